This design comes from an exercise in tuning for small area on the open sky130 flow, not from production work. Function was checked by simulation only, so behaviour that the tests miss may differ from the original. The runs stand in the order in which they began. Some may have run side by side, so a run need not build on the results above it, and the first need not be the original design. Some runs may be left out. An edit can pass the tests and still lose a function that they never use. No activity file was given, so power comes from the tool's default toggle rates.

$ cat run.sh
#!/bin/bash
# synth_recipe.tcl (not shown) runs the flow's synth.tcl, then flattens the netlist and writes it again
# the make line also repeats each setting of config.mk as NAME=value (left out here)
make -C /OpenROAD-flow-scripts/flow DESIGN_CONFIG=/design/flow/config.mk WORK_HOME=/design/flow/orfs CLKGATE_MAP_FILE= SYNTH_SCRIPT=/design/flow/synth_recipe.tcl finish
$ cat config.mk
export PLATFORM = sky130hd
export DESIGN_NAME = round_key_bank
export DESIGN_NICKNAME = round_key_bank
export VERILOG_FILES = /design/flow/design.v
export SDC_FILE = /design/flow/constraint.sdc
export NUM_CORES = 4
export LEC_CHECK = 0
export CAP_MARGIN = 20
export CORE_MARGIN = 2
export CORE_UTILIZATION = 50
export PLACE_DENSITY = 0.6
export SLEW_MARGIN = 20
$ cat constraint.sdc
create_clock -name core_clock -period 4.0 [get_ports {i_clk}]
set_input_delay 0.8000 -clock core_clock [delete_from_list [all_inputs] [get_ports {i_clk}]]
set_output_delay 0.8000 -clock core_clock [all_outputs]
set_load 0.01 [all_outputs]
$ cat design.v
module round_key_bank #(
  parameter int unsigned WIDTH = 128,
  parameter int unsigned DEPTH = 10,
  parameter int unsigned BANKS = 2,
  localparam int unsigned AW = (DEPTH > 1) ? $clog2(DEPTH) : 1,
  localparam int unsigned BW = (BANKS > 1) ? $clog2(BANKS) : 1
) (
  input  logic             i_clk,
  input  logic             i_rst,
  input  logic             i_wr_start,
  input  logic [BW-1:0]    i_wr_bank,
  input  logic             i_wr_valid,
  input  logic [WIDTH-1:0] i_wr_data,
  output logic             o_wr_ready,
  input  logic             i_zeroize,
  input  logic             i_rd_en,
  input  logic [BW-1:0]    i_rd_bank,
  input  logic [AW-1:0]    i_rd_addr,
  output logic [WIDTH-1:0] o_rd_data,
  output logic             o_rd_valid,
  output logic             o_rd_err,
  output logic [BANKS-1:0] o_bank_ready,
  output logic             o_busy
);
  localparam int unsigned NENT = BANKS * DEPTH;
  localparam int unsigned LW   = (NENT > 1) ? $clog2(NENT) : 1;
  typedef enum logic [1:0] {StIdle, StLoad, StZero} state_e;
  state_e           r_state;
  logic [BW-1:0]    r_bank;
  logic [AW-1:0]    r_ptr;
  logic [LW-1:0]    r_zidx;
  logic [BANKS-1:0] r_bank_ready;
  logic [WIDTH-1:0] r_rd_data;
  logic             r_rd_valid;
  logic             r_rd_err;
  logic [WIDTH-1:0] r_mem [NENT];
  logic             w_wr_bank_ok;
  logic             w_wr_fire;
  logic [LW-1:0]    w_wr_lin;
  logic             w_rd_ok;
  logic [LW-1:0]    w_rd_lin;
  logic [WIDTH-1:0] w_rd_word;
  assign o_wr_ready   = (r_state == StLoad);
  assign o_busy       = (r_state != StIdle);
  assign o_bank_ready = r_bank_ready;
  assign o_rd_data    = r_rd_data;
  assign o_rd_valid   = r_rd_valid;
  assign o_rd_err     = r_rd_err;
  assign w_wr_bank_ok = (32'(i_wr_bank) < BANKS);
  assign w_wr_fire    = (r_state == StLoad) && i_wr_valid && !i_zeroize;
  assign w_wr_lin     = LW'(r_bank) * LW'(DEPTH) + LW'(r_ptr);
  always_comb begin
    w_rd_ok   = 1'b0;
    w_rd_lin  = '0;
    w_rd_word = '0;
    if ((32'(i_rd_bank) < BANKS) && (32'(i_rd_addr) < DEPTH)) begin
      w_rd_ok  = r_bank_ready[i_rd_bank];
      w_rd_lin = LW'(i_rd_bank) * LW'(DEPTH) + LW'(i_rd_addr);
      if (w_wr_fire && (w_wr_lin == w_rd_lin)) begin
        w_rd_word = i_wr_data;
      end else begin
        w_rd_word = r_mem[w_rd_lin];
      end
    end
  end
  always_ff @(posedge i_clk or posedge i_rst) begin
    if (i_rst) begin
      r_state      <= StIdle;
      r_bank       <= '0;
      r_ptr        <= '0;
      r_zidx       <= '0;
      r_bank_ready <= '0;
    end else begin
      unique case (r_state)
        StIdle: begin
          if (i_zeroize) begin
            r_state      <= StZero;
            r_zidx       <= '0;
            r_bank_ready <= '0;
          end else if (i_wr_start && w_wr_bank_ok) begin
            r_state                 <= StLoad;
            r_bank                  <= i_wr_bank;
            r_ptr                   <= '0;
            r_bank_ready[i_wr_bank] <= 1'b0;
          end
        end
        StLoad: begin
          if (i_zeroize) begin
            r_state      <= StZero;
            r_ptr        <= '0;
            r_zidx       <= '0;
            r_bank_ready <= '0;
          end else if (i_wr_valid) begin
            if (r_ptr == AW'(DEPTH - 1)) begin
              r_ptr                <= '0;
              r_bank_ready[r_bank] <= 1'b1;
              r_state              <= StIdle;
            end else begin
              r_ptr <= r_ptr + AW'(1);
            end
          end
        end
        StZero: begin
          if (r_zidx == LW'(NENT - 1)) begin
            r_zidx  <= '0;
            r_state <= StIdle;
          end else begin
            r_zidx <= r_zidx + LW'(1);
          end
        end
        default: r_state <= StIdle;
      endcase
    end
  end
  always_ff @(posedge i_clk) begin
    if (w_wr_fire) begin
      r_mem[w_wr_lin] <= i_wr_data;
    end else if (r_state == StZero) begin
      r_mem[r_zidx] <= '0;
    end
  end
  always_ff @(posedge i_clk or posedge i_rst) begin
    if (i_rst) begin
      r_rd_data  <= '0;
      r_rd_valid <= 1'b0;
      r_rd_err   <= 1'b0;
    end else begin
      r_rd_valid <= i_rd_en;
      if (i_rd_en) begin
        if (w_rd_ok) begin
          r_rd_err  <= 1'b0;
          r_rd_data <= w_rd_word;
        end else begin
          r_rd_err  <= 1'b1;
          r_rd_data <= '0;
        end
      end
    end
  end
endmodule
==> results of run 1 <==
==> cells by family after synthesis <==
| family | synth area share, % |
|---|---|
| flops | 76.3 |
| mux | 16.3 |
| compound gates | 3.61 |
| simple gates | 1.92 |
| buf+inv | 1.69 |
| xor+xnor | 0.0972 |
| fa+ha+maj | 0.107 |
==> metrics by stage <==
step           TNS [ns]  std cells
2_1_floorplan  -3654.25       5008
3_3_place_gp     -0.636       8047
3_5_place_dp    -0.0147       8048
4_1_cts               0       8561
5_1_grt               0       8562
6_report              0       8563
==> per-layer routing <==
metal | vias to the layer above | share of wire [%] | GRT usage [%]
met5 | - | 0 | 0
met4 | 0 | 3.0 | 7.98
met3 | 507 | 7.4 | 4.29
met2 | 2367 | 49 | 42.0
met1 | 29226 | 41 | 36.9
li1 | 21971 | - | -
==> worst paths after layout <==
check	from	endpoint	slack, ns	cells past startpoint
worst max-delay path	r_state[1]	o_wr_ready	0.70	3
worst min-delay path	i_rd_en	r_rd_valid	0.24	1
worst max register to register	r_state[1]	r_mem[0][117]	0.74	5
worst min register to register	r_rd_data[115]	r_rd_data[115]	0.48	1
max in group asynchronous	i_rst	r_rd_data[63]	2.68	3
min in group asynchronous	i_rst	r_rd_data[30]	0.40	2
==> registers in the layout, indices dropped and copies added (netlist names) <==
register / flops
r_bank: 1
r_bank_ready: 2
r_mem: 2560
r_ptr: 4
r_rd_data: 128
r_rd_err: 1
r_rd_valid: 1
r_state: 2
r_zidx: 5
==> worst register-to-register path, delay by kind of cell (launching register included) <==
kind	cells	cell delay, ns
mux	1	0.35
buf+inv	1	0.40
simple gates	3	1.37
flops	1	0.70
==> final cells by class <==
| cell class | count | area (um2) | share of cell area, % |
|---|---|---|---|
| inverters | 93 | 358 | 0.289 |
| well taps | 2805 | 3510 | 2.84 |
| clock buffers | 420 | 8320 | 6.73 |
| flip-flops and latches | 2704 | 80500 | 65.1 |
| multi-input cells | 1890 | 23500 | 19.0 |
| repair buffers | 556 | 6700 | 5.42 |
| diodes | 2 | 5.00 | 0.00405 |
| clock inverters | 93 | 711 | 0.575 |
==> cells in the final DEF, fill, tap and decap left out, types with 35 or more instances in the layout <==
master / synthesis / final
edfxtp_1: 2560 / 2560
mux4_2: 640 / 640
clkbuf_16: 0 / 304
clkdlybuf4s50_1: 0 / 271
nand2_1: 228 / 228
buf_12: 0 / 147
dfrtp_1: 144 / 144
mux2i_1: 139 / 139
buf_4: 9 / 136
and2_1: 129 / 129
mux2_2: 123 / 123
a21oi_1: 93 / 93
inv_1: 93 / 91
a31oi_1: 89 / 89
clkbuf_1: 145 / 88
o21ai_0: 87 / 87
o2111ai_1: 87 / 87
o221ai_1: 87 / 87
o2bb2ai_1: 40 / 40
clkinv_2: 0 / 39
clkinv_1: 0 / 35
==> power by group <==
part / switching (mW) / total [mW] / internal [mW]
sequential: 1.04 / 38.6 / 37.6
combinational: 9.52 / 14.1 / 4.61
clock: 10.7 / 25.7 / 15.1
==> results.toml, run 1 <==
[final_layout]
fillers = 15193
fin_nets = 5689
drive_gt1_share_pct = 25.7
fin_util_pct = 59.0
design_area_um2 = 124000
synthToLayoutAreaGrowth_pct = 17.2

[clock_tree]
clk_latency_ns = 0.94
cts_buffers = 295
h-tree-depth = 5
cts_resized = 0
clockBufferDepth = 4
ctsHoldBuffers = 0
cts_sinks = 2704
cts_tree = "done"
ctsRootBufferMaster = "clkbuf_16"
post_cts.repair.setup_buffers = 0
clk_pin_slew_ns = 0.06

[synthesis]
syn-cell-area_um2 = 106000
yosysTopAreaCellShare_pct = 72.9
synth_ff_type = "edfxtp_1"
yosysSeqAreaShare_pct = 76.3
syn_avg_cell_area_um2 = 21.1
async_flop_share_pct = 5.33
synth_cells = 5008
yosysMostFrequentCell = "edfxtp_1"
synth.ff_latch_count = 2704
yosysUniqueCellTypes = 54
yosysWarnings = 1
synth_edf_count = 2560
syn-num-nets = 5157
yosysTopAreaCell = "edfxtp_1"
netlist_top_cells_area = "edfxtp_1 73%, mux4_2 14%, dfrtp_1 3.4%"
synthTopCellsByCount = "2560 x edfxtp_1, 640 x mux4_2, 228 x nand2_1"

[worst_setup_path]
crit_buf_inv = 2
startpoint_type = "flop"
crit_path_top_delay_cell = "dfrtp_1"
cp_top_family = "buffers and inverters"
max_stage_delay_ns = 0.59
arrival_ns = 2.50
worstSetupEndpointType = "primary output"
criticalPathCategory = "flop to primary output"
path_cells = "nand2b_1, inv_1, clkdlybuf4s50_1"
worstPathRequired_ns = 3.20
cp_max_fo = 15

[routing]
drt-pass1-iter-count = 5
drt_iter0_drc = 6024
wire_per_inst_um = 32.7
drc = 0
wl_um = 280000
via_per_inst = 6.31
via_count = 54071
drtAntennaViolNets = 0

[power_and_ir_drop]
pwr_density_cell_nw_per_um2 = 635
p_leak_nw = 40.1
power_mw = 78.5
ir_drop_v = 0.000544

[floorplanning]
fp.dieW_um = 463
initial_core_util_pct = 50.3
ioPinCount = 274
die_h_um = 463
rows = 168
core_um2 = 210000
die-area_um2 = 215000

[timing]
relSlewSlack_pct = 32.4
fin_skew_ns = 0.0532
hold_viol = 0
fin_crit_ns = 3.30
worstMarginPinSlew_ns = 1.01
setup_viol = 0
whs_ns = 0.242
rsz0062_at_grt = "no"
period_share_pct = 82.4
setup_ws_ns = 0.704
slew_violations = 0
max_freq_mhz = 303

[run_status]
status = "finished clean"

[grt]
overflow = 0
grt_max_degree = 131
grt_pass1_vias = 55144
grt_pass1_wl_um = 400000
antenna_found_initial = 5
grtUsageTotal_pct = 26.1

[placement]
place.gp.congestion = 0.768
dpl_cell_area_um2 = 115000
io_buffers = 273
dpl.hpwl_um = 149000
pre_cts_ws_ns = -0.0147

[job]
drv_cap = 0

[hold_path]
hp-class = "input pin to flop"
==> run 2: changes to the inputs <==
==> design.v (replaced) <==
module round_key_bank #(
  parameter int unsigned WIDTH = 128,
  parameter int unsigned DEPTH = 10,
  parameter int unsigned BANKS = 2,
  localparam int unsigned AW = (DEPTH > 1) ? $clog2(DEPTH) : 1,
  localparam int unsigned BW = (BANKS > 1) ? $clog2(BANKS) : 1
) (
  input  logic             i_clk,
  input  logic             i_rst,
  input  logic             i_wr_start,
  input  logic [BW-1:0]    i_wr_bank,
  input  logic             i_wr_valid,
  input  logic [WIDTH-1:0] i_wr_data,
  output logic             o_wr_ready,
  input  logic             i_zeroize,
  input  logic             i_rd_en,
  input  logic [BW-1:0]    i_rd_bank,
  input  logic [AW-1:0]    i_rd_addr,
  output logic [WIDTH-1:0] o_rd_data,
  output logic             o_rd_valid,
  output logic             o_rd_err,
  output logic [BANKS-1:0] o_bank_ready,
  output logic             o_busy
);
  localparam int unsigned NENT = BANKS * DEPTH;
  localparam int unsigned CW   = (NENT > 1) ? $clog2(NENT) : 1;
  logic             r_load;
  logic             r_zero;
  logic [BW-1:0]    r_bank;
  logic [CW-1:0]    r_cnt;
  logic [BANKS-1:0] r_bank_ready;
  logic             r_rd_valid;
  logic             r_rd_err;
  logic [NENT-1:0]  r_rd_sel;
  logic [WIDTH-1:0] r_mem [BANKS][DEPTH];
  logic             w_beat;
  logic [WIDTH-1:0] w_wd;
  assign o_wr_ready   = r_load;
  assign o_busy       = r_load | r_zero;
  assign o_bank_ready = r_bank_ready;
  assign o_rd_valid   = r_rd_valid;
  assign o_rd_err     = r_rd_err;
  assign w_beat = r_load & i_wr_valid & ~i_zeroize;
  assign w_wd   = r_zero ? '0 : i_wr_data;
  always_ff @(posedge i_clk or posedge i_rst) begin
    if (i_rst) begin
      r_load       <= 1'b0;
      r_zero       <= 1'b0;
      r_bank       <= '0;
      r_cnt        <= '0;
      r_bank_ready <= '0;
    end else begin
      if (r_zero) begin
        if (r_cnt == CW'(NENT - 1)) begin
          r_cnt  <= '0;
          r_zero <= 1'b0;
        end else begin
          r_cnt <= r_cnt + CW'(1);
        end
      end else if (i_zeroize) begin
        r_zero       <= 1'b1;
        r_load       <= 1'b0;
        r_cnt        <= '0;
        r_bank_ready <= '0;
      end else if (r_load) begin
        if (i_wr_valid) begin
          if (r_cnt == CW'(DEPTH - 1)) begin
            r_cnt                <= '0;
            r_load               <= 1'b0;
            r_bank_ready[r_bank] <= 1'b1;
          end else begin
            r_cnt <= r_cnt + CW'(1);
          end
        end
      end else if (i_wr_start && (32'(i_wr_bank) < BANKS)) begin
        r_load                  <= 1'b1;
        r_bank                  <= i_wr_bank;
        r_cnt                   <= '0;
        r_bank_ready[i_wr_bank] <= 1'b0;
      end
    end
  end
  for (genvar b = 0; b < BANKS; b++) begin : g_bank
    logic w_shift;
    assign w_shift = r_zero | (w_beat & (r_bank == BW'(b)));
    always_ff @(posedge i_clk) begin
      if (w_shift) begin
        for (int k = 0; k < DEPTH - 1; k++) r_mem[b][k] <= r_mem[b][k+1];
        r_mem[b][DEPTH-1] <= w_wd;
      end
    end
  end
  always_ff @(posedge i_clk or posedge i_rst) begin
    if (i_rst) r_rd_valid <= 1'b0;
    else       r_rd_valid <= i_rd_en;
  end
  always_ff @(posedge i_clk) begin
    r_rd_err <= ~((32'(i_rd_bank) < BANKS) && (32'(i_rd_addr) < DEPTH) && r_bank_ready[i_rd_bank]);
    for (int b = 0; b < BANKS; b++)
      for (int k = 0; k < DEPTH; k++)
        r_rd_sel[b*DEPTH+k] <= r_bank_ready[b] && (32'(i_rd_bank) == b) && (32'(i_rd_addr) == k);
  end
  always_comb begin
    o_rd_data = '0;
    for (int b = 0; b < BANKS; b++)
      for (int k = 0; k < DEPTH; k++)
        o_rd_data = o_rd_data | ({WIDTH{r_rd_sel[b*DEPTH+k]}} & r_mem[b][k]);
  end
endmodule
==> results.toml, run 2 <==
[synthesis]
synth_ff_type = "edfxtp_1"
synth.ff_latch_count = 2592
syn-cell-area_um2 = 92700
netlist_top_cells_area = "edfxtp_1 83%, a221oi_1 4.8%, a22o_1 4.8%"
yosysTopAreaCellShare_pct = 83.0
yosysMostFrequentCell = "edfxtp_1"
syn-num-nets = 4789
syn_avg_cell_area_um2 = 19.9
yosysTopAreaCell = "edfxtp_1"
yosysUniqueCellTypes = 43
async_flop_share_pct = 0.424
yosysSeqAreaShare_pct = 83.7
yosysWarnings = 2
synthTopCellsByCount = "2560 x edfxtp_1, 512 x a221oi_1, 512 x a22o_1"
synth_cells = 4647
synth_edf_count = 2560

[timing]
worstMarginPinSlew_ns = 0.746
hold_viol = 0
slew_violations = 0
fin_crit_ns = 3.92
period_share_pct = 98.1
rsz0062_at_grt = "no"
setup_ws_ns = 0.0778
relSlewSlack_pct = 50.3
fin_skew_ns = 0.0294
tns_ns = 0
max_freq_mhz = 255
setup_viol = 0

[worst_setup_path]
r2r_setup_slack_ns = 1.59
startpoint_type = "flop"
cp_max_fo = 9
crit_start = "r_rd_sel[4]"
r2r_cells = 5
timing.rr.start = "r_zero"
worstPathRequired_ns = 3.20
criticalPathCategory = "flop to primary output"
arrival_ns = 3.12
worstSetupEndpointType = "primary output"
reg2reg_to = "r_mem[14][39]"

[clock_tree]
ctsHoldBuffers = 0
cts_sinks = 2592
clockBufferDepth = 4
clk_latency_ns = 0.90
ctsRootBufferMaster = "clkbuf_16"
clk_pin_slew_ns = 0.06
h-tree-depth = 5
cts_tree = "done"
cts_buffers = 277

[power_and_ir_drop]
seq_power_share_pct = 62.6
p_leak_nw = 41.4
combPwrFrac_pct = 7.1
switching_share_pct = 25.1
power_mw = 79.0
clkPwrFrac_pct = 30.4
ir_drop_v = 0.000396
pwr_density_cell_nw_per_um2 = 722
p_int_mw = 59.2
p_sw_mw = 19.8

[final_layout]
fin_util_pct = 59.5
synthToLayoutAreaGrowth_pct = 18.0
top_register = "r_mem"
fin_cells = 7856
fillers = 13387
final_common_cell = "edfxtp_1"
multiInputGateArea_um2 = 13800
drive_gt1_share_pct = 12.6
fin_nets = 5343
layout_common_cells = "2560 x edfxtp_1, 512 x a22o_1, 511 x a221oi_1, 285 x clkbuf_16, 257 x a22oi_1"
largest_register_ffs = 2560
largestRegisters = "r_mem x2560, r_rd_sel x20, r_cnt x5"
register_area_um2 = 77600

[hold_path]
hp-class = "input pin to async pin"

[placement]
io_buffers = 273
dpl.hpwl_um = 144000
place_inst = 7317
pre_cts_ws_ns = 0.588
place.gp.congestion = 0.823

[grt]
grtUsageMet2_pct = 41.4
grtUsageTotal_pct = 26.8
grt_pass1_wl_um = 367000
grt_use_met3_pct = 4.53
use_met1_pct = 39.2
grt_busiest_layer = "met2"
grt_max_degree = 100
antenna_found_initial = 14
overflow = 0
grt_pass1_vias = 51533

[job]
drv_cap = 0

[floorplanning]
core_um2 = 184000
initial_core_util_pct = 50.4
die_h_um = 434
rows = 157
die-area_um2 = 189000
fp.dieW_um = 434
ioPinCount = 274

[routing]
drt-pass1-iter-count = 6
via_per_inst = 6.67
drc = 0
via_count = 52398
wire_per_inst_um = 32.7
wl_um = 257000
drt_iter0_drc = 6945
drtAntennaViolNets = 0

[run_status]
status = "finished clean"
-- run 2: power by group through the flow --
stage / clock network [mW] / logic (mW) / registers (mW)
finish: 24.0 / 5.59 / 49.4
global route: 25.4 / 6.01 / 50.3
CTS: 24.4 / 5.71 / 49.2
detailed placement: 0 / 5.66 / 49.5
global placement: 0 / 5.59 / 49.2
floorplan: 0 / 2.77 / 52.1
-- run 2: cell families after synthesis --
logic type	after synthesis	share of synthesized area, %
multiplexers	1	0.0122
flip-flops	2592	83.7
AO/OA/AOI/OAI	1300	11.9
AND/OR/NAND/NOR	448	2.94
adder cells (fa/ha/maj)	2	0.0270
buffers and inverters	304	1.38
-- run 2: through the flow --
step                      hold slack [ns]  cell area [um2]
after floorplan                     0.426            92700
after global placement              0.427           100000
after detailed placement            0.434           100000
after CTS                           0.165           109000
after global routing                0.244           109000
final                               0.208           109000
-- run 2: what timing repair did --
action,in CTS,in global routing
gates resized for setup,26,28
setup buffers,67,2
pin swaps,1,0
gates cloned,0,0
setup endpoints to repair,127,28
-- run 2: layout make-up --
type                    instances  share of cell area (%)
flip-flops and latches       2592                    71.0
well taps                    2464                    2.82
diodes                          7                  0.0160
clock inverters               112                   0.768
inverters                       5                  0.0172
repair buffers                574                    5.94
clock buffers                 351                    6.76
multi-input cells            1751                    12.7
-- run 2: worst max path at each step --
stage	to	slack, ns
finish	o_rd_data[79]	0.08
global route	o_rd_data[0]	0.0002
CTS	o_rd_data[51]	0.00009
detailed placement	o_rd_data[25]	0.59
global placement	o_rd_data[25]	0.59
floorplan	r_mem[0][0]	-29.01
-- run 2: per-layer routing --
metal	routed length (um)	share of wire [%]
met5	0	0
met4	8310	3.2
met3	22400	8.7
met2	119000	46
met1	107000	42
-- run 2: critical path, stage by stage, from the launching register on --
cell	delay, ns
dfxtp_4	0.45
buf_12	0.19
buf_4	0.14
a22o_1	0.20
a221oi_1	0.19
and3_1	0.20
nand4_1	0.27
clkdlybuf4s50_1	0.58
==> run 3: changes to the inputs <==
--- a/design.v
+++ b/design.v
@@ -30,4 +30,5 @@
   logic [CW-1:0]    r_cnt;
   logic [BANKS-1:0] r_bank_ready;
+  logic             r_pol;
   logic             r_rd_valid;
   logic             r_rd_err;
@@ -36,4 +37,5 @@
   logic             w_beat;
   logic [WIDTH-1:0] w_wd;
+  logic [WIDTH-1:0] w_word;
   assign o_wr_ready   = r_load;
   assign o_busy       = r_load | r_zero;
@@ -42,5 +44,5 @@
   assign o_rd_err     = r_rd_err;
   assign w_beat = r_load & i_wr_valid & ~i_zeroize;
-  assign w_wd   = r_zero ? '0 : i_wr_data;
+  assign w_wd   = i_wr_data ^ {WIDTH{r_pol}};
   always_ff @(posedge i_clk or posedge i_rst) begin
     if (i_rst) begin
@@ -50,5 +52,7 @@
       r_cnt        <= '0;
       r_bank_ready <= '0;
+      r_pol        <= 1'b0;
     end else begin
+      r_pol <= ~r_pol;
       if (r_zero) begin
         if (r_cnt == CW'(NENT - 1)) begin
@@ -81,12 +85,17 @@
     end
   end
+  logic w_clr;
+  assign w_clr = r_zero & r_pol;
   for (genvar b = 0; b < BANKS; b++) begin : g_bank
-    logic w_shift;
-    assign w_shift = r_zero | (w_beat & (r_bank == BW'(b)));
+    logic w_load_b;
+    logic w_sh;
+    logic w_hd;
+    assign w_load_b = w_beat & (r_bank == BW'(b));
+    assign w_sh     = w_load_b | w_clr;
+    assign w_hd     = ~w_load_b | w_clr;
     always_ff @(posedge i_clk) begin
-      if (w_shift) begin
-        for (int k = 0; k < DEPTH - 1; k++) r_mem[b][k] <= r_mem[b][k+1];
-        r_mem[b][DEPTH-1] <= w_wd;
-      end
+      for (int k = 0; k < DEPTH - 1; k++)
+        r_mem[b][k] <= ~((r_mem[b][k] | {WIDTH{w_sh}}) & (r_mem[b][k+1] | {WIDTH{w_hd}}));
+      r_mem[b][DEPTH-1] <= ~((r_mem[b][DEPTH-1] | {WIDTH{w_sh}}) & (w_wd | {WIDTH{w_hd}}));
     end
   end
@@ -102,8 +111,9 @@
   end
   always_comb begin
-    o_rd_data = '0;
+    w_word = '0;
     for (int b = 0; b < BANKS; b++)
       for (int k = 0; k < DEPTH; k++)
-        o_rd_data = o_rd_data | ({WIDTH{r_rd_sel[b*DEPTH+k]}} & r_mem[b][k]);
+        w_word = w_word | ({WIDTH{r_rd_sel[b*DEPTH+k]}} & r_mem[b][k]);
   end
+  assign o_rd_data = w_word ^ {WIDTH{r_pol & ~r_rd_err}};
 endmodule
==> results.toml, run 3 <==
[timing]
period_share_pct = 97.8
max_freq_mhz = 256
whs_ns = 0.225
slew_violations = 0
setup_viol = 0
rsz0062_at_grt = "no"
hold_viol = 0
fin_crit_ns = 3.91
relSlewSlack_pct = 43.3
fin_skew_ns = 0.0270
worstMarginPinSlew_ns = 0.851
setup_ws_ns = 0.0885

[synthesis]
yosysUniqueCellTypes = 38
syn-cell-area_um2 = 87600
netlist_top_cells_area = "dfxtp_1 59%, o22ai_1 18%, a22oi_1 4.4%"
synth_ff_type = "dfxtp_1"
yosysWarnings = 2
async_flop_share_pct = 0.463
syn-num-nets = 8195
syn_avg_cell_area_um2 = 10.9
synthTopCellsByCount = "2581 x dfxtp_1, 2560 x o22ai_1, 512 x a22oi_1"
yosysTopAreaCellShare_pct = 59.0
synth_cells = 8053
yosysSeqAreaShare_pct = 59.3
synth_edf_count = 0
synth.ff_latch_count = 2593
yosysTopAreaCell = "dfxtp_1"
yosysMostFrequentCell = "dfxtp_1"

[clock_tree]
cts_sinks = 2593
clk_latency_ns = 0.91
ctsRootBufferMaster = "clkbuf_16"
cts_tree = "done"
clockBufferDepth = 4
clk_pin_slew_ns = 0.06
ctsHoldBuffers = 0
h-tree-depth = 5
cts_buffers = 283

[run_status]
status = "finished clean"

[final_layout]
fin_util_pct = 59.6
layout_common_cells = "2561 x dfxtp_1, 2560 x o22ai_1, 512 x a22oi_1, 385 x a22o_1, 354 x a221oi_1"
drive_gt1_share_pct = 11.9
synthToLayoutAreaGrowth_pct = 18.3
largest_register_ffs = 2560
fin_nets = 8264
fillers = 14425
final_common_cell = "dfxtp_1"
top_register = "r_mem"
largestRegisters = "r_mem x2560, r_rd_sel x20, r_cnt x5"
design_area_um2 = 104000

[worst_setup_path]
crit_buf_inv = 3
startpoint_type = "flop"
crit_path_top_delay_cell = "dfxtp_4"
cp_top_family = "buffers and inverters"
criticalPathCategory = "flop to primary output"
path_cells = "buf_4, bufbuf_16, a22o_1, a221oi_2, nand3_1, nor2_4, xor2_4, clkdlybuf4s15_1"
arrival_ns = 3.11
worstPathRequired_ns = 3.20
max_stage_delay_ns = 0.40
worstSetupEndpointType = "primary output"
cp_max_fo = 18

[hold_path]
hp-class = "input pin to async pin"

[power_and_ir_drop]
power_mw = 64.8
pwr_density_cell_nw_per_um2 = 624
p_leak_nw = 36.6
ir_drop_v = 0.000408

[routing]
wl_um = 298000
wire_per_inst_um = 28.0
via_per_inst = 6.94
drt_iter0_drc = 9431
via_count = 73890
drtAntennaViolNets = 0
drt-pass1-iter-count = 6
drc = 0

[job]
drv_cap = 0

[floorplanning]
ioPinCount = 274
core_um2 = 174000
die_h_um = 423
die-area_um2 = 179000
rows = 153
fp.dieW_um = 423
initial_core_util_pct = 50.4

[grt]
grtUsageTotal_pct = 31.6
grt_max_degree = 166
grt_pass1_vias = 69441
antenna_found_initial = 6
overflow = 0
grt_pass1_wl_um = 442000

[placement]
io_buffers = 273
pre_cts_ws_ns = 0.291
place.gp.congestion = 0.827
dpl_cell_area_um2 = 92400
dpl.hpwl_um = 161000
==> run 3: changes by cell type after synthesis, sizes merged, moves of 129 or more <==
cell    delta
clkbuf   +242
buf      +342
xor2     +256
nand3    +129
a22oi    +255
dfxtp   +2560
o22ai   +2559
edfxtp  -2560
==> run 3: metal layers <==
layer	part of all wire, %	GRT usage (%)
met1	43	43.6
met2	45	48.6
met5	0.0044	0
met3	7.6	4.74
met4	4.9	14.8
==> run 3: cells by family (layout without fill, tap and decap cells) <==
family / count (synthesis) / in the layout / share of synthesized area, %
mux: 2 / 2 / 0.0257
simple gates: 450 / 450 / 2.56
compound gates: 3861 / 3861 / 30.5
other cells: 0 / 1 / 0
buf+inv: 889 / 1152 / 5.05
xor+xnor: 256 / 256 / 2.56
fa+ha+maj: 2 / 2 / 0.0285
flops: 2593 / 2593 / 59.3
==> run 3: report_power, final <==
part           switching (mW)  internal (mW)  leakage, nW
logic                    4.81           3.34         10.2
clock network            10.3           15.5         4.52
registers                2.45           28.4         21.9
==> run 3: cell type report <==
cell class / instances / area (um2) / share of cell area (%)
flip-flops and latches: 2593 / 52000 / 50.2
multi-input cells: 4571 / 32000 / 30.8
inverters: 6 / 22.5 / 0.0217
repair buffers: 667 / 7650 / 7.38
diodes: 1 / 2.50 / 0.00241
clock buffers: 409 / 8350 / 8.05
well taps: 2325 / 2910 / 2.80
clock inverters: 70 / 766 / 0.738
==> run 3: final timing paths <==
check                               from            end  slack, ns  cells after the start
setup / recovery             r_rd_sel[0]  o_rd_data[75]       0.09                      8
hold reg to reg            r_mem[10][26]  r_mem[10][26]       0.43                      1
setup reg to reg                   r_pol   r_mem[2][88]       1.27                      7
hold / removal                     i_rst     r_rd_valid       0.22                      2
max in group asynchronous          i_rst          r_pol       3.37                      2
min in group core_clock          i_rd_en     r_rd_valid       0.33                      1
==> run 3: worst register-to-register path, delay by kind of cell, from the launching register on <==
family / cells / cell delay (ns)
buf+inv: 4 / 1.33
compound gates: 2 / 0.55
flops: 1 / 0.42
simple gates: 1 / 0.29
==> run 3: repair_timing <==
| item | CTS | global route |
|---|---|---|
| gates cloned | 3 | 1 |
| endpoints found under the setup margin | 128 | 32 |
| resized for setup | 290 | 47 |
| pin swaps | 82 | 35 |
| setup buffers | 95 | 3 |
==> run 3: stage by stage <==
stage / setup TNS (ns) / instances
floorplan: 0 / 8053
global placement: 0 / 10060
detailed placement: 0 / 10060
CTS: -0.196 / 10637
global route: 0 / 10641
finish: 0 / 10642
==> run 4: changes to the inputs <==
--- a/config.mk
+++ b/config.mk
@@ -9,4 +9,6 @@
 export CORE_MARGIN = 2
 export CORE_UTILIZATION = 50
+export CTS_CLUSTER_DIAMETER = 100
+export CTS_CLUSTER_SIZE = 30
 export PLACE_DENSITY = 0.6
 export SLEW_MARGIN = 20
==> results.toml, run 4 <==
[final_layout]
fin_nets = 8096
synthToLayoutAreaGrowth_pct = 11.5
antenna_cells = 0
layout_common_cells = "2561 x dfxtp_1, 2560 x o22ai_1, 512 x a22oi_1, 385 x a22o_1, 335 x a221oi_1"
largest_register_ffs = 2560
largestRegisters = "r_mem x2560, r_rd_sel x20, r_cnt x5"
top_register = "r_mem"
register_area_um2 = 52000
fin_cells = 10295
multiInputGateArea_um2 = 32100
final_common_cell = "dfxtp_1"
fillers = 14921
drive_gt1_share_pct = 8.85

[synthesis]
syn_avg_cell_area_um2 = 10.9
syn-cell-area_um2 = 87600
synth_compound_area_share_pct = 30.5
yosysTopAreaCellShare_pct = 59.0
yosysUniqueCellTypes = 38
yosysTopAreaCell = "dfxtp_1"
netlist_top_cells_area = "dfxtp_1 59%, o22ai_1 18%, a22oi_1 4.4%"
synth_edf_count = 0
synthAdderAreaFrac_pct = 0.0286
muxShareOfSynthArea_pct = 0.0257
async_flop_share_pct = 0.463
synth_comb_area_leader = "compound AO/OA/AOI/OAI gates"
synthTopCellsByCount = "2581 x dfxtp_1, 2560 x o22ai_1, 512 x a22oi_1"
synth_ff_type = "dfxtp_1"
synth-xor-area-share_pct = 2.56
synthSimpleGateAreaFrac_pct = 2.56
yosysMostFrequentCell = "dfxtp_1"
synth_cells = 8053
synth.ff_latch_count = 2593
yosysSeqAreaShare_pct = 59.3
yosysWarnings = 2
syn-num-nets = 8195

[routing]
drc = 0
drt_iter0_drc = 8583
via_per_inst = 7.00
wire_per_inst_um = 28.1
via_count = 72050
drt-pass1-iter-count = 6
wl_um = 289000
drtAntennaViolNets = 0

[placement]
io_buffers = 273
pre_cts_ws_ns = 0.291
place_inst = 10060
place.gp.congestion = 0.827
dpl.hpwl_um = 161000

[worst_setup_path]
cp_max_fo = 8
crit_start = "r_rd_sel[8]"
worstPathRequired_ns = 3.20
path_cells = "buf_6, buf_4, a22o_1, a221oi_1, nand4_1, nor2_4, xor2_1, clkdlybuf4s50_1"
reg2reg_to = "r_mem[3][85]"
criticalPathCategory = "flop to primary output"
r2r_setup_slack_ns = 1.26
crit_end = "o_rd_data[17]"
max_stage_delay_ns = 0.55
arrival_ns = 3.13
worstSetupEndpointType = "primary output"
startpoint_type = "flop"
crit_path_top_delay_cell = "clkdlybuf4s50_1"
r2r_cells = 6
timing.rr.start = "r_pol"

[timing]
hold_viol = 0
fin_skew_ns = 0.0258
relSlewSlack_pct = 42.2
whs_ns = 0.340
max_freq_mhz = 255
setup_viol = 0
tns_ns = 0
setup_ws_ns = 0.0712
worstMarginPinSlew_ns = 0.867
slew_violations = 0
rsz0062_at_grt = "yes"
period_share_pct = 98.2
fin_crit_ns = 3.93

[run_status]
status = "finished clean"

[floorplanning]
core_um2 = 174000
initial_core_util_pct = 50.4
die_h_um = 423
ioPinCount = 274
fp.dieW_um = 423
die-area_um2 = 179000
rows = 153

[clock_tree]
ctsRootBufferMaster = "clkbuf_16"
h-tree-depth = 3
clockBufferDepth = 3
ctsHoldBuffers = 0
cts_buffers = 97
cts_sinks = 2593
cts_tree = "done"
clk_pin_slew_ns = 0.12
clk_latency_ns = 0.77

[power_and_ir_drop]
p_leak_nw = 33.9
ir_drop_v = 0.000343
pwr_density_cell_nw_per_um2 = 530
power_mw = 51.8

[hold_path]
hp-class = "input pin to async pin"

[grt]
grt_pass1_vias = 67013
overflow = 0
antenna_found_initial = 4
grt_pass1_wl_um = 429000
grt_max_degree = 166
grtUsageTotal_pct = 30.5

[job]
drv_cap = 0
[run 4: changes by cell type in the layout (fill, tap and decap cells not counted), moves of 6 or more]
cell	delta
a221oi_1	-19
a221oi_2	+19
buf_12	+9
buf_4	+22
bufinv_16	-16
clkbuf_1	-49
clkbuf_16	-186
clkbuf_2	-6
clkbuf_8	-65
clkdlybuf4s50_1	+36
clkinv_2	-42
dlygate4sd2_1	-82
dlymetal6s2s_1	+56
[run 4: report_power, final]
| part | total (mW) | switching, mW | internal (mW) | leakage, nW |
|---|---|---|---|---|
| clock | 12.6 | 7.88 | 4.76 | 1.33 |
| sequential | 30.8 | 2.45 | 28.4 | 21.9 |
| combinational | 8.38 | 4.77 | 3.61 | 10.7 |
| total | 51.8 | 15.1 | 36.7 | 33.9 |
[run 4: repair_timing]
action / in CTS / in global routing
setup buffers: 98 / 21
resized for setup: 122 / 162
cloned: 1 / 0
pin swaps: 7 / 65
endpoints found under the setup margin: 128 / 97
[run 4: per-layer routing]
metal | global-route usage (%) | part of all wire (%) | vias up
li1 | - | - | 32186
met1 | 43.0 | 44 | 36180
met2 | 47.7 | 45 | 3117
met3 | 3.53 | 6.7 | 567
met4 | 12.5 | 4.3 | 0
met5 | 0 | 0 | -
[run 4: cell families after synthesis]
| logic type | count (synthesis) |
|---|---|
| XOR/XNOR | 256 |
| AO/OA/AOI/OAI | 3861 |
| AND/OR/NAND/NOR | 450 |
| adder cells (fa/ha/maj) | 2 |
| flip-flops | 2593 |
| multiplexers | 2 |
| buffers and inverters | 889 |
[run 4: worst min path at each step]
stage	slack (ns)	endpoint	cells past startpoint
final	0.34	r_bank_ready[0]	2
after detailed placement	0.43	r_mem[0][91]	1
after global placement	0.42	r_mem[0][118]	1
after CTS	0.33	r_bank_ready[0]	2
after floorplan	0.41	r_mem[10][0]	1
after global routing	0.37	r_pol	2
[run 4: area by class of cell]
class	count	area share, %
multi-input cells	4571	32.8
inverters	6	0.0230
repair buffers	685	8.20
flip-flops and latches	2593	53.2
clock inverters	5	0.0589
clock buffers	110	2.71
well taps	2325	2.98
[run 4: worst max-delay path: cells and delay by family, from the launching register on]
family                 cells  cell delay (ns)
AO/OA/AOI/OAI              2             0.40
AND/OR/NAND/NOR            2             0.40
XOR/XNOR                   1             0.17
flip-flops                 1             0.47
buffers and inverters      3             0.91
[run 4: metrics by stage]
| step | utilization (%) | area, um2 |
|---|---|---|
| final | 56.2 | 97800 |
| after global routing | 56.2 | 97800 |
| after CTS | 55.7 | 96900 |
| after detailed placement | 53.1 | 92400 |
| after global placement | 53.1 | 92400 |
| after floorplan | - | 87600 |
==> run 5: changes to the inputs <==
--- a/design.v
+++ b/design.v
@@ -30,11 +30,13 @@
   logic [CW-1:0]    r_cnt;
   logic [BANKS-1:0] r_bank_ready;
-  logic             r_pol;
   logic             r_rd_valid;
   logic             r_rd_err;
   logic [NENT-1:0]  r_rd_sel;
-  logic [WIDTH-1:0] r_mem [BANKS][DEPTH];
+  logic             r_rd_ph;
+  logic [NENT-1:0]  w_rd_sel;
+  logic [WIDTH:0]   r_mem [BANKS][DEPTH];
   logic             w_beat;
-  logic [WIDTH-1:0] w_wd;
+  logic             w_clr;
+  logic [WIDTH:0]   w_wd;
   logic [WIDTH-1:0] w_word;
   assign o_wr_ready   = r_load;
@@ -44,5 +46,6 @@
   assign o_rd_err     = r_rd_err;
   assign w_beat = r_load & i_wr_valid & ~i_zeroize;
-  assign w_wd   = i_wr_data ^ {WIDTH{r_pol}};
+  assign w_clr  = r_zero;
+  assign w_wd   = {1'b0, i_wr_data};
   always_ff @(posedge i_clk or posedge i_rst) begin
     if (i_rst) begin
@@ -52,7 +55,5 @@
       r_cnt        <= '0;
       r_bank_ready <= '0;
-      r_pol        <= 1'b0;
     end else begin
-      r_pol <= ~r_pol;
       if (r_zero) begin
         if (r_cnt == CW'(NENT - 1)) begin
@@ -85,6 +86,4 @@
     end
   end
-  logic w_clr;
-  assign w_clr = r_zero & r_pol;
   for (genvar b = 0; b < BANKS; b++) begin : g_bank
     logic w_load_b;
@@ -96,6 +95,6 @@
     always_ff @(posedge i_clk) begin
       for (int k = 0; k < DEPTH - 1; k++)
-        r_mem[b][k] <= ~((r_mem[b][k] | {WIDTH{w_sh}}) & (r_mem[b][k+1] | {WIDTH{w_hd}}));
-      r_mem[b][DEPTH-1] <= ~((r_mem[b][DEPTH-1] | {WIDTH{w_sh}}) & (w_wd | {WIDTH{w_hd}}));
+        r_mem[b][k] <= ~((r_mem[b][k] | {(WIDTH+1){w_sh}}) & (r_mem[b][k+1] | {(WIDTH+1){w_hd}}));
+      r_mem[b][DEPTH-1] <= ~((r_mem[b][DEPTH-1] | {(WIDTH+1){w_sh}}) & (w_wd | {(WIDTH+1){w_hd}}));
     end
   end
@@ -104,9 +103,16 @@
     else       r_rd_valid <= i_rd_en;
   end
+  always_comb begin
+    for (int b = 0; b < BANKS; b++)
+      for (int k = 0; k < DEPTH; k++)
+        w_rd_sel[b*DEPTH+k] = r_bank_ready[b] && (32'(i_rd_bank) == b) && (32'(i_rd_addr) == k);
+  end
   always_ff @(posedge i_clk) begin
     r_rd_err <= ~((32'(i_rd_bank) < BANKS) && (32'(i_rd_addr) < DEPTH) && r_bank_ready[i_rd_bank]);
+    r_rd_sel <= w_rd_sel;
+    r_rd_ph  <= 1'b0;
     for (int b = 0; b < BANKS; b++)
       for (int k = 0; k < DEPTH; k++)
-        r_rd_sel[b*DEPTH+k] <= r_bank_ready[b] && (32'(i_rd_bank) == b) && (32'(i_rd_addr) == k);
+        if (w_rd_sel[b*DEPTH+k]) r_rd_ph <= ~r_mem[b][k][WIDTH];
   end
   always_comb begin
@@ -114,6 +120,6 @@
     for (int b = 0; b < BANKS; b++)
       for (int k = 0; k < DEPTH; k++)
-        w_word = w_word | ({WIDTH{r_rd_sel[b*DEPTH+k]}} & r_mem[b][k]);
+        w_word = w_word | ({WIDTH{r_rd_sel[b*DEPTH+k]}} & r_mem[b][k][WIDTH-1:0]);
   end
-  assign o_rd_data = w_word ^ {WIDTH{r_pol & ~r_rd_err}};
+  assign o_rd_data = w_word[WIDTH-1:0] ^ {WIDTH{r_rd_ph}};
 endmodule
==> flow/run.sh (new file) <==
#!/bin/bash
# Layout: the standard flow (standard.sh: standard synthesis, floorplan, power grid,
# placement, CTS, routing), with one change: the buffers that buffer_ports puts on every
# input and output port are sky130_fd_sc_hd__buf_1 instead of the default delay buffer.
# make's output goes to flow_make.log here; ORFS keeps each step's log under orfs/logs/.
set -euo pipefail
bash standard.sh "BUFFER_PORTS_ARGS=-buffer_cell sky130_fd_sc_hd__buf_1" finish > flow_make.log 2>&1
==> standard.sh (new file) <==
#!/bin/bash
# synth_recipe.tcl (not shown) runs the flow's synth.tcl, then flattens the netlist and writes it again
# the make line also repeats each setting of config.mk as NAME=value (left out here)
make -C /OpenROAD-flow-scripts/flow DESIGN_CONFIG=/design/flow/config.mk WORK_HOME=/design/flow/orfs CLKGATE_MAP_FILE= SYNTH_SCRIPT=/design/flow/synth_recipe.tcl "${@:-finish}"
removed: run.sh
==> results.toml, run 5 <==
[timing]
hold_viol = 0
setup_viol = 0
relSlewSlack_pct = 33.4
fin_skew_ns = 0.0309
tns_ns = 0
worstMarginPinSlew_ns = 0.998
fin_crit_ns = 3.96
slew_violations = 0
rsz0062_at_grt = "no"
period_share_pct = 98.9
max_freq_mhz = 253

[routing]
drtAntennaViolNets = 0
wire_per_inst_um = 27.5
drt-pass1-iter-count = 6
wl_um = 276000
via_per_inst = 7.02
drt_iter0_drc = 7554
drc = 0
via_count = 70641

[synthesis]
syn_avg_cell_area_um2 = 10.9
yosysWarnings = 2
syn-cell-area_um2 = 86900
synth_edf_count = 0
yosysTopAreaCellShare_pct = 60.0
netlist_top_cells_area = "dfxtp_1 60%, o22ai_1 19%, a22oi_1 4.4%"
yosysSeqAreaShare_pct = 60.3
synthTopCellsByCount = "2602 x dfxtp_1, 2580 x o22ai_1, 512 x a22oi_1"
yosysMostFrequentCell = "dfxtp_1"
syn-num-nets = 8124
synth_cells = 7982
async_flop_share_pct = 0.421
yosysUniqueCellTypes = 59
synth_ff_type = "dfxtp_1"
yosysTopAreaCell = "dfxtp_1"
synth.ff_latch_count = 2613

[worst_setup_path]
cp_max_fo = 22
worstSetupEndpointType = "primary output"
worstPathRequired_ns = 3.20
startpoint_type = "flop"
criticalPathCategory = "flop to primary output"
arrival_ns = 3.16

[floorplanning]
fp.dieW_um = 421
initial_core_util_pct = 50.5
rows = 152
ioPinCount = 274
core_um2 = 172000
die-area_um2 = 177000
die_h_um = 421

[final_layout]
largestRegisters = "r_mem x2580, r_rd_sel x20, r_cnt x5"
register_area_um2 = 52400
final_common_cell = "dfxtp_1"
drive_gt1_share_pct = 5.17
multiInputGateArea_um2 = 30600
layout_common_cells = "2581 x dfxtp_1, 2580 x o22ai_1, 512 x a22oi_1, 386 x a22o_1, 384 x a221oi_1"
fillers = 15181
top_register = "r_mem"
largest_register_ffs = 2580
synthToLayoutAreaGrowth_pct = 6.87
fin_util_pct = 53.9
fin_nets = 7879
design_area_um2 = 92800

[grt]
antenna_found_initial = 8
overflow = 0
grt_max_degree = 161
grt_pass1_vias = 66001
grt_pass1_wl_um = 413000
grtUsageTotal_pct = 29.6

[clock_tree]
cts_buffers = 97
clockBufferDepth = 3
ctsRootBufferMaster = "clkbuf_16"
cts_sinks = 2613
clk_pin_slew_ns = 0.11
h-tree-depth = 3
cts_tree = "done"
clk_latency_ns = 0.77

[run_status]
status = "finished clean"

[power_and_ir_drop]
ir_drop_v = 0.000403
p_leak_nw = 34.8
pwr_density_cell_nw_per_um2 = 650

[placement]
dpl.hpwl_um = 159000
place.gp.congestion = 0.817
dpl_cell_area_um2 = 90000
io_buffers = 273

[hold_path]
hp-class = "input pin to flop"

[job]
drv_cap = 0
run 5: cell count changes after synthesis, sizes merged, moves of 3 or more:
cell	delta
nor2	+11
nor3	-5
dfxtp	+21
or2	+3
clkbuf	+25
xnor2	+128
o22ai	+20
xor2	-256
nand3	-3
buf	-35
nand2	-4
run 5: stage by stage:
| stage | hold slack [ns] | power, mW | cells | setup WS, ns |
|---|---|---|---|---|
| after global placement | 0.418 | 47.6 | 9941 | 0.682 |
| after CTS | 0.0810 | 60.3 | 10057 | 0.00611 |
| final | 0.131 | 60.3 | 10065 | 0.0443 |
| after detailed placement | 0.428 | 48.0 | 9941 | 0.649 |
| after floorplan | 0.407 | 44.0 | 7982 | 1.75 |
| after global routing | 0.0957 | 63.0 | 10063 | 0.0213 |
run 5: routing by layer:
layer  part of all wire [%]  wire, um  vias up  global-route usage, %
met2                     46    127000     2847                   47.6
met1                     43    120000    35540                   41.0
li1                       -         -    31749                      -
met4                    3.7     10300        8                   10.4
met5                  0.016        44        -                      0
met3                    6.7     18600      497                   3.61
run 5: worst paths after layout:
check / startpoint / end / cells after the start / slack [ns]
hold reg to reg: r_mem[10][32] / r_mem[10][32] / 1 / 0.44
min in group asynchronous: i_rst / r_cnt[1] / 3 / 0.55
setup reg to reg: r_load / r_mem[4][81] / 7 / 1.40
setup / recovery: r_rd_sel[19] / o_rd_data[54] / 7 / 0.04
hold / removal: i_rd_en / r_rd_valid / 1 / 0.13
max in group asynchronous: i_rst / r_cnt[2] / 3 / 3.12
run 5: cells by family after synthesis:
kind of cell               Yosys count  synth area share (%)
adders and majority gates            2                0.0288
buffers and inverters              878                  4.56
AOI/OAI and AO/OA                 3894                  31.1
DFF                               2613                  60.3
and+or+nand+nor                    463                  2.72
xor gates and xnor gates           128                  1.29
muxes                                4                0.0648
run 5: worst max-delay path: stages (launching register included):
cell      delay, ns
dfxtp_4        0.84
buf_4          0.43
a22o_1         0.17
a221oi_1       0.05
nand4_1        0.16
nor2_1         0.06
xnor2_1        0.42
buf_1          0.20
run 5: area by class of cell:
class / count / share of cell area [%]
Inverter: 5 / 0.0202
Clock inverter: 5 / 0.0863
Sequential cell: 2613 / 56.5
Tap cell: 2310 / 3.11
Multi-Input combinational cell: 4491 / 32.9
Antenna cell: 3 / 0.00809
Timing Repair Buffer: 529 / 4.60
Clock buffer: 109 / 2.76
run 5: timing repair:
| action | CTS | global route |
|---|---|---|
| setup buffers | 1 | 5 |
| hold endpoints to repair | 11 | 0 |
| cloned | 0 | 0 |
| gates resized for setup | 2 | 2 |
| hold buffers | 1 | 0 |
| setup endpoints to repair | 3 | 7 |
run 5: power breakdown:
part / internal [mW] / switching (mW) / leakage, nW
logic: 4.35 / 5.43 / 12.3
registers: 32.5 / 5.44 / 21.2
clock network: 4.67 / 7.91 / 1.29
==> run 6: changes to the inputs <==
--- a/design.v
+++ b/design.v
@@ -32,5 +32,5 @@
   logic             r_rd_valid;
   logic             r_rd_err;
-  logic [NENT-1:0]  r_rd_sel;
+  logic [NENT-1:0]  r_rd_nsel;
   logic             r_rd_ph;
   logic [NENT-1:0]  w_rd_sel;
@@ -110,6 +110,6 @@
   always_ff @(posedge i_clk) begin
     r_rd_err <= ~((32'(i_rd_bank) < BANKS) && (32'(i_rd_addr) < DEPTH) && r_bank_ready[i_rd_bank]);
-    r_rd_sel <= w_rd_sel;
-    r_rd_ph  <= 1'b0;
+    r_rd_nsel <= ~w_rd_sel;
+    r_rd_ph  <= 1'b1;
     for (int b = 0; b < BANKS; b++)
       for (int k = 0; k < DEPTH; k++)
@@ -117,9 +117,9 @@
   end
   always_comb begin
-    w_word = '0;
+    w_word = '1;
     for (int b = 0; b < BANKS; b++)
       for (int k = 0; k < DEPTH; k++)
-        w_word = w_word | ({WIDTH{r_rd_sel[b*DEPTH+k]}} & r_mem[b][k][WIDTH-1:0]);
+        w_word = w_word & (r_mem[b][k][WIDTH-1:0] | {WIDTH{r_rd_nsel[b*DEPTH+k]}});
   end
-  assign o_rd_data = w_word[WIDTH-1:0] ^ {WIDTH{r_rd_ph}};
+  assign o_rd_data = w_word ^ {WIDTH{r_rd_ph}};
 endmodule
==> results.toml, run 6 <==
[synthesis]
synthAdderAreaFrac_pct = 0.0286
synth_compound_area_share_pct = 28.6
synth_edf_count = 0
yosysMostFrequentCell = "o22ai_1"
syn_avg_cell_area_um2 = 10.6
yosysTopAreaCell = "dfxtp_1"
synthTopCellsByCount = "3603 x o22ai_1, 2602 x dfxtp_1, 406 x buf_2"
yosysTopAreaCellShare_pct = 59.6
yosysWarnings = 2
synth_ff_type = "dfxtp_1"
synth_comb_area_leader = "compound AO/OA/AOI/OAI gates"
synth.ff_latch_count = 2613
syn-num-nets = 8381
synthSimpleGateAreaFrac_pct = 3.77
yosysUniqueCellTypes = 54
muxShareOfSynthArea_pct = 0.103
async_flop_share_pct = 0.421
synth-xor-area-share_pct = 1.28
netlist_top_cells_area = "dfxtp_1 60%, o22ai_1 26%, buf_2 2.3%"
syn-cell-area_um2 = 87400
yosysSeqAreaShare_pct = 59.9
synth_cells = 8239

[worst_setup_path]
startpoint_type = "flop"
worstPathRequired_ns = 3.20
criticalPathCategory = "flop to primary output"
worstSetupEndpointType = "primary output"
cp_max_fo = 25
arrival_ns = 3.08

[final_layout]
synthToLayoutAreaGrowth_pct = 5.47
final_common_cell = "o22ai_1"
top_register = "r_mem"
fillers = 15763
fin_cells = 10349
largestRegisters = "r_mem x2580, r_rd_nsel x20, r_cnt x5"
drive_gt1_share_pct = 5.22
fin_nets = 8148
layout_common_cells = "3603 x o22ai_1, 2581 x dfxtp_1, 394 x nor2_1, 273 x buf_1, 144 x buf_4"
fin_util_pct = 53.1
design_area_um2 = 92200
largest_register_ffs = 2580

[clock_tree]
clk_pin_slew_ns = 0.11
clk_latency_ns = 0.79
ctsRootBufferMaster = "clkbuf_16"
h-tree-depth = 3
cts_buffers = 98
cts_sinks = 2613
clockBufferDepth = 3
cts_tree = "done"

[placement]
dpl.hpwl_um = 158000
io_buffers = 273
place_inst = 10222
place.gp.congestion = 0.828
pre_cts_ws_ns = 0.841
dpl_cell_area_um2 = 89400

[grt]
antenna_found_initial = 8
grt_max_degree = 134
grt_pass1_wl_um = 413000
grtUsageTotal_pct = 28.9
grt_pass1_vias = 67229
overflow = 0

[floorplanning]
die_h_um = 422
initial_core_util_pct = 50.3
rows = 153
ioPinCount = 274
core_um2 = 174000
die-area_um2 = 178000
fp.dieW_um = 422

[timing]
setup_ws_ns = 0.120
fin_crit_ns = 3.88
max_freq_mhz = 258
relSlewSlack_pct = 45.5
period_share_pct = 97.0
hold_viol = 0
tns_ns = 0
rsz0062_at_grt = "no"
fin_skew_ns = 0.0272
setup_viol = 0
worstMarginPinSlew_ns = 0.818
slew_violations = 0
whs_ns = 0.124

[hold_path]
hp-class = "input pin to flop"

[routing]
drt_iter0_drc = 8280
drt-pass1-iter-count = 8
via_count = 72011
wl_um = 274000
drc = 0
drtAntennaViolNets = 0
via_per_inst = 6.96
wire_per_inst_um = 26.5

[power_and_ir_drop]
power_mw = 61.9
ir_drop_v = 0.000414
pwr_density_cell_nw_per_um2 = 671
p_leak_nw = 35.9

[job]
drv_cap = 0

[run_status]
status = "finished clean"
[run 6: cell count changes in the layout (fill, tap and decap cells not counted), sizes merged, moves of 13 or more]
| cell | delta |
|---|---|
| a221oi | -384 |
| a22o | -383 |
| a22oi | -510 |
| buf | +13 |
| nand2 | +15 |
| nand3 | -120 |
| nor2 | +241 |
| nor3 | +130 |
| o221ai | +127 |
| o22a | +127 |
| o22ai | +1023 |
[run 6: layer usage]
metal  routed length, um  share of wire (%)  global-route usage (%)
met1              122000                 44                    41.7
met2              122000                 45                    44.8
met3               20300                7.4                    3.66
met4                9600                3.5                    9.73
met5                  48              0.018                       0
[run 6: cell families (layout without fill, tap and decap cells)]
logic type      after synthesis  after routing
compound gates             3890           3890
flops                      2613           2613
buf+inv                     879            662
simple gates                719            719
xor+xnor                    128            128
mux                           8              8
fa+ha+maj                     2              2
other cells                   0              2
[run 6: worst paths after layout]
| kind | start | endpoint | slack, ns | cells past startpoint |
|---|---|---|---|---|
| worst max register to register | r_load | r_mem[11][84] | 1.40 | 6 |
| worst min-delay path | i_rd_en | r_rd_valid | 0.12 | 1 |
| max in group asynchronous | i_rst | r_bank_ready[1] | 3.13 | 3 |
| worst max-delay path | r_rd_nsel[11] | o_rd_data[103] | 0.12 | 7 |
| min in group asynchronous | i_rst | r_rd_valid | 0.55 | 3 |
| worst min register to register | r_mem[0][75] | r_mem[0][75] | 0.44 | 1 |
[run 6: layout make-up]
class | instances | area, um2 | area share, %
flip-flops and latches | 2613 | 52400 | 56.9
multi-input cells | 4747 | 29600 | 32.1
repair buffers | 542 | 4600 | 4.99
well taps | 2325 | 2910 | 3.15
clock buffers | 108 | 2580 | 2.80
clock inverters | 8 | 101 | 0.110
inverters | 4 | 15.0 | 0.0163
diodes | 2 | 5.00 | 0.00543
[run 6: repair_timing]
item / in CTS / in global routing
endpoints found under the setup margin: 1 / 19
hold buffers: 1 / 0
hold endpoints to repair: 11 / 0
resized for setup: 0 / 2
setup buffers: 1 / 7
pin swaps: 0 / 1
[run 6: power breakdown]
group | switching [mW] | total, mW | internal (mW) | leakage, nW
Sequential | 5.47 | 38.0 | 32.5 | 21.2
Clock | 7.90 | 12.6 | 4.74 | 1.32
Combinational | 6.13 | 11.3 | 5.14 | 13.4
Total | 19.5 | 61.9 | 42.4 | 35.9
[run 6: worst max-delay path: stages, from the launching register on]
cell and delay, ns:
dfxtp_4 0.70, buf_12 0.30, buf_4 0.32, o22ai_1 0.12, nor3_1 0.18, nand4_1 0.12, xnor2_1 0.33, buf_1 0.20
==> run 7: changes to the inputs <==
--- a/config.mk
+++ b/config.mk
@@ -8,7 +8,7 @@
 export CAP_MARGIN = 20
 export CORE_MARGIN = 2
-export CORE_UTILIZATION = 50
+export CORE_UTILIZATION = 65
 export CTS_CLUSTER_DIAMETER = 100
 export CTS_CLUSTER_SIZE = 30
-export PLACE_DENSITY = 0.6
+export PLACE_DENSITY = 0.8
 export SLEW_MARGIN = 20
==> results.toml, run 7 <==
[run_status]
status = "finished clean"

[job]
drv_cap = 0

[clock_tree]
h-tree-depth = 3
clk_pin_slew_ns = 0.11
ctsRootBufferMaster = "clkbuf_16"
clockBufferDepth = 3
cts_tree = "done"
cts_sinks = 2613
cts_buffers = 97
clk_latency_ns = 0.76

[final_layout]
layout_common_cells = "3603 x o22ai_1, 2581 x dfxtp_1, 394 x nor2_1, 273 x buf_1, 155 x buf_4"
drive_gt1_share_pct = 5.03
fin_nets = 8138
fin_util_pct = 68.3
largest_register_ffs = 2580
design_area_um2 = 91100
top_register = "r_mem"
final_common_cell = "o22ai_1"
synthToLayoutAreaGrowth_pct = 4.20
largestRegisters = "r_mem x2580, r_rd_nsel x20, r_cnt x5"
fillers = 10052

[synthesis]
synth_edf_count = 0
async_flop_share_pct = 0.421
yosysWarnings = 2
synth_ff_type = "dfxtp_1"
synthTopCellsByCount = "3603 x o22ai_1, 2602 x dfxtp_1, 406 x buf_2"
syn-cell-area_um2 = 87400
synth.ff_latch_count = 2613
yosysMostFrequentCell = "o22ai_1"
netlist_top_cells_area = "dfxtp_1 60%, o22ai_1 26%, buf_2 2.3%"
synth_cells = 8239
yosysTopAreaCellShare_pct = 59.6
syn-num-nets = 8381
yosysSeqAreaShare_pct = 59.9
yosysTopAreaCell = "dfxtp_1"
syn_avg_cell_area_um2 = 10.6
yosysUniqueCellTypes = 54

[placement]
io_buffers = 273
dpl.hpwl_um = 152000
dpl_cell_area_um2 = 88400
place.gp.congestion = 0.871
pre_cts_ws_ns = 0.906

[timing]
fin_crit_ns = 3.90
worstMarginPinSlew_ns = 0.889
period_share_pct = 97.4
fin_skew_ns = 0.0336
slew_violations = 0
tns_ns = 0
setup_viol = 0
rsz0062_at_grt = "no"
hold_viol = 0
relSlewSlack_pct = 40.7
max_freq_mhz = 257
setup_ws_ns = 0.105
whs_ns = 0.143

[worst_setup_path]
cp_max_fo = 26
criticalPathCategory = "flop to primary output"
crit_start = "r_rd_nsel[17]"
arrival_ns = 3.10
timing.rr.start = "r_load"
worstPathRequired_ns = 3.20
startpoint_type = "flop"
worstSetupEndpointType = "primary output"

[routing]
via_count = 73741
wire_per_inst_um = 26.5
drt_iter0_drc = 10515
wl_um = 259000
via_per_inst = 7.54
drtAntennaViolNets = 0
drc = 0
drt-pass1-iter-count = 8

[floorplanning]
rows = 134
fp.dieW_um = 371
die-area_um2 = 137000
core_um2 = 133000
die_h_um = 371
ioPinCount = 274
initial_core_util_pct = 65.5

[grt]
overflow = 0
grt_pass1_wl_um = 392000
grt_max_degree = 153
grt_pass1_vias = 67721
antenna_found_initial = 9
grtUsageTotal_pct = 35.5

[power_and_ir_drop]
pwr_density_cell_nw_per_um2 = 674
ir_drop_v = 0.000533
p_leak_nw = 35.7

[hold_path]
hold_start = "i_rd_en"
hp-class = "input pin to flop"
run 7: cell count changes in the layout (fill, tap and decap cells not counted), sizes merged:
cell    change
buf         -9
bufinv      -1
clkbuf      +1
diode       +2
inv         -3
run 7: kinds of logic (layout without fill, tap and decap cells):
group,Yosys count,in the layout,share of synthesized area [%]
AND/OR/NAND/NOR,719,719,3.77
multiplexers,8,8,0.103
flip-flops,2613,2613,59.9
XOR/XNOR,128,128,1.28
adder cells (fa/ha/maj),2,2,0.0286
AO/OA/AOI/OAI,3890,3890,28.6
other,0,4,0
buffers and inverters,879,650,6.32
run 7: worst paths after layout:
path	to	slack [ns]	cells after the start
worst max-delay path	o_rd_data[4]	0.10	6
worst min-delay path	r_rd_valid	0.14	1
worst max register to register	r_mem[6][67]	1.31	7
worst min register to register	r_mem[0][97]	0.44	1
max in group asynchronous	r_rd_valid	3.14	3
min in group asynchronous	r_cnt[2]	0.55	3
run 7: where the power goes:
group	internal [mW]	switching (mW)	total [mW]
sequential	32.5	5.54	38.1
clock	4.55	7.64	12.2
combinational	5.08	6.12	11.2
run 7: layer usage:
metal  vias up  part of all wire, %  track usage, %
met5         -                0.026               0
met4        10                  4.9            15.6
met3       879                   11            6.38
met2      4824                   44            52.8
met1     35745                   40            50.6
li1      32283                    -               -
run 7: what timing repair did:
item	CTS	global route
hold endpoints to repair	11	0
setup endpoints to repair	0	10
gates resized for setup	0	2
hold buffers	1	0
setup buffers	0	4
run 7: final cells by class:
cell class / count / area (um2) / area share, %
tap: 1768 / 2210 / 2.43
inverter: 4 / 15.0 / 0.0165
clock buffer: 109 / 2520 / 2.77
antenna: 4 / 10.0 / 0.0110
multi-input combinational: 4747 / 29600 / 32.5
timing repair buffer: 533 / 4280 / 4.70
sequential: 2613 / 52400 / 57.6
clock inverter: 4 / 56.3 / 0.0618
run 7: metrics by stage:
stage	instances	total power, mW
after floorplan	8239	45.7
after global placement	9660	48.6
after detailed placement	9660	49.3
after CTS	9774	61.0
after global routing	9780	63.9
final	9782	61.5
run 7: worst max-delay path, cell delays in order, from the launching register on:
cell and delay [ns]:
dfxtp_4 0.82, buf_4 0.43, o22ai_1 0.15, nor3_1 0.21
nand4_1 0.29, xnor2_1 0.25, buf_1 0.18
==> run 8: changes to the inputs <==
==> design.v: back to that of run 2 <==
==> results.toml, run 8 <==
[grt]
antenna_found_initial = 11
grt_max_degree = 160
overflow = 0
grt_busiest_layer = "met2"
grt_pass1_wl_um = 331000
grt_use_met3_pct = 6.74
grtUsageMet2_pct = 47.1
grt_pass1_vias = 49892
grtUsageTotal_pct = 30.9
use_met1_pct = 45.3

[final_layout]
drive_gt1_share_pct = 6.08
top_register = "r_mem"
fin_nets = 5028
synthToLayoutAreaGrowth_pct = 7.69
fillers = 8141
largestRegisters = "r_mem x2560, r_rd_sel x20, r_cnt x5"
largest_register_ffs = 2560
fin_util_pct = 70.5
final_common_cell = "edfxtp_1"
layout_common_cells = "2560 x edfxtp_1, 512 x a22o_1, 512 x a221oi_1, 273 x buf_1, 257 x a22oi_1"

[floorplanning]
die_h_um = 382
ioPinCount = 274
die-area_um2 = 146000
fp.dieW_um = 382
core_um2 = 142000
rows = 138
initial_core_util_pct = 65.4

[timing]
max_freq_mhz = 256
slew_violations = 0
period_share_pct = 97.5
tns_ns = 0
fin_skew_ns = 0.0316
hold_viol = 0
rsz0062_at_grt = "no"
whs_ns = 0.144
setup_viol = 0
worstMarginPinSlew_ns = 1.12
fin_crit_ns = 3.90
setup_ws_ns = 0.100
relSlewSlack_pct = 25.5

[worst_setup_path]
startpoint_type = "flop"
crit_start = "r_rd_sel[18]"
crit_path_top_delay_cell = "dfxtp_4"
max_stage_delay_ns = 1.08
arrival_ns = 3.10
timing.rr.start = "r_zero"
crit_buf_inv = 2
cp_top_family = "flip-flops"
path_cells = "buf_4, a22o_1, a221oi_1, and3_1, nand4_1, buf_1"
criticalPathCategory = "flop to primary output"
worstSetupEndpointType = "primary output"
cp_max_fo = 45
worstPathRequired_ns = 3.20

[placement]
pre_cts_ws_ns = 0.973
io_buffers = 273
place.gp.congestion = 0.852
dpl.hpwl_um = 132000

[clock_tree]
ctsHoldBuffers = 1
cts_resized = 0
post_cts.repair.setup_buffers = 0
clk_pin_slew_ns = 0.11
clk_latency_ns = 0.76
clockBufferDepth = 3
cts_buffers = 97
cts_sinks = 2592
h-tree-depth = 3
ctsRootBufferMaster = "clkbuf_16"
cts_tree = "done"

[synthesis]
yosysUniqueCellTypes = 43
yosysMostFrequentCell = "edfxtp_1"
syn-cell-area_um2 = 92700
yosysSeqAreaShare_pct = 83.7
yosysWarnings = 2
yosysTopAreaCell = "edfxtp_1"
netlist_top_cells_area = "edfxtp_1 83%, a221oi_1 4.8%, a22o_1 4.8%"
yosysTopAreaCellShare_pct = 83.0
synth_cells = 4647
syn-num-nets = 4789
syn_avg_cell_area_um2 = 19.9
synth_edf_count = 2560
synth.ff_latch_count = 2592
synth_ff_type = "edfxtp_1"
async_flop_share_pct = 0.424
synthTopCellsByCount = "2560 x edfxtp_1, 512 x a221oi_1, 512 x a22o_1"

[power_and_ir_drop]
pwr_density_cell_nw_per_um2 = 670
ir_drop_v = 0.000461
power_mw = 66.9
p_leak_nw = 36.6

[job]
drv_cap = 0

[routing]
via_count = 51610
drt-pass1-iter-count = 6
via_per_inst = 7.56
drt_iter0_drc = 8686
drtAntennaViolNets = 0
wire_per_inst_um = 33.8
wl_um = 231000
drc = 0

[hold_path]
hold_start = "i_rd_en"
hp-class = "input pin to flop"

[run_status]
status = "finished clean"
## run 8: cell count changes after synthesis, moves of 154 or more
cell      previous run  this run
dfxtp_1           2602        21
edfxtp_1             0      2560
o22ai_1           3603         1
a22oi_1              2       257
buf_4              156         2
a22o_1               3       512
buf_2              406        99
a221oi_1             0       512
nor2_1             394        20
## run 8: final cells by class
cell class | count | area (um2) | area share (%)
inverters | 5 | 18.8 | 0.0188
well taps | 1890 | 2360 | 2.37
clock inverters | 5 | 73.8 | 0.0740
diodes | 7 | 17.5 | 0.0176
multi-input cells | 1751 | 13800 | 13.9
clock buffers | 141 | 2680 | 2.68
repair buffers | 439 | 3140 | 3.14
flip-flops and latches | 2592 | 77600 | 77.8
## run 8: where the power goes
part / leakage [nW] / internal (mW) / switching [mW]
logic: 4.83 / 1.21 / 3.59
clock network: 1.33 / 4.74 / 7.65
registers: 30.5 / 43.5 / 6.15
total: 36.6 / 49.5 / 17.4
## run 8: per-stage QoR
| step | area (um2) | std cells |
|---|---|---|
| finish | 99800 | 6830 |
| detailed placement | 97000 | 6676 |
| global placement | 97000 | 6676 |
| floorplan | 92700 | 4647 |
| CTS | 99800 | 6823 |
| global route | 99800 | 6826 |
## run 8: worst paths after layout
check	end	slack [ns]	cells past startpoint
worst max-delay path	o_rd_data[41]	0.1	6
worst min-delay path	r_rd_valid	0.14	1
worst max register to register	r_mem[2][63]	1.57	4
worst min register to register	r_mem[17][69]	0.45	0
max in group asynchronous	r_zero	3.09	3
min in group asynchronous	r_cnt[4]	0.56	3
## run 8: cell families (layout without fill, tap and decap cells)
group	count (synthesis)	after routing	share of synthesized area, %
AOI/OAI and AO/OA	1300	1300	11.9
adders and majority gates	2	2	0.0270
buffers and inverters	304	590	1.38
DFF	2592	2592	83.7
muxes	1	1	0.0122
other	0	7	0
and+or+nand+nor	448	448	2.94
## run 8: worst reg2reg max path, stage by stage, from the launching register on
cell and delay (ns):
dfrtp_4 0.63, inv_1 0.23, o31ai_4 0.13, buf_12 0.26, buf_12 0.57
## run 8: routing by layer
layer	wire, um	vias to the layer above
met5	53	-
met2	106000	4630
met1	83900	26098
met3	32700	508
li1	-	20364
met4	7560	10
==> run 9: changes to the inputs <==
==> design.v: back to that of run 6 <==
--- a/config.mk
+++ b/config.mk
@@ -8,7 +8,7 @@
 export CAP_MARGIN = 20
 export CORE_MARGIN = 2
-export CORE_UTILIZATION = 65
+export CORE_UTILIZATION = 75
 export CTS_CLUSTER_DIAMETER = 100
 export CTS_CLUSTER_SIZE = 30
-export PLACE_DENSITY = 0.8
+export PLACE_DENSITY = 0.88
 export SLEW_MARGIN = 20
==> results.toml, run 9 <==
[run_status]
status = "finished clean"

[timing]
tns_ns = 0
slew_violations = 0
whs_ns = 0.0185
setup_viol = 0
max_freq_mhz = 256
relSlewSlack_pct = 37.8
hold_viol = 0
period_share_pct = 97.7
worstMarginPinSlew_ns = 0.934
fin_skew_ns = 0.0244
rsz0062_at_grt = "no"
fin_crit_ns = 3.91

[worst_setup_path]
worstSetupEndpointType = "primary output"
startpoint_type = "flop"
criticalPathCategory = "flop to primary output"
path_cells = "buf_4, o221ai_1, nor3_1, nand4_1, xnor2_1, buf_1"
cp_max_fo = 21
r2r_setup_slack_ns = 1.36
cp_top_family = "flip-flops"
reg2reg_to = "r_mem[15][68]"
crit_buf_inv = 2
crit_path_top_delay_cell = "dfxtp_4"
arrival_ns = 3.11
r2r_cells = 5
timing.rr.start = "r_zero"
worstPathRequired_ns = 3.20
max_stage_delay_ns = 0.70

[clock_tree]
ctsHoldBuffers = 0
cts_buffers = 97
cts_sinks = 2613
h-tree-depth = 3
cts_resized = 0
clockBufferDepth = 3
post_cts.repair.setup_buffers = 0
cts_tree = "done"
clk_latency_ns = 0.74
clk_pin_slew_ns = 0.11
ctsRootBufferMaster = "clkbuf_16"

[synthesis]
synthSimpleGateAreaFrac_pct = 3.77
synthTopCellsByCount = "3603 x o22ai_1, 2602 x dfxtp_1, 406 x buf_2"
syn-cell-area_um2 = 87400
async_flop_share_pct = 0.421
syn-num-nets = 8381
synthAdderAreaFrac_pct = 0.0286
muxShareOfSynthArea_pct = 0.103
synth.ff_latch_count = 2613
yosysWarnings = 2
yosysMostFrequentCell = "o22ai_1"
yosysUniqueCellTypes = 54
synth_ff_type = "dfxtp_1"
synth_edf_count = 0
synth-xor-area-share_pct = 1.28
netlist_top_cells_area = "dfxtp_1 60%, o22ai_1 26%, buf_2 2.3%"
synth_comb_area_leader = "compound AO/OA/AOI/OAI gates"
yosysSeqAreaShare_pct = 59.9
yosysTopAreaCellShare_pct = 59.6
syn_avg_cell_area_um2 = 10.6
synth_compound_area_share_pct = 28.6
yosysTopAreaCell = "dfxtp_1"
synth_cells = 8239

[floorplanning]
ioPinCount = 274
core_um2 = 116000
fp.dieW_um = 345
rows = 125
die_h_um = 345
die-area_um2 = 119000
initial_core_util_pct = 75.5

[final_layout]
drive_gt1_share_pct = 4.94
largestRegisters = "r_mem x2580, r_rd_nsel x20, r_cnt x5"
fin_nets = 8130
fillers = 7293
top_register = "r_mem"
fin_util_pct = 78.2
final_common_cell = "o22ai_1"
synthToLayoutAreaGrowth_pct = 3.66
largest_register_ffs = 2580
layout_common_cells = "3603 x o22ai_1, 2581 x dfxtp_1, 394 x nor2_1, 273 x buf_1, 155 x buf_4"
fin_cells = 9528

[routing]
wl_um = 258000
via_per_inst = 7.91
drt-pass1-iter-count = 10
via_count = 75372
drc = 0
drtAntennaViolNets = 0
drt_iter0_drc = 11820
wire_per_inst_um = 27.1

[placement]
dpl.hpwl_um = 151000
io_buffers = 273
place_inst = 9413
place.gp.congestion = 0.898

[grt]
grt_pass1_wl_um = 394000
grtUsageTotal_pct = 40.7
grt_pass1_vias = 69774
antenna_found_initial = 5
grt_max_degree = 172
overflow = 0

[power_and_ir_drop]
p_leak_nw = 35.6
pwr_density_cell_nw_per_um2 = 680
power_mw = 61.6
ir_drop_v = 0.000646

[hold_path]
hp-class = "input pin to async pin"

[job]
drv_cap = 0
-- run 9: through the flow --
step	cell area [um2]	setup slack, ns
final	90600	0.0918
after global routing	90600	0.0346
after CTS	90600	0.158
after detailed placement	88100	1.00
after global placement	88100	1.00
after floorplan	87400	1.77
-- run 9: power by group --
group / leakage, nW / internal (mW) / switching (mW) / total, mW
registers: 21.2 / 32.5 / 5.69 / 38.2
clock network: 1.26 / 4.53 / 7.62 / 12.1
logic: 13.1 / 5.06 / 6.18 / 11.2
-- run 9: cell families after synthesis --
family,after synthesis
simple gates,719
compound gates,3890
xor+xnor,128
fa+ha+maj,2
flops,2613
buf+inv,879
mux,8
-- run 9: cell type report --
class                           count  area [um2]  share of cell area, %
Tap cell                         1524        1910                   2.10
Inverter                            4        15.0                 0.0166
Multi-Input combinational cell   4747       29600                   32.6
Clock buffer                      108        2510                   2.77
Antenna cell                        2        5.00                0.00552
Clock inverter                      5        65.1                 0.0718
Timing Repair Buffer              525        4130                   4.56
Sequential cell                  2613       52400                   57.9
-- run 9: how the worst max path moves through the flow --
stage | startpoint | endpoint | slack (ns) | cells after the start
finish | r_rd_nsel[15] | o_rd_data[27] | 0.09 | 6
global route | r_rd_nsel[19] | o_rd_data[103] | 0.03 | 7
global placement | r_rd_nsel[10] | o_rd_data[23] | 1.00 | 7
detailed placement | r_rd_nsel[10] | o_rd_data[23] | 1.00 | 7
floorplan | r_rd_nsel[13] | o_rd_data[115] | 1.77 | 6
CTS | r_rd_nsel[15] | o_rd_data[27] | 0.16 | 6
-- run 9: worst register-to-register path, stage by stage (launching register included) --
cell and delay, ns:
dfrtp_1 0.54, nor2_2 0.24, nand4_1 0.69, buf_12 0.45, buf_12 0.23, o22ai_1 0.41
-- run 9: routing by layer --
| metal | vias to the layer above | share of wire [%] | track usage, % |
|---|---|---|---|
| met5 | - | 0.014 | 0 |
| met4 | 6 | 6.1 | 21.5 |
| met3 | 1224 | 13 | 9.51 |
| met2 | 5975 | 43 | 60.7 |
| met1 | 35847 | 37 | 55.2 |
| li1 | 32320 | - | - |

[port drivers added, routing unchanged]
Ports are ideal in the flow. The routed layouts listed here were re-timed in OpenROAD.
Step 1 (the two cells are an assumption about what drives the block):
set clk [get_ports {i_clk}]
set_driving_cell -lib_cell sky130_fd_sc_hd__clkbuf_16 $clk
set_driving_cell -lib_cell sky130_fd_sc_hd__buf_2 [delete_from_list [all_inputs] $clk]
Step 2 adds t to the input delays and takes it off the output delays; t is the mean of the earliest and latest rising clock arrival at the registers after step 1. Input paths then give back, and output paths get back, about the clock's delay inside the block.
a / b / c = ideal / step 1 / step 2; a / b = the first two.
run | t (ns) | setup WS [ns] | hold WS [ns] | worst data-port slew with drivers (ns) | cell pins on the clock port's net
run 1 | 0.999 | 0.704 / 0.617 / -0.005 | 0.242 / 0.176 / 0.483 | 0.08 | 1
run 2 | 0.990 | 0.078 / -0.015 / 0.823 | 0.208 / 0.139 / 0.422 | 0.20 | 1
run 3 | 0.980 | 0.089 / 0.005 / 0.712 | 0.225 / 0.167 / 0.434 | 0.16 | 1
run 4 | 0.848 | 0.071 / -0.018 / 0.750 | 0.340 / 0.277 / 0.443 | 0.16 | 1
run 5 | 0.844 | 0.044 / -0.045 / 0.799 | 0.131 / 0.069 / 0.440 | 0.16 | 1
run 6 | 0.865 | 0.120 / 0.024 / 0.889 | 0.124 / 0.050 / 0.439 | 0.16 | 1
run 7 | 0.829 | 0.105 / 0.025 / 0.854 | 0.143 / 0.083 / 0.443 | 0.16 | 1
run 8 | 0.826 | 0.100 / 0.017 / 0.843 | 0.144 / 0.087 / 0.446 | 0.16 | 1
run 9 | 0.809 | 0.092 / 0.016 / 0.825 | 0.018 / -0.036 / 0.442 | 0.14 | 1
Met with ideal ports but missed after step 2: setup timing in run 1. For run 1, which loses most, drivers alone change the setup slack by -0.087 ns; drivers and shift together by -0.709 ns.
